This design comes from an exercise in tuning for small area on the open sky130 flow, not from production work. Where RTL was checked, it was by simulation tests only, not by an equivalence proof against the original. The runs stand in the order in which they began. Some may have run side by side, so a run need not build on the results above it, and the first need not be the original design. Not every run is shown, and edits may drop behaviour that the tests do not exercise. For runs 7, 12 and 13, only the layout was checked, not whether the RTL still works. Power figures rest on the tool's default switching activity, not on a simulated workload.

===== flow/design.v =====
package regfile_pkg;
    localparam int XLEN_DEF = 32;
    localparam int NREG_DEF = 32;
    localparam int AW_DEF   = $clog2(NREG_DEF);
    typedef logic [AW_DEF-1:0]   reg_idx_t;
    typedef logic [XLEN_DEF-1:0] xword_t;
    localparam int unsigned ZERO_REG = 0;
endpackage
module regfile_scoreboard
#(
    parameter int NREG = regfile_pkg::NREG_DEF,
    parameter int AW   = $clog2(NREG)
) (
    input  logic            clk,
    input  logic            rst_n,
    input  logic            wen,
    input  logic [AW-1:0]   dsel,
    input  logic            resv_en,
    input  logic [AW-1:0]   resv_sel,
    output logic [NREG-1:0] busy,
    output logic            resv_err
);
    logic [NREG-1:0] busy_q;
    logic [NREG-1:0] busy_nxt;
    logic            err_q;
    logic            err_nxt;
    logic            wr_ok;
    logic            rv_ok;
    logic            rv_collide;
    assign wr_ok = wen && (dsel != AW'(regfile_pkg::ZERO_REG));
    assign rv_ok = resv_en && (resv_sel != AW'(regfile_pkg::ZERO_REG));
    assign rv_collide = rv_ok && busy_q[resv_sel] && !(wr_ok && (dsel == resv_sel));
    always_comb begin
        busy_nxt = busy_q;
        err_nxt  = err_q;
        if (wr_ok) begin
            busy_nxt[dsel] = 1'b0;
        end
        if (rv_ok) begin
            busy_nxt[resv_sel] = 1'b1;
        end
        if (rv_collide) begin
            err_nxt = 1'b1;
        end
        busy_nxt[0] = 1'b0;
    end
    always_ff @(posedge clk) begin
        if (!rst_n) begin
            busy_q <= '0;
            err_q  <= 1'b0;
        end else begin
            busy_q <= busy_nxt;
            err_q  <= err_nxt;
        end
    end
    assign busy     = busy_q;
    assign resv_err = err_q;
endmodule
module regfile_sb
#(
    parameter int XLEN  = regfile_pkg::XLEN_DEF,
    parameter int NREG  = regfile_pkg::NREG_DEF,
    parameter int NREAD = 2,
    parameter int AW    = $clog2(NREG)
) (
    input  logic                  clk,
    input  logic                  rst_n,
    input  logic                  wen,
    input  logic [AW-1:0]         dsel,
    input  logic [XLEN-1:0]       d,
    input  logic [NREAD*AW-1:0]   rsel,
    output logic [NREAD*XLEN-1:0] rdata,
    output logic [NREAD-1:0]      rbusy,
    input  logic                  resv_en,
    input  logic [AW-1:0]         resv_sel,
    output logic                  resv_err
);
    logic [XLEN-1:0] regs [NREG];
    logic [NREG-1:0] busy;
    logic            wr_ok;
    assign wr_ok = wen && (dsel != AW'(regfile_pkg::ZERO_REG));
    always_ff @(posedge clk) begin
        if (!rst_n) begin
            for (int k = 0; k < NREG; k++) begin
                regs[k] <= '0;
            end
        end else if (wr_ok) begin
            regs[dsel] <= d;
        end
    end
    regfile_scoreboard #(
        .NREG (NREG),
        .AW   (AW)
    ) u_sb (
        .clk      (clk),
        .rst_n    (rst_n),
        .wen      (wen),
        .dsel     (dsel),
        .resv_en  (resv_en),
        .resv_sel (resv_sel),
        .busy     (busy),
        .resv_err (resv_err)
    );
    for (genvar i = 0; i < NREAD; i++) begin : g_rd
        logic [AW-1:0]   sel;
        logic [XLEN-1:0] rd_val;
        logic            rd_busy;
        assign sel = rsel[i*AW +: AW];
        always_comb begin
            rd_val  = regs[sel];
            rd_busy = busy[sel];
            if (wr_ok && (dsel == sel)) begin
                rd_busy = 1'b0;
                if (!(resv_en && (resv_sel == sel))) begin
                    rd_val = d;
                end
            end
            if (sel == AW'(regfile_pkg::ZERO_REG)) begin
                rd_val  = '0;
                rd_busy = 1'b0;
            end
        end
        assign rdata[i*XLEN +: XLEN] = rd_val;
        assign rbusy[i]              = rd_busy;
    end
endmodule

===== flow/run.sh =====
#!/bin/bash
# synth_recipe.tcl (not shown) runs the flow's synth.tcl, then flattens the netlist and writes it again
# the make line also repeats each setting of config.mk as NAME=value (left out here)
make -C /OpenROAD-flow-scripts/flow DESIGN_CONFIG=/design/flow/config.mk WORK_HOME=/design/flow/orfs CLKGATE_MAP_FILE= SYNTH_SCRIPT=/design/flow/synth_recipe.tcl finish

===== flow/config.mk =====
export PLATFORM = sky130hd
export DESIGN_NAME = regfile_sb
export DESIGN_NICKNAME = regfile_sb
export VERILOG_FILES = /design/flow/design.v
export SDC_FILE = /design/flow/constraint.sdc
export NUM_CORES = 4
export LEC_CHECK = 0
export CAP_MARGIN = 20
export CORE_MARGIN = 2
export CORE_UTILIZATION = 40
export SLEW_MARGIN = 20

===== flow/constraint.sdc =====
create_clock -name core_clock -period 7.0 [get_ports {clk}]
set_input_delay 1.4000 -clock core_clock [delete_from_list [all_inputs] [get_ports {clk}]]
set_output_delay 1.4000 -clock core_clock [all_outputs]
set_load 0.01 [all_outputs]

==> metrics.csv, run 1 <==
stage,metric,value,unit
outcome,status,"complete, no violations",
power,worst_ir_drop_vdd,0.203,mV
run,max-cap-violations,0,
logic_synthesis,synth-simple-area-share,0.124,
logic_synthesis,synth_seq_area_share,0.539,
worst_hold_path,hp-class,reg -> reg,
power,combPwrFrac,0.155,
detailed_routing,wirelength,216000,µm
layout,seq_area,0.0314,mm²
cts,clockBufferDepth,3,
logic_synthesis,ys_warn_count,2,
critical_path,worst_ep_required_time,5.60,ns
timing,hold_viol_final,0,
timing,rsz0062_at_grt,false,
placed_design,io_buffers,122,
detailed_routing,ant_nets,0,
layout,final_common_cell,edfxtp_1,
critical_path,regToRegStartpoint,u_sb.busy_q[19]$_SDFF_PN0_,
timing,fin_ws,0.588,ns
detailed_routing,met2_length,95400,µm
placed_design,placedInstanceArea,0.0624,mm²
logic_synthesis,yosys.area.top_type,edfxtp_1,
timing,min_period,6.41,ns
logic_synthesis,synthAdderAreaFrac,0.00193,
critical_path,start_kind,input pin,
critical_path,worst_r2r_path_depth,4,
critical_path,regToRegSetupSlack,5.34,ns
global_route,grt_pass1_wl,308000,µm
layout,fillers,12900,
logic_synthesis,muxShareOfSynthArea,0.210,
critical_path,r2r-end,u_sb.err_q$_SDFFE_PN0P_,
detailed_routing,dr_total_vias,43500,
global_route,track_usage,0.287,
timing,finalSetupTns,0,ns
timing,slew_violations,0,
logic_synthesis,ys_top_cells_by_area,"edfxtp_1, mux4_2, nor3_1",
cts,cts-root-buf,clkbuf_16,
timing,fin_skew,0.00749,ns
critical_path,cp-endpoint,rdata[44],
power,p_int,0.0114,W
power,pwr-share-seq,0.473,
layout,multi_input_area,0.0248,mm²
logic_synthesis,syn_inst,4328,
detailed_routing,wl_per_cell,34.4,µm
timing,holdWs,0.457,ns
logic_synthesis,synth_edf_count,1024,
detailed_routing,wl_met3,28500,µm
global_route,grt_pass1_vias,42000,
logic_synthesis,synthDominantCellAreaShare,0.528,
floorplanning,fp.dieW,386,µm
placed_design,pre_cts_ws,0.754,ns
critical_path,arrival,5.01,ns
cts,cts_tree,done,
power,power.net_switching,0.00430,W
floorplanning,num_io_pins,123,
power,swShare,0.273,
placed_design,dp_hpwl,134000,µm
detailed_routing,met1_length,82000,µm
logic_synthesis,syn_area,0.0582,mm²
timing,finalCritPeriodShare,0.916,
logic_synthesis,synth-seq-cells,1056,
floorplanning,die_area,0.149,mm²
layout,drive_above_1_share,0.240,
timing,worstMarginPinSlew,1.17,ns
detailed_routing,drtIter0Drc,6243,
timing,setup_viol,0,
timing,relSlewSlack,0.219,
floorplanning,die_height,386,µm
logic_synthesis,synth_comb_area_leader,multiplexers,
critical_path,cp-end-kind,primary output,
detailed_routing,drtPass1Iterations,6,
floorplanning,num_rows,140,
detailed_routing,drc_errors,0,
critical_path,crit_type,in -> out,
power,power_leakage,20.7,nW
cts,clkLatencyLatePin,0.76,ns
floorplanning,start_util,0.401,
global_route,grt_max_degree,88,
cts,ctsHtreeMaxLevel,3,
logic_synthesis,async_reset_ff_frac,0,
cts,ctsResizeCount,0,
cts,cts_buffers,114,
detailed_routing,routed.top_layer,met5,
layout,final_cell_mix,"edfxtp_1, nor3_1, mux4_2",
cts,clkSlewWorstSetupHoldPaths,0.06,ns
logic_synthesis,syn_area_per_cell,13.5,µm²
critical_path,startpoint,rsel[8],
cts,post_cts_buffers,0,
cts,hold_buffers,0,
layout,fin_area,0.0660,mm²
global_route,grt.overflow.total,0,
layout,area_growth,13.3,%
global_route,antenna_found_initial,11,
logic_synthesis,ys.flop_type,edfxtp_1,
layout,layout.nets,4346,
power,clkPwrFrac,0.372,
placed_design,gp_congestion,0.891,
power,cellPowerDensity,238,mW/mm²
logic_synthesis,ys_types,60,
logic_synthesis,synthXorXnorAreaFrac,0.00505,
critical_path,critPathMaxFanout,25,
timing,fmax,0.156,GHz
detailed_routing,viasPerCell,6.92,
floorplanning,core_area,0.145,mm²
cts,cts_sinks,1056,
logic_synthesis,synth-compound-area-share,0.0751,
## metal layers
| metal | global-route usage | vias to the layer above |
|---|---|---|
| met3 | 0.0801 | 545 |
| met2 | 0.428 | 3219 |
| li1 | - | 17400 |
| met1 | 0.393 | 22300 |
| met5 | 0 | - |
| met4 | 0.122 | 10 |
## state kept, by name, summed over array words and instances (netlist names)
register and cells:
regs 1024, u_sb.busy_q 31, u_sb.err_q 1
## synth_stat cells (all sizes together) (8+ instances only)
| master | count |
|---|---|
| a2111oi | 8 |
| a21boi | 32 |
| a21oi | 34 |
| a221oi | 79 |
| a22o | 32 |
| and2 | 228 |
| buf | 157 |
| clkbuf | 396 |
| dfxtp | 32 |
| edfxtp | 1024 |
| ha | 9 |
| inv | 34 |
| mux2 | 101 |
| mux2i | 185 |
| mux4 | 410 |
| nand2 | 74 |
| nand2b | 9 |
| nand3 | 41 |
| nor2 | 45 |
| nor3 | 810 |
| nor3b | 27 |
| nor4 | 36 |
| o2111ai | 25 |
| o211ai | 26 |
| o21ai | 73 |
| o221ai | 100 |
| o22ai | 128 |
| o311ai | 26 |
| or2 | 32 |
| or4 | 25 |
| xnor2 | 18 |
| xor2 | 13 |
## how the worst min path moves through the flow
stage	startpoint	slack, ns	to	depth (start not counted)
4_1_cts	u_sb.err_q$_SDFFE_PN0P_	0.46	u_sb.err_q$_SDFFE_PN0P_	2
3_5_place_dp	u_sb.err_q$_SDFFE_PN0P_	0.45	u_sb.err_q$_SDFFE_PN0P_	2
5_1_grt	u_sb.err_q$_SDFFE_PN0P_	0.50	u_sb.err_q$_SDFFE_PN0P_	2
6_report	u_sb.err_q$_SDFFE_PN0P_	0.46	u_sb.err_q$_SDFFE_PN0P_	2
3_3_place_gp	u_sb.err_q$_SDFFE_PN0P_	0.44	u_sb.err_q$_SDFFE_PN0P_	2
2_1_floorplan	u_sb.busy_q[16]$_SDFF_PN0_	0.47	u_sb.busy_q[16]$_SDFF_PN0_	2
## worst max-delay path, cell delays in order
cell             delay (ns)
clkdlybuf4s50_1        0.64
clkinv_1               0.39
nand3b_1               0.31
buf_12                 0.27
o22ai_1                0.15
nor4_1                 0.90
buf_4                  0.24
a22o_1                 0.12
clkdlybuf4s50_1        0.55
## kinds of logic (layout without fill, tap and decap cells)
family                     after synthesis  in the layout
buffers and inverters                  589            626
and+or+nand+nor                       1357           1357
AOI/OAI and AO/OA                      590            590
xor gates and xnor gates                31             31
DFF                                   1056           1056
adders and majority gates                9              9
other                                    0              2
muxes                                  696            696
## power by group through the flow
stage | Clock [W] | Sequential [W] | Combinational, W
after floorplan | 0 | 0.00751 | 0.00135
after global placement | 0 | 0.00753 | 0.00238
after detailed placement | 0 | 0.00756 | 0.00237
after CTS | 0.00588 | 0.00743 | 0.00239
after global routing | 0.00613 | 0.00747 | 0.00251
final | 0.00585 | 0.00743 | 0.00244
## layout make-up
| type | count | area share |
|---|---|---|
| clock buffer | 144 | 0.0456 |
| clock inverter | 56 | 0.00751 |
| sequential | 1056 | 0.476 |
| timing repair buffer | 390 | 0.0561 |
| tap | 1917 | 0.0364 |
| inverter | 36 | 0.00205 |
| antenna | 2 | 0.0000759 |
| multi-input combinational | 2683 | 0.376 |
## through the flow
step           utilization  std cells  power [W]
5_1_grt              0.455       6282     0.0161
3_5_place_dp         0.430       6081    0.00993
6_report             0.455       6284     0.0157
2_1_floorplan            -       4328    0.00887
4_1_cts              0.455       6281     0.0157
3_3_place_gp         0.430       6081    0.00991
==> run 2: changes to the inputs <==
==> flow/design.v (replaced) <==
package regfile_pkg;
    localparam int XLEN_DEF = 32;
    localparam int NREG_DEF = 32;
    localparam int AW_DEF   = $clog2(NREG_DEF);
    typedef logic [AW_DEF-1:0]   reg_idx_t;
    typedef logic [XLEN_DEF-1:0] xword_t;
    localparam int unsigned ZERO_REG = 0;
endpackage
module regfile_dec5 (
    input  logic        en,
    input  logic [4:0]  sel,
    output logic [31:0] out
);
    logic [3:0] hi_n;
    logic [7:0] lo_n;
    for (genvar j = 0; j < 4; j++) begin : g_hi
        assign hi_n[j] = !(en && (sel[4:3] == 2'(j)));
    end
    for (genvar j = 0; j < 8; j++) begin : g_lo
        assign lo_n[j] = !(sel[2:0] == 3'(j));
    end
    assign out[0] = 1'b0;
    for (genvar k = 1; k < 32; k++) begin : g_out
        regfile_nor2 u_nor (.a(hi_n[k >> 3]), .b(lo_n[k & 7]), .y(out[k]));
    end
endmodule
module regfile_rdbit
#(
    parameter int N = 32
) (
    input  logic [N-1:0] sel,
    input  logic [N-1:0] din,
    output logic         dout
);
    localparam int NG  = N / 3;
    localparam int REM = N % 3;
    logic [NG-1:0] grp_n;
    logic          rem_or;
    for (genvar g = 0; g < NG; g++) begin : g_grp
        regfile_aoi222 u_aoi (
            .a (sel[3*g +: 3]),
            .b (din[3*g +: 3]),
            .y (grp_n[g])
        );
    end
    if (REM != 0) begin : g_rem
        assign rem_or = |(sel[N-1:3*NG] & din[N-1:3*NG]);
    end else begin : g_norem
        assign rem_or = 1'b0;
    end
    assign dout = ~&grp_n || rem_or;
endmodule
module regfile_aoi222 (
    input  logic [2:0] a,
    input  logic [2:0] b,
    output logic       y
);
    assign y = ~|(a & b);
endmodule
module regfile_aoi22 (
    input  logic [1:0] a,
    input  logic [1:0] b,
    output logic       y
);
    assign y = ~|(a & b);
endmodule
module regfile_nor2 (
    input  logic a,
    input  logic b,
    output logic y
);
    assign y = ~(a | b);
endmodule
module regfile_sb
#(
    parameter int XLEN  = regfile_pkg::XLEN_DEF,
    parameter int NREG  = regfile_pkg::NREG_DEF,
    parameter int NREAD = 2,
    parameter int AW    = $clog2(NREG)
) (
    input  logic                  clk,
    input  logic                  rst_n,
    input  logic                  wen,
    input  logic [AW-1:0]         dsel,
    input  logic [XLEN-1:0]       d,
    input  logic [NREAD*AW-1:0]   rsel,
    output logic [NREAD*XLEN-1:0] rdata,
    output logic [NREAD-1:0]      rbusy,
    input  logic                  resv_en,
    input  logic [AW-1:0]         resv_sel,
    output logic                  resv_err
);
    logic [XLEN-1:0] regs [1:NREG-1];
    logic [NREG-1:1] busy_q;
    logic            err_q;
    logic            wr_ok;
    logic            rv_ok;
    logic [XLEN-1:0] wdata;
    logic [NREG-1:0] wdec;
    logic [NREG-1:0] rdec;
    assign wr_ok = wen && (dsel != AW'(regfile_pkg::ZERO_REG));
    assign rv_ok = resv_en && (resv_sel != AW'(regfile_pkg::ZERO_REG));
    assign wdata = d & {XLEN{rst_n}};
    regfile_dec5 u_wdec (.en(wen), .sel(dsel), .out(wdec));
    regfile_dec5 u_rdec (.en(resv_en), .sel(resv_sel), .out(rdec));
    for (genvar k = 1; k < NREG; k++) begin : g_reg
        logic wsel;
        assign wsel = wdec[k] || !rst_n;
        always_ff @(posedge clk) begin
            if (wsel) begin
                regs[k] <= wdata;
            end
        end
        always_ff @(posedge clk) begin
            if (!rst_n) begin
                busy_q[k] <= 1'b0;
            end else if (rdec[k]) begin
                busy_q[k] <= 1'b1;
            end else if (wdec[k]) begin
                busy_q[k] <= 1'b0;
            end
        end
    end
    logic rv_busy;
    regfile_rdbit #(.N(NREG - 1)) u_rvbusy (
        .sel (rdec[NREG-1:1]),
        .din (busy_q & ~wdec[NREG-1:1]),
        .dout(rv_busy)
    );
    always_ff @(posedge clk) begin
        if (!rst_n) begin
            err_q <= 1'b0;
        end else if (rv_busy) begin
            err_q <= 1'b1;
        end
    end
    assign resv_err = err_q;
    for (genvar i = 0; i < NREAD; i++) begin : g_rd
        logic [AW-1:0]   sel;
        logic            hit;
        logic            fwd;
        logic [NREG-1:0] sdec;
        logic [NREG-1:0] onehot;
        logic [XLEN-1:0] rd_val;
        logic            rd_busy;
        assign sel = rsel[i*AW +: AW];
        assign hit = wr_ok && (dsel == sel);
        assign fwd = hit && !(resv_en && (resv_sel == sel));
        regfile_dec5 u_sdec (.en(!fwd), .sel(sel), .out(sdec));
        assign onehot = {sdec[NREG-1:1], fwd};
        for (genvar b = 0; b < XLEN; b++) begin : g_bit
            logic [NREG-1:0] col;
            assign col[0] = d[b];
            for (genvar k = 1; k < NREG; k++) begin : g_col
                assign col[k] = regs[k][b];
            end
            regfile_rdbit #(.N(NREG)) u_bit (
                .sel (onehot),
                .din (col),
                .dout(rd_val[b])
            );
        end
        regfile_rdbit #(.N(NREG - 1)) u_busy (
            .sel (sdec[NREG-1:1]),
            .din (busy_q),
            .dout(rd_busy)
        );
        assign rdata[i*XLEN +: XLEN] = rd_val;
        assign rbusy[i]              = rd_busy && !hit;
    end
endmodule
--- a/flow/config.mk
+++ b/flow/config.mk
@@ -9,3 +9,5 @@
 export CORE_MARGIN = 2
 export CORE_UTILIZATION = 40
 export SLEW_MARGIN = 20
+export SYNTH_HIERARCHICAL = 1
+export SYNTH_MINIMUM_KEEP_SIZE = 0
==> run 2 against run 1 <==
The layout now fails its checks (negative setup slack). Die area decreased by 28%. Clock skew increased by 0.011 ns. Sequential cell count decreased by 32. Synthesized area decreased by 29%. Clock power decreased by 3.9%. Largest cell class unchanged.
==> metrics.csv, run 2 <==
stage,metric,value,unit,change
outcome,status,finished with violations,,
outcome,so.violations,negative setup slack,,
global_route,grt_pass1_vias,31800,,-24%
detailed_routing,wl_per_cell,42.7,µm,+24%
timing,setup_viol,15,,+15
detailed_routing,drc_errors,0,,unchanged
layout,drive_above_1_share,0.196,,-0.0438
timing,finalCritPeriodShare,1.01,,+0.0948
placed_design,io_buffers,122,,unchanged
critical_path,worst_ep_required_time,5.60,ns,about the same
placed_design,pre_cts_ws,-0.0825,ns,-0.837 ns
critical_path,cp-end-kind,primary output,,
global_route,antenna_found_initial,9,,-2
placed_design,gp_congestion,0.937,,+5.1%
critical_path,cpMostUsedCell,clkdlybuf4s50_1,,
floorplanning,fp.dieW,326,µm,-15%
critical_path,crit_buf_inv,4,,-1
cts,clkSlewWorstSetupHoldPaths,0.06,ns,about the same
floorplanning,die_height,326,µm,-15%
global_route,grt_max_degree,55,,-38%
critical_path,cp_slowest_cell,nor2_4,,
timing,worstMarginPinSlew,1.43,ns,+0.261 ns
critical_path,crit_type,in -> out,,
power,worst_ir_drop_vdd,0.246,mV,+21%
logic_synthesis,syn_area,0.0415,mm²,-29%
timing,rsz0062_at_grt,true,,
timing,finalSetupTns,-0.481,ns,-0.481 ns
run,max-cap-violations,0,,unchanged
timing,slew_violations,0,,unchanged
global_route,grt_pass1_wl,242000,µm,-22%
power,cellPowerDensity,286,mW/mm²,+20%
cts,hold_buffers,0,,unchanged
critical_path,crit_path_cell_trace,clkdlybuf4s50_1 > or4_1 > o21ai_2 > nor4_2 > nand2_1 > nand3b_1 > buf_12 > nor2_4 > buf_4 > a222oi_1 > nand4_1 > or4_4 > clkdlybuf4s50_1,,
layout,largest-register,regs,,
floorplanning,num_io_pins,123,,unchanged
floorplanning,die_area,0.106,mm²,-28%
timing,fmax,0.141,GHz,-9.4%
timing,hold_viol_final,0,,unchanged
worst_hold_path,hp-class,reg -> reg,,
timing,min_period,7.08,ns,+0.663 ns
critical_path,arrival,5.68,ns,+0.67 ns
layout,layout.nets,2888,,-34%
critical_path,path_delay_family,simple AND/OR/NAND/NOR gates,,
detailed_routing,dr_total_vias,33600,,-23%
timing,fin_skew,0.0180,ns,+0.0106 ns
power,power_leakage,16.7,nW,-19%
detailed_routing,wirelength,184000,µm,-15%
detailed_routing,drtPass1Iterations,13,,+7
detailed_routing,ant_nets,0,,unchanged
cts,cts-root-buf,clkbuf_16,,
cts,cts_sinks,1024,,-3.0%
detailed_routing,viasPerCell,7.81,,+13%
detailed_routing,drtIter0Drc,9709,,+56%
timing,fin_ws,-0.0751,ns,-0.663 ns
global_route,track_usage,0.322,,+0.0350
layout,final_cell_mix,"edfxtp_1, a222oi_1, buf_4",,
critical_path,start_kind,input pin,,
logic_synthesis,syn_area_per_cell,17.5,µm²,+30%
layout,reg.largest.list,"regs: 992 flops, busy_q: 31 flops, err_q: 1 flops",,
cts,clkLatencyLatePin,0.69,ns,-0.07 ns
layout,fillers,8454,,-35%
layout,final_common_cell,edfxtp_1,,
floorplanning,core_area,0.103,mm²,-29%
cts,ctsHtreeMaxLevel,3,,unchanged
floorplanning,num_rows,118,,-16%
cts,cts_tree,done,,
power,power,0.0146,W,-7.2%
timing,relSlewSlack,0.0471,,-0.172
floorplanning,start_util,0.402,,+0.000647
global_route,grt.overflow.total,0,,unchanged
layout,area_growth,23.1,%,
critical_path,max_stage_delay,0.96,ns,+0.06 ns
logic_synthesis,syn_inst,2370,,-45%
cts,clockBufferDepth,3,,unchanged
logic_synthesis,ys_warn_count,8,,+6
layout,largest_reg_flops,992,,-3.1%
critical_path,critPathMaxFanout,26,,+4.0%
placed_design,dp_hpwl,106000,µm,-21%
cts,cts_buffers,103,,-9.6%
## run 2: path summary, 6_finish.rpt
kind	from	end	slack, ns	cells after the start
hold reg to reg	err_q$_SDFFE_PN0P_	err_q$_SDFFE_PN0P_	0.47	1
setup reg to reg	busy_q[10]$_SDFFE_PN0P_	err_q$_SDFFE_PN0P_	5.09	5
setup / recovery	dsel[1]	rdata[41]	-0.08	13
hold / removal	err_q$_SDFFE_PN0P_	err_q$_SDFFE_PN0P_	0.47	1
## run 2: through the flow
step           utilization  hold WS, ns  cell area [µm²]  instances
2_1_floorplan            -        0.509            41500       2370
3_3_place_gp         0.454        0.471            46800       4055
3_5_place_dp         0.457        0.470            47200       4071
4_1_cts              0.491        0.483            50600       4263
5_1_grt              0.495        0.499            51100       4296
6_report             0.495        0.474            51100       4301
## run 2: where the power goes
group	switching [W]	total (W)	internal, W	leakage (nW)
Clock	0.00238	0.00562	0.00324	1.65
Sequential	0.000262	0.00757	0.00730	9.85
Combinational	0.000913	0.00140	0.000490	5.24
## run 2: cell type report
class / instances / area, µm² / area share
timing repair buffer: 354 / 3790 / 0.0742
multi-input combinational: 1349 / 11800 / 0.230
clock buffer: 129 / 2700 / 0.0528
clock inverter: 60 / 673 / 0.0132
antenna: 5 / 12.5 / 0.000245
sequential: 1024 / 30400 / 0.596
tap: 1380 / 1730 / 0.0338
## run 2: what timing repair did
item                                    in CTS  in global routing
pin swaps                                    2                 27
endpoints found under the hold margin        0                  0
setup buffers                                2                 14
cloned                                       1                 12
endpoints found under the setup margin      23                 51
gates resized for setup                      3                 10
## run 2: per-layer routing
metal	vias to the layer above	routed length, µm	GRT usage
met5	-	130	0.00177
met4	10	11600	0.173
met3	656	35100	0.125
met2	3749	74100	0.449
met1	16700	62800	0.432
li1	12500	-	-
## run 2: worst reg2reg max path, cell delays in order, from the launching register on
cell      delay [ns]
dfxtp_1         0.32
nor2b_1         0.15
a222oi_1        0.47
nand4_1         0.23
a2111o_1        0.45
o21a_1          0.18
==> run 3: changes to the inputs <==
--- a/flow/config.mk
+++ b/flow/config.mk
@@ -8,6 +8,7 @@
 export CAP_MARGIN = 20
 export CORE_MARGIN = 2
 export CORE_UTILIZATION = 40
+export CTS_BUF_LIST = sky130_fd_sc_hd__clkbuf_4 sky130_fd_sc_hd__clkbuf_8
 export SLEW_MARGIN = 20
 export SYNTH_HIERARCHICAL = 1
 export SYNTH_MINIMUM_KEEP_SIZE = 0
==> run 3 against run 2 <==
Fails layout checks on max-capacitance violations, max-slew violations, negative setup slack. Combinational power barely moved. Global-route usage rose by 0.20 points. Final cell count rose by 2.7%. Worst setup slack got worse by 0.091 ns. Cell area barely moved. Critical endpoint is now rdata[55].
==> metrics.csv, run 3 <==
stage,metric,value,unit,change
floorplanning,num_io_pins,123,,unchanged
logic_synthesis,syn_area,0.0415,mm²,unchanged
global_route,grt.overflow.total,0,,unchanged
cts,cts-root-buf,clkbuf_8,,
detailed_routing,drtIter0Drc,9723,,+0.14%
critical_path,cpMostUsedCell,clkdlybuf4s50_1,,
placed_design,dp_hpwl,106000,µm,unchanged
floorplanning,core_area,0.103,mm²,unchanged
floorplanning,num_rows,118,,unchanged
layout,reg.largest.list,"regs: 992 flops, busy_q: 31 flops, err_q: 1 flops",,
layout,largest-register,regs,,
layout,layout.nets,2961,,+2.5%
global_route,grt_pass1_wl,243000,µm,+0.40%
layout,final_cell_mix,"edfxtp_1, a222oi_1, buf_4",,
critical_path,arrival,5.77,ns,+0.09 ns
layout,largest_reg_flops,992,,unchanged
timing,fmax,0.140,GHz,-1.3%
cts,cts_tree,done,,
run,max-cap-violations,2,,+2
timing,min_period,7.17,ns,+0.0906 ns
power,swShare,0.261,,+0.0171
power,power,0.0142,W,-3.0%
critical_path,max_stage_delay,1.18,ns,+0.22 ns
outcome,so.violations,"max-capacitance violations, max-slew violations, negative setup slack",,
power,pwr-share-seq,0.535,,+0.017
timing,fin_ws,-0.166,ns,-0.0906 ns
timing,worstMarginPinSlew,1.56,ns,+0.136 ns
cts,clockBufferDepth,3,,unchanged
detailed_routing,drtPass1Iterations,14,,+1
detailed_routing,wl_per_cell,42.6,µm,-0.30%
placed_design,io_buffers,122,,unchanged
power,power_leakage,16.9,nW,+0.73%
floorplanning,start_util,0.402,,unchanged
timing,fin_skew,0.0138,ns,-0.00422 ns
placed_design,gp_congestion,0.937,,unchanged
placed_design,dpl.cell_count,4071,,unchanged
timing,hold_viol_final,0,,unchanged
floorplanning,fp.dieW,326,µm,unchanged
power,cellPowerDensity,277,mW/mm²,-3.0%
layout,drive_above_1_share,0.229,,+0.0331
timing,slew_violations,26,,+26
layout,utilization,0.495,,about the same
global_route,grt_pass1_vias,32300,,+1.7%
cts,ctsHtreeMaxLevel,4,,+1
critical_path,worst_ep_required_time,5.60,ns,about the same
global_route,grt_max_degree,55,,unchanged
cts,cts_buffers,163,,+58%
cts,clkSlewWorstSetupHoldPaths,0.06,ns,about the same
logic_synthesis,syn_area_per_cell,17.5,µm²,unchanged
outcome,status,finished with violations,,
timing,relSlewSlack,-0.0439,,-0.0910
layout,area_growth,23.1,%,about the same
timing,setup_viol,26,,+11
cts,clkLatencyLatePin,0.83,ns,+0.14 ns
power,power.net_switching,0.00369,W,+3.8%
critical_path,crit_path_cell_trace,clkdlybuf4s50_1 > or4_1 > o21ai_4 > nor4_4 > nand2_1 > nand3_1 > buf_12 > nor2_2 > a222oi_1 > nand4_1 > or4_4 > clkdlybuf4s50_1,,
global_route,antenna_found_initial,7,,-2
critical_path,cp_slowest_cell,nor2_2,,
worst_hold_path,hp-class,reg -> reg,,
detailed_routing,drc_errors,0,,unchanged
critical_path,cp-end-kind,primary output,,
placed_design,pre_cts_ws,-0.0825,ns,unchanged
global_route,track_usage,0.324,,+0.00199
detailed_routing,wirelength,188000,µm,+2.3%
floorplanning,die_area,0.106,mm²,unchanged
power,combPwrFrac,0.100,,+0.004
power,worst_ir_drop_vdd,0.162,mV,-34%
power,p_int,0.0105,W,-5.2%
layout,fin_cells,4415,,+2.7%
detailed_routing,dr_total_vias,34200,,+1.9%
layout,fin_area,0.0511,mm²,about the same
detailed_routing,ant_nets,0,,unchanged
power,clkPwrFrac,0.365,,-0.020
timing,finalCritPeriodShare,1.02,,+0.0129
logic_synthesis,syn_inst,2370,,unchanged
cts,cts_sinks,1024,,unchanged
critical_path,start_kind,input pin,,
detailed_routing,viasPerCell,7.76,,-0.69%
placed_design,placedInstanceArea,0.0472,mm²,unchanged
logic_synthesis,ys_warn_count,8,,unchanged
layout,final_common_cell,edfxtp_1,,
critical_path,critPathMaxFanout,13,,-50%
critical_path,crit_type,in -> out,,
floorplanning,die_height,326,µm,unchanged
timing,rsz0062_at_grt,true,,
==> run 3: changes by cell type in the layout (fill, tap and decap cells not counted), moves of 9 or more <==
cell / before / now
clkbuf_8: 0 / 164
clkbuf_16: 104 / 0
clkbuf_4: 0 / 48
clkbuf_1: 25 / 0
clkinv_1: 22 / 39
bufinv_16: 14 / 5
==> run 3: through the flow <==
| stage | hold WS (ns) | setup TNS [ns] |
|---|---|---|
| 2_1_floorplan | 0.509 | 0 |
| 3_3_place_gp | 0.471 | -1.75 |
| 3_5_place_dp | 0.470 | -0.411 |
| 4_1_cts | 0.483 | -0.00624 |
| 5_1_grt | 0.499 | -0.250 |
| 6_report | 0.474 | -1.31 |
==> run 3: per-layer routing <==
| layer | share of wire | wire length, µm | track usage |
|---|---|---|---|
| met2 | 0.40 | 74900 | 0.449 |
| met4 | 0.066 | 12500 | 0.179 |
| met1 | 0.33 | 62900 | 0.430 |
| met3 | 0.20 | 37700 | 0.134 |
| met5 | 0.00068 | 128 | 0 |
==> run 3: power groups by stage <==
| stage | Sequential (W) | Clock [W] | Combinational, W |
|---|---|---|---|
| 2_1_floorplan | 0.00760 | 0 | 0.000544 |
| 3_3_place_gp | 0.00764 | 0 | 0.00129 |
| 3_5_place_dp | 0.00768 | 0 | 0.00131 |
| 4_1_cts | 0.00755 | 0.00516 | 0.00132 |
| 5_1_grt | 0.00761 | 0.00542 | 0.00142 |
| 6_report | 0.00757 | 0.00517 | 0.00142 |
==> run 3: final cells by class <==
| class | instances | area [µm²] |
|---|---|---|
| antenna | 3 | 7.51 |
| clock buffer | 212 | 2620 |
| clock inverter | 80 | 581 |
| fill | 8474 | 52100 |
| multi-input combinational | 1355 | 11800 |
| sequential | 1024 | 30400 |
| tap | 1380 | 1730 |
| timing repair buffer | 361 | 3900 |
==> run 3: worst paths after layout <==
path	end	cells past startpoint	startpoint	slack, ns
hold reg to reg	err_q$_SDFFE_PN0P_	1	err_q$_SDFFE_PN0P_	0.47
setup / recovery	rdata[55]	12	dsel[1]	-0.17
hold / removal	err_q$_SDFFE_PN0P_	1	err_q$_SDFFE_PN0P_	0.47
setup reg to reg	err_q$_SDFFE_PN0P_	5	busy_q[10]$_SDFFE_PN0P_	5.11
==> run 3: timing repair <==
item / 4_1_cts / 5_1_grt
setup endpoints to repair: 23 / 50
hold endpoints to repair: 0 / 0
hold buffers: 0 / 0
setup buffers: 2 / 18
gates cloned: 1 / 18
gates resized for setup: 3 / 14
pin swaps: 2 / 31
==> run 3: worst max-delay path, delay by kind of cell <==
kind | cells | cell delay, ns
and+or+nand+nor | 7 | 2.58
AOI/OAI and AO/OA | 2 | 0.49
buffers and inverters | 3 | 1.24
==> run 4: changes to the inputs <==
--- a/flow/design.v
+++ b/flow/design.v
@@ -30,25 +30,32 @@
 ) (
     input  logic [N-1:0] sel,
     input  logic [N-1:0] din,
+    input  logic         fwd,
+    input  logic         fwd_d,
     output logic         dout
 );
     localparam int NG  = N / 3;
     localparam int REM = N % 3;
-    logic [NG-1:0] grp_n;
-    logic          rem_or;
+    localparam int NL  = NG + ((REM != 0) ? 1 : 0);
+    localparam int NT  = (NL + 3) / 4;
+    localparam int WL  = NL - 4 * (NT - 1);
+    logic [NL-1:0] low_n;
+    logic [NT-1:0] any;
     for (genvar g = 0; g < NG; g++) begin : g_grp
         regfile_aoi222 u_aoi (
             .a (sel[3*g +: 3]),
             .b (din[3*g +: 3]),
-            .y (grp_n[g])
+            .y (low_n[g])
         );
     end
     if (REM != 0) begin : g_rem
-        assign rem_or = |(sel[N-1:3*NG] & din[N-1:3*NG]);
-    end else begin : g_norem
-        assign rem_or = 1'b0;
+        assign low_n[NG] = ~|(sel[N-1:3*NG] & din[N-1:3*NG]);
     end
-    assign dout = ~&grp_n || rem_or;
+    for (genvar t = 0; t < NT - 1; t++) begin : g_nand
+        regfile_nand #(.W(4)) u_nand (.a(low_n[4*t +: 4]), .y(any[t]));
+    end
+    regfile_nand #(.W(WL)) u_nand_last (.a(low_n[NL-1 -: WL]), .y(any[NT-1]));
+    assign dout = fwd ? fwd_d : |any;
 endmodule
 module regfile_aoi222 (
     input  logic [2:0] a,
@@ -70,6 +77,15 @@
     output logic y
 );
     assign y = ~(a | b);
+endmodule
+module regfile_nand
+#(
+    parameter int W = 4
+) (
+    input  logic [W-1:0] a,
+    output logic       y
+);
+    assign y = ~&a;
 endmodule
 module regfile_sb
 #(
@@ -125,6 +141,8 @@
     regfile_rdbit #(.N(NREG - 1)) u_rvbusy (
         .sel (rdec[NREG-1:1]),
         .din (busy_q & ~wdec[NREG-1:1]),
+        .fwd (1'b0),
+        .fwd_d(1'b0),
         .dout(rv_busy)
     );
     always_ff @(posedge clk) begin
@@ -140,32 +158,33 @@
         logic            hit;
         logic            fwd;
         logic [NREG-1:0] sdec;
-        logic [NREG-1:0] onehot;
         logic [XLEN-1:0] rd_val;
         logic            rd_busy;
         assign sel = rsel[i*AW +: AW];
         assign hit = wr_ok && (dsel == sel);
         assign fwd = hit && !(resv_en && (resv_sel == sel));
-        regfile_dec5 u_sdec (.en(!fwd), .sel(sel), .out(sdec));
-        assign onehot = {sdec[NREG-1:1], fwd};
+        regfile_dec5 u_sdec (.en(1'b1), .sel(sel), .out(sdec));
         for (genvar b = 0; b < XLEN; b++) begin : g_bit
-            logic [NREG-1:0] col;
-            assign col[0] = d[b];
+            logic [NREG-2:0] col;
             for (genvar k = 1; k < NREG; k++) begin : g_col
-                assign col[k] = regs[k][b];
+                assign col[k-1] = regs[k][b];
             end
-            regfile_rdbit #(.N(NREG)) u_bit (
-                .sel (onehot),
+            regfile_rdbit #(.N(NREG - 1)) u_bit (
+                .sel (sdec[NREG-1:1]),
                 .din (col),
+                .fwd (fwd),
+                .fwd_d(d[b]),
                 .dout(rd_val[b])
             );
         end
         regfile_rdbit #(.N(NREG - 1)) u_busy (
             .sel (sdec[NREG-1:1]),
             .din (busy_q),
+            .fwd (hit),
+            .fwd_d(1'b0),
             .dout(rd_busy)
         );
         assign rdata[i*XLEN +: XLEN] = rd_val;
-        assign rbusy[i]              = rd_busy && !hit;
+        assign rbusy[i]              = rd_busy;
     end
 endmodule
--- a/flow/config.mk
+++ b/flow/config.mk
@@ -8,7 +8,6 @@
 export CAP_MARGIN = 20
 export CORE_MARGIN = 2
 export CORE_UTILIZATION = 40
-export CTS_BUF_LIST = sky130_fd_sc_hd__clkbuf_4 sky130_fd_sc_hd__clkbuf_8
 export SLEW_MARGIN = 20
 export SYNTH_HIERARCHICAL = 1
 export SYNTH_MINIMUM_KEEP_SIZE = 0
==> run 4 against run 3 <==
Fails layout checks on negative setup slack. Clock power is 7.7% higher. Synthesized area is essentially flat. Cell area shrank 1.2%. Routed wire length is 16% lower. Count of clock-buffer cells in the layout fell by 88. Critical path depth unchanged. Register-to-register slack better by 0.04 ns. Global-route usage fell by 3.6 points. Non-clock buffer count is 56 lower. Die area about the same. Largest cell class unchanged. Largest power group unchanged.
==> metrics.csv, run 4 <==
stage,metric,value,unit,change
critical_path,regToRegStartpoint,busy_q[4]$_SDFFE_PN0P_,,
global_route,antenna_found_initial,0,,-7
cts,ctsResizeCount,0,,-3
floorplanning,start_util,0.402,,about the same
power,power.net_switching,0.00338,W,-8.4%
layout,seq_area,0.0304,mm²,unchanged
layout,largest_reg_flops,992,,unchanged
cts,clockBufferDepth,3,,unchanged
layout,fin_cells,4384,,-0.70%
power,swShare,0.239,,-0.0223
floorplanning,die_height,326,µm,about the same
cts,hold_buffers,0,,unchanged
power,pwr-share-seq,0.533,,-0.002
timing,setup_viol,1,,-96%
layout,final_cell_mix,"edfxtp_1, a222oi_1, nand4_1",,
cts,cts-root-buf,clkbuf_16,,
placed_design,dpl.cell_count,4189,,+2.9%
layout,layout.nets,2974,,+0.44%
floorplanning,core_area,0.103,mm²,unchanged
placed_design,io_buffers,122,,unchanged
global_route,grt_max_degree,69,,+25%
timing,worstMarginPinSlew,1.23,ns,-0.329 ns
critical_path,startpoint,rsel[3],,
cts,clkLatencyLatePin,0.69,ns,-0.14 ns
run,max-cap-violations,0,,-2
critical_path,crit_type,in -> out,,
layout,area_growth,21.5,%,
detailed_routing,met1_length,57800,µm,-8.1%
layout,fillers,8610,,+1.6%
timing,rsz0062_at_grt,false,,
detailed_routing,drtPass1Iterations,10,,-4
global_route,grt_pass1_vias,31000,,-4.3%
timing,hold_viol_final,0,,unchanged
outcome,status,finished with violations,,
timing,fmax,0.143,GHz,+2.2%
worst_hold_path,hold_start,err_q$_SDFFE_PN0P_,,
placed_design,dp_hpwl,96500,µm,-9.0%
floorplanning,fp.dieW,326,µm,about the same
floorplanning,num_rows,118,,unchanged
logic_synthesis,syn_area,0.0415,mm²,about the same
power,clkPwrFrac,0.393,,+0.028
logic_synthesis,ys_warn_count,8,,unchanged
cts,post_cts_buffers,0,,-2
timing,fin_ws,-0.0133,ns,+0.152 ns
logic_synthesis,syn_area_per_cell,16.6,µm²,-5.4%
floorplanning,die_area,0.106,mm²,about the same
timing,min_period,7.01,ns,-0.152 ns
critical_path,worst_ep_required_time,5.60,ns,about the same
timing,finalCritPeriodShare,1.00,,-0.0218
detailed_routing,wirelength,159000,µm,-16%
power,p_int,0.0108,W,+3.2%
detailed_routing,ant_nets,0,,unchanged
worst_hold_path,holdPathEnd,err_q$_SDFFE_PN0P_,,
detailed_routing,routed.top_layer,met4,,
power,power_leakage,16.4,nW,-2.8%
global_route,grt.overflow.total,0,,unchanged
cts,cts_buffers,105,,-36%
logic_synthesis,syn_inst,2507,,+5.8%
critical_path,regToRegSetupSlack,5.15,ns,+0.04 ns
detailed_routing,wl_met3,23000,µm,-39%
layout,final_common_cell,edfxtp_1,,
layout,reg.largest.list,"regs: 992 flops, busy_q: 31 flops, err_q: 1 flops",,
layout,multi_input_area,0.0114,mm²,-3.3%
cts,cts_tree,done,,
critical_path,cp-end-kind,primary output,,
cts,cts_sinks,1024,,unchanged
timing,slew_violations,0,,-100%
placed_design,gp_congestion,0.951,,+1.5%
critical_path,critPathMaxFanout,12,,-1
global_route,grt_pass1_wl,223000,µm,-8.0%
worst_hold_path,hp-class,reg -> reg,,
timing,holdWs,0.477,ns,+0.00355 ns
timing,relSlewSlack,0.177,,+0.221
detailed_routing,wl_per_cell,36.2,µm,-15%
global_route,track_usage,0.288,,-0.0361
detailed_routing,dr_total_vias,32000,,-6.7%
power,worst_ir_drop_vdd,0.223,mV,+37%
detailed_routing,viasPerCell,7.29,,-6.0%
critical_path,worst_r2r_path_depth,6,,+1
critical_path,arrival,5.61,ns,-0.16 ns
worst_hold_path,hold_depth,1,,unchanged
outcome,so.violations,negative setup slack,,
detailed_routing,drc_errors,0,,unchanged
layout,drive_above_1_share,0.151,,-0.0774
layout,insertedDiodeCount,0,,-3
cts,clkSlewWorstSetupHoldPaths,0.06,ns,about the same
layout,largest-register,regs,,
critical_path,r2r-end,err_q$_SDFFE_PN0P_,,
cts,ctsHtreeMaxLevel,3,,-1
timing,fin_skew,0.0314,ns,+0.0175 ns
critical_path,start_kind,input pin,,
power,combPwrFrac,0.074,,-0.026
detailed_routing,drtIter0Drc,7972,,-18%
detailed_routing,met2_length,69800,µm,-6.9%
floorplanning,num_io_pins,123,,unchanged
power,cellPowerDensity,281,mW/mm²,+1.4%
## run 4: worst max-delay path: stages
cell	delay, ns
clkdlybuf4s50_1	0.62
nand3b_1	0.60
buf_4	0.26
nor2_4	0.10
buf_4	0.23
buf_4	0.14
a222oi_1	0.28
nand4_1	0.31
nor4_1	0.84
buf_4	0.23
a21oi_1	0.04
clkdlybuf4s50_1	0.52
## run 4: how the worst max path moves through the flow
| stage | endpoint | depth (start not counted) | slack (ns) |
|---|---|---|---|
| finish | rdata[11] | 12 | -0.01 |
| CTS | rdata[11] | 12 | 0.12 |
| global route | rdata[7] | 11 | 0.001 |
| floorplan | rdata[0] | 6 | 1.97 |
| global placement | rdata[11] | 12 | 0.08 |
| detailed placement | rdata[11] | 12 | 0.14 |
## run 4: metal layers
metal | vias up | GRT usage
met1 | 15800 | 0.392
met3 | 442 | 0.0728
li1 | 12700 | -
met2 | 2948 | 0.435
met4 | 0 | 0.133
met5 | - | 0
## run 4: area by class of cell
class | count | area share
tap | 1380 | 0.0342
multi-input combinational | 1415 | 0.226
clock inverter | 69 | 0.0135
inverter | 67 | 0.00498
clock buffer | 124 | 0.0539
sequential | 1024 | 0.603
timing repair buffer | 305 | 0.0641
## run 4: per-stage QoR
stage | worst slack (ns) | TNS [ns] | total power, W | utilization | cell area [µm²]
3_3_place_gp | 0.0835 | 0 | 0.00863 | 0.455 | 47000
4_1_cts | 0.123 | 0 | 0.0142 | 0.488 | 50400
2_1_floorplan | 1.97 | 0 | 0.00800 | - | 41600
3_5_place_dp | 0.141 | 0 | 0.00869 | 0.456 | 47000
5_1_grt | 0.00138 | 0 | 0.0145 | 0.489 | 50500
6_report | -0.0133 | -0.0133 | 0.0142 | 0.489 | 50500
## run 4: power groups by stage
| stage | clock [W] | combinational, W | sequential (W) |
|---|---|---|---|
| after floorplan | 0 | 0.000408 | 0.00760 |
| after global placement | 0 | 0.00100 | 0.00763 |
| after detailed placement | 0 | 0.00102 | 0.00768 |
| after CTS | 0.00561 | 0.00102 | 0.00755 |
| after global routing | 0.00584 | 0.00108 | 0.00761 |
| final | 0.00557 | 0.00105 | 0.00756 |
==> run 5: changes to the inputs <==
--- a/flow/config.mk
+++ b/flow/config.mk
@@ -7,7 +7,8 @@
 export LEC_CHECK = 0
 export CAP_MARGIN = 20
 export CORE_MARGIN = 2
-export CORE_UTILIZATION = 40
+export CORE_UTILIZATION = 55
+export SETUP_SLACK_MARGIN = 0.2
 export SLEW_MARGIN = 20
 export SYNTH_HIERARCHICAL = 1
 export SYNTH_MINIMUM_KEEP_SIZE = 0
==> run 5 against run 4 <==
Worst setup slack gained 0.31 ns. Now clean on timing, DRC and antenna. Fmax grew 4.6%. Sequential power is essentially flat. Cell area shrank 2.0%. Routed wire length shrank 1.7%. Synthesized cell count is the same.
==> metrics.csv, run 5 <==
stage,metric,value,unit,change
layout,fin_cells,3963,,-9.6%
global_route,grt_pass1_wl,218000,µm,-2.1%
run,max-cap-violations,0,,unchanged
layout,area_growth,19.1,%,
layout,largest-register,regs,,
detailed_routing,ant_nets,0,,unchanged
cts,clkSlewWorstSetupHoldPaths,0.06,ns,about the same
floorplanning,num_rows,100,,-15%
cts,cts-root-buf,clkbuf_16,,
layout,largest_reg_flops,992,,unchanged
logic_synthesis,syn_area,0.0415,mm²,unchanged
detailed_routing,viasPerCell,8.05,,+10%
detailed_routing,dr_total_vias,31900,,-0.24%
power,worst_ir_drop_vdd,0.218,mV,-2.2%
cts,clockBufferDepth,3,,unchanged
outcome,status,"complete, no violations",,
critical_path,crit_type,in -> out,,
cts,cts_tree,done,,
layout,insertedDiodeCount,0,,unchanged
global_route,use_met1,0.519,,+0.127
layout,fin_area,0.0495,mm²,-2.0%
layout,final_cell_mix,"edfxtp_1, a222oi_1, buf_4",,
layout,layout.nets,2965,,-0.30%
worst_hold_path,hp-class,reg -> reg,,
timing,setup_viol,0,,-1
timing,min_period,6.70,ns,-0.309 ns
timing,worstMarginPinSlew,1.19,ns,-0.0441 ns
power,power.net_switching,0.00329,W,-2.9%
global_route,antenna_found_initial,0,,unchanged
global_route,busiest_layer,met2,,
power,cellPowerDensity,280,mW/mm²,-0.29%
global_route,grt_pass1_vias,30800,,-0.35%
floorplanning,fp.dieW,279,µm,-15%
detailed_routing,drc_errors,0,,unchanged
critical_path,worst_ep_required_time,5.60,ns,about the same
power,clkPwrFrac,0.381,,-0.012
timing,slew_violations,0,,unchanged
floorplanning,num_io_pins,123,,unchanged
detailed_routing,drtIter0Drc,8200,,+2.9%
logic_synthesis,ys_warn_count,8,,unchanged
timing,relSlewSlack,0.206,,+0.0294
cts,cts_sinks,1024,,unchanged
timing,rsz0062_at_grt,false,,
power,swShare,0.237,,-0.00163
placed_design,dp_hpwl,94400,µm,-2.2%
floorplanning,die_height,279,µm,-15%
global_route,grt.overflow.total,0,,unchanged
power,p_int,0.0106,W,-2.0%
cts,ctsHtreeMaxLevel,3,,unchanged
detailed_routing,wl_per_cell,39.4,µm,+8.7%
placed_design,placedInstanceArea,0.0462,mm²,-1.6%
floorplanning,die_area,0.0777,mm²,-27%
critical_path,start_kind,input pin,,
power,power_leakage,16.3,nW,-0.75%
timing,finalSetupTns,0,ns,+0.0133 ns
cts,cts_buffers,101,,-3.8%
layout,seq_area,0.0304,mm²,unchanged
logic_synthesis,syn_area_per_cell,16.6,µm²,unchanged
layout,drive_above_1_share,0.147,,-0.00450
floorplanning,start_util,0.557,,+0.155
placed_design,dpl.cell_count,3775,,-9.9%
placed_design,gp_congestion,1.03,,+7.8%
detailed_routing,drtPass1Iterations,12,,+2
layout,final_common_cell,edfxtp_1,,
critical_path,arrival,5.30,ns,-0.31 ns
cts,clkLatencyLatePin,0.66,ns,-0.03 ns
cts,ctsResizeCount,0,,unchanged
layout,multi_input_area,0.0114,mm²,-0.31%
layout,utilization,0.664,,+0.174
global_route,grt_max_degree,62,,-10%
power,combPwrFrac,0.074,,about the same
global_route,grt_util_met2,0.601,,+0.166
timing,fin_skew,0.00567,ns,-0.0257 ns
critical_path,cp-end-kind,primary output,,
critical_path,critPathMaxFanout,22,,+10
power,pwr-share-seq,0.546,,+0.013
timing,fmax,0.149,GHz,+4.6%
cts,hold_buffers,0,,unchanged
global_route,met3_usage,0.0942,,+0.0214
logic_synthesis,syn_inst,2507,,unchanged
timing,hold_viol_final,0,,unchanged
placed_design,io_buffers,122,,unchanged
layout,fillers,5212,,-39%
floorplanning,core_area,0.0746,mm²,-28%
cts,post_cts_buffers,0,,unchanged
layout,reg.largest.list,"regs: 992 flops, busy_q: 31 flops, err_q: 1 flops",,
timing,finalCritPeriodShare,0.958,,-0.0442
global_route,track_usage,0.394,,+0.107
detailed_routing,wirelength,156000,µm,-1.7%
[run 5: changes by cell type in the layout (fill, tap and decap cells not counted), sizes merged]
cell,before,now
inv,72,67
buf,184,179
clkinv,45,55
clkinvlp,9,1
clkbuf,124,125
bufinv,10,7
[run 5: worst max-delay path, stage by stage]
cell	delay, ns
clkdlybuf4s50_1	0.49
or3b_1	0.68
nor2_4	0.17
buf_12	0.24
a222oi_1	0.38
nand4_1	0.31
nor4_1	0.97
a21oi_1	0.09
clkdlybuf4s50_1	0.53
[run 5: worst paths after layout]
path                            slack (ns)                 end              startpoint  cells after the start
worst max-delay path                  0.30           rdata[41]                 rsel[8]                      9
worst min-delay path                  0.47  err_q$_SDFFE_PN0P_      err_q$_SDFFE_PN0P_                      1
worst max register to register        4.84  err_q$_SDFFE_PN0P_  busy_q[1]$_SDFFE_PN0P_                      6
worst min register to register        0.47  err_q$_SDFFE_PN0P_      err_q$_SDFFE_PN0P_                      1
[run 5: final cells by class]
type / instances / area share
clock inverter: 63 / 0.0112
multi-input combinational: 1415 / 0.230
timing repair buffer: 300 / 0.0605
clock buffer: 125 / 0.0535
tap: 969 / 0.0245
inverter: 67 / 0.00508
sequential: 1024 / 0.615
[run 5: power by group through the flow]
stage	combinational [W]	sequential, W	clock, W
final	0.00102	0.00756	0.00528
after floorplan	0.000408	0.00760	0
after CTS	0.000988	0.00755	0.00530
after global routing	0.00104	0.00761	0.00554
after detailed placement	0.000983	0.00768	0
after global placement	0.000971	0.00764	0
[run 5: layer usage]
layer	vias up	share of wire
li1	12700	-
met2	3017	0.45
met1	15700	0.34
met5	-	0.00074
met3	480	0.14
met4	4	0.068
[run 5: per-stage QoR]
stage	setup WS (ns)	hold WS, ns	power (W)
floorplan	1.97	0.509	0.00800
global placement	0.593	0.452	0.00861
detailed placement	0.596	0.461	0.00866
CTS	0.578	0.475	0.0138
global route	0.294	0.494	0.0142
finish	0.296	0.473	0.0139
==> run 6: changes to the inputs <==
--- a/flow/config.mk
+++ b/flow/config.mk
@@ -7,7 +7,9 @@
 export LEC_CHECK = 0
 export CAP_MARGIN = 20
 export CORE_MARGIN = 2
-export CORE_UTILIZATION = 55
+export CORE_UTILIZATION = 40
+export CTS_CLUSTER_DIAMETER = 100
+export CTS_CLUSTER_SIZE = 30
 export SETUP_SLACK_MARGIN = 0.2
 export SLEW_MARGIN = 20
 export SYNTH_HIERARCHICAL = 1
==> run 6 against run 5 <==
Still clean on timing, DRC and antenna. Sequential power barely moved. Routed wire length rose by 0.24%. Critical path depth rose by 1. Clock power down 43%. Combinational power is essentially flat. Fmax decreased by 1.3%. Cell area down 2.5%. Non-clock buffer count up 4. Count of clock-buffer cells in the layout down 77. Die area grew 37%. Synthesized cell count did not move. First-iteration DRC count fell by 2.8%. Largest power group unchanged.
==> metrics.csv, run 6 <==
stage,metric,value,unit,change
layout,reg.largest.list,"regs: 992 flops, busy_q: 31 flops, err_q: 1 flops",,
floorplanning,start_util,0.402,,-0.155
timing,worstMarginPinSlew,1.18,ns,-0.0101 ns
timing,finalSetupTns,0,ns,unchanged
timing,hold_viol_final,0,,unchanged
critical_path,startpoint,rsel[0],,
cts,cts_sinks,1024,,unchanged
floorplanning,num_io_pins,123,,unchanged
cts,clockBufferDepth,3,,unchanged
run,max-cap-violations,0,,unchanged
placed_design,io_buffers,122,,unchanged
placed_design,dp_hpwl,96500,µm,+2.2%
floorplanning,die_area,0.106,mm²,+37%
critical_path,critPathMaxFanout,13,,-41%
cts,post_cts_buffers,0,,unchanged
timing,finalCritPeriodShare,0.970,,+0.0126
floorplanning,die_height,326,µm,+17%
critical_path,cp_slowest_cell,clkdlybuf4s50_1,,
placed_design,gp_congestion,0.951,,-7.3%
cts,clkSlewWorstSetupHoldPaths,0.12,ns,+0.06 ns
cts,cts-root-buf,clkbuf_16,,
cts,cts_tree,done,,
critical_path,start_kind,input pin,,
global_route,antenna_found_initial,0,,unchanged
timing,min_period,6.79,ns,+0.0885 ns
detailed_routing,wirelength,156000,µm,+0.24%
layout,drive_above_1_share,0.123,,-0.0237
layout,insertedDiodeCount,0,,unchanged
layout,layout.nets,2909,,-1.9%
power,combPwrFrac,0.090,,+0.016
critical_path,crit_buf_inv,4,,+1
global_route,track_usage,0.282,,-0.112
critical_path,worst_ep_required_time,5.60,ns,about the same
layout,largest-register,regs,,
detailed_routing,ant_nets,0,,unchanged
timing,slew_violations,0,,unchanged
cts,cts_buffers,41,,-59%
logic_synthesis,syn_inst,2507,,unchanged
floorplanning,core_area,0.103,mm²,+38%
critical_path,cp-end-kind,primary output,,
critical_path,crit_type,in -> out,,
detailed_routing,drtPass1Iterations,13,,+1
layout,area_growth,16.2,%,
critical_path,regToRegStartpoint,busy_q[4]$_SDFFE_PN0P_,,
timing,relSlewSlack,0.213,,+0.00673
critical_path,path_delay_family,simple AND/OR/NAND/NOR gates,,
floorplanning,num_rows,118,,+18%
logic_synthesis,syn_area_per_cell,16.6,µm²,unchanged
cts,ctsHtreeMaxLevel,2,,-1
cts,clkLatencyLatePin,0.63,ns,-0.03 ns
timing,setup_viol,0,,unchanged
detailed_routing,drtIter0Drc,7969,,-2.8%
logic_synthesis,syn_area,0.0415,mm²,unchanged
power,swShare,0.243,,+0.00592
detailed_routing,wl_per_cell,36.8,µm,-6.4%
logic_synthesis,ys_warn_count,8,,unchanged
worst_hold_path,hp-class,reg -> reg,,
timing,fmax,0.147,GHz,-1.3%
power,power.net_switching,0.00282,W,-14%
power,cellPowerDensity,241,mW/mm²,-14%
detailed_routing,viasPerCell,7.38,,-8.2%
layout,final_common_cell,edfxtp_1,,
layout,largest_reg_flops,992,,unchanged
outcome,status,"complete, no violations",,
layout,fin_area,0.0483,mm²,-2.5%
layout,final_cell_mix,"edfxtp_1, a222oi_1, nand4_1",,
power,clkPwrFrac,0.261,,-0.120
power,p_int,0.00880,W,-17%
critical_path,crit_path_cell_trace,clkdlybuf4s50_1 > nand3b_1 > nor2_4 > buf_4 > a222oi_1 > nand4_1 > nor4_1 > buf_4 > a21oi_1 > clkdlybuf4s50_1,,
layout,fillers,8775,,+68%
global_route,grt_pass1_vias,30200,,-2.2%
critical_path,max_stage_delay,0.73,ns,-0.24 ns
global_route,grt.overflow.total,0,,unchanged
timing,fin_skew,0.0180,ns,+0.0124 ns
global_route,grt_pass1_wl,219000,µm,+0.31%
power,pwr-share-seq,0.649,,+0.103
floorplanning,fp.dieW,326,µm,+17%
detailed_routing,dr_total_vias,31300,,-1.8%
detailed_routing,drc_errors,0,,unchanged
placed_design,placedInstanceArea,0.0470,mm²,+1.7%
power,power_leakage,15.3,nW,-5.8%
global_route,grt_max_degree,69,,+11%
timing,rsz0062_at_grt,false,,
worst_hold_path,hold_start,err_q$_SDFFE_PN0P_,,
power,worst_ir_drop_vdd,0.175,mV,-19%
critical_path,arrival,5.39,ns,+0.09 ns
[run 6: changes by cell type in the layout (fill, tap and decap cells not counted), moves of 12 or more]
cell       before  now
buf_12         35   50
nor2_2         14    0
buf_4         144  132
clkbuf_16     102   42
clkbuf_1       22    5
clkinv_1       27    0
nor2_4         48   62
clkinv_2       20    0
[run 6: path summary, 6_finish.rpt]
kind | cells after the start | slack (ns) | endpoint
max | 10 | 0.21 | rdata[27]
min reg2reg | 1 | 0.49 | err_q$_SDFFE_PN0P_
min | 1 | 0.49 | err_q$_SDFFE_PN0P_
max reg2reg | 6 | 5.11 | err_q$_SDFFE_PN0P_
[run 6: timing repair]
action	CTS	global route
endpoints found under the setup margin	3	0
hold buffers	0	0
resized for setup	3	0
[run 6: stage by stage]
step | worst slack [ns] | instances | util | total power, W | hold WS (ns)
after floorplan | 1.97 | 2518 | - | 0.00800 | 0.509
after CTS | 0.253 | 4242 | 0.467 | 0.0116 | 0.498
final | 0.207 | 4243 | 0.468 | 0.0116 | 0.492
after global placement | 0.0835 | 4189 | 0.455 | 0.00863 | 0.454
after detailed placement | 0.141 | 4189 | 0.456 | 0.00869 | 0.470
after global routing | 0.211 | 4243 | 0.468 | 0.0119 | 0.525
[run 6: layer usage]
metal | GRT usage | vias to the layer above | routed length (µm)
li1 | - | 12500 | -
met1 | 0.389 | 15600 | 57100
met5 | 0 | - | 0
met4 | 0.120 | 0 | 7290
met3 | 0.0610 | 352 | 22400
met2 | 0.434 | 2860 | 69500
[run 6: power by group through the flow]
stage / combinational, W / sequential [W] / clock (W)
after floorplan: 0.000408 / 0.00760 / 0
after global placement: 0.00100 / 0.00763 / 0
after detailed placement: 0.00102 / 0.00768 / 0
after CTS: 0.00102 / 0.00753 / 0.00304
after global routing: 0.00108 / 0.00760 / 0.00322
final: 0.00105 / 0.00754 / 0.00303
[run 6: cell type report]
type / instances / area, µm² / share of cell area
flip-flops and latches: 1024 / 30400 / 0.630
multi-input cells: 1415 / 11500 / 0.237
repair buffers: 304 / 3220 / 0.0667
well taps: 1380 / 1730 / 0.0358
clock buffers: 48 / 1080 / 0.0224
inverters: 67 / 251 / 0.00521
clock inverters: 5 / 103 / 0.00213
[run 6: worst reg2reg max path, cell delays in order, from the launching register on]
cell and delay, ns:
dfxtp_1 0.37, nor2b_1 0.16, a222oi_1 0.39, nand4_1 0.27, nor4_1 0.34, a21oi_1 0.08, o21a_1 0.18
==> run 7: changes to the inputs <==
--- a/flow/design.v
+++ b/flow/design.v
@@ -6,10 +6,13 @@
     typedef logic [XLEN_DEF-1:0] xword_t;
     localparam int unsigned ZERO_REG = 0;
 endpackage
-module regfile_dec5 (
-    input  logic        en,
-    input  logic [4:0]  sel,
-    output logic [31:0] out
+module regfile_dec5
+#(
+    parameter int NCOPY = 1
+) (
+    input  logic              en,
+    input  logic [4:0]        sel,
+    output logic [32*NCOPY-1:0] out
 );
     logic [3:0] hi_n;
     logic [7:0] lo_n;
@@ -19,9 +22,11 @@
     for (genvar j = 0; j < 8; j++) begin : g_lo
         assign lo_n[j] = !(sel[2:0] == 3'(j));
     end
-    assign out[0] = 1'b0;
-    for (genvar k = 1; k < 32; k++) begin : g_out
-        regfile_nor2 u_nor (.a(hi_n[k >> 3]), .b(lo_n[k & 7]), .y(out[k]));
+    for (genvar c = 0; c < NCOPY; c++) begin : g_copy
+        assign out[32*c] = 1'b0;
+        for (genvar k = 1; k < 32; k++) begin : g_out
+            regfile_nor2 u_nor (.a(hi_n[k >> 3]), .b(lo_n[k & 7]), .y(out[32*c+k]));
+        end
     end
 endmodule
 module regfile_rdbit
@@ -157,20 +162,20 @@
         logic [AW-1:0]   sel;
         logic            hit;
         logic            fwd;
-        logic [NREG-1:0] sdec;
+        logic [2*NREG-1:0] sdec;
         logic [XLEN-1:0] rd_val;
         logic            rd_busy;
         assign sel = rsel[i*AW +: AW];
         assign hit = wr_ok && (dsel == sel);
         assign fwd = hit && !(resv_en && (resv_sel == sel));
-        regfile_dec5 u_sdec (.en(1'b1), .sel(sel), .out(sdec));
+        regfile_dec5 #(.NCOPY(2)) u_sdec (.en(1'b1), .sel(sel), .out(sdec));
         for (genvar b = 0; b < XLEN; b++) begin : g_bit
             logic [NREG-2:0] col;
             for (genvar k = 1; k < NREG; k++) begin : g_col
                 assign col[k-1] = regs[k][b];
             end
             regfile_rdbit #(.N(NREG - 1)) u_bit (
-                .sel (sdec[NREG-1:1]),
+                .sel ((b < XLEN / 2) ? sdec[NREG-1:1] : sdec[2*NREG-1:NREG+1]),
                 .din (col),
                 .fwd (fwd),
                 .fwd_d(d[b]),
==> flow/flow/run.sh (new file) <==
#!/bin/bash
# Own layout flow: the standard ORFS flow (standard.sh, with its unchanged synthesis,
# floorplan, power grid and tap cells), with two settings changed:
#  - port buffers use the smallest plain buffer instead of the default delay-buffer cell
#    (every input and output port still gets its own buffer; repair may upsize them);
#  - clock tree synthesis inserts no dummy loads and clusters more sinks per leaf buffer.
set -euo pipefail
bash standard.sh \
  "BUFFER_PORTS_ARGS=-buffer_cell sky130_fd_sc_hd__buf_1" \
  "CTS_ARGS=-sink_clustering_enable -repair_clock_nets -dont_use_dummy_load -sink_clustering_size 25 -sink_clustering_max_diameter 100" \
  finish > standard_flow.log 2>&1
==> flow/standard.sh (new file) <==
#!/bin/bash
# synth_recipe.tcl (not shown) runs the flow's synth.tcl, then flattens the netlist and writes it again
# the make line also repeats each setting of config.mk as NAME=value (left out here)
make -C /OpenROAD-flow-scripts/flow DESIGN_CONFIG=/design/flow/config.mk WORK_HOME=/design/flow/orfs CLKGATE_MAP_FILE= SYNTH_SCRIPT=/design/flow/synth_recipe.tcl "${@:-finish}"
--- a/flow/config.mk
+++ b/flow/config.mk
@@ -7,9 +7,7 @@
 export LEC_CHECK = 0
 export CAP_MARGIN = 20
 export CORE_MARGIN = 2
-export CORE_UTILIZATION = 40
-export CTS_CLUSTER_DIAMETER = 100
-export CTS_CLUSTER_SIZE = 30
+export CORE_UTILIZATION = 55
 export SETUP_SLACK_MARGIN = 0.2
 export SLEW_MARGIN = 20
 export SYNTH_HIERARCHICAL = 1
removed: flow/run.sh
==> run 7 against run 6 <==
Still clean. Clock skew is essentially flat. Fmax grew 8.8%. Non-clock buffer count shrank 20. Synthesized cell count grew 2.5%. Critical path depth shrank 1. Final cell count shrank 8.6%. Total power shrank 1.7%. Synthesized area grew 0.56%. Register-to-register slack gained 0.11 ns. Sequential power is essentially flat. Cell area shrank 4.7%. First-iteration DRC count shrank 7.9%. Largest cell class unchanged. Largest power group unchanged.
==> metrics.csv, run 7 <==
stage,metric,value,unit,change
global_route,grt_max_degree,75,,+8.7%
power,swShare,0.239,,-0.00392
critical_path,critPathMaxFanout,17,,+4
logic_synthesis,syn_inst,2569,,+2.5%
cts,cts-root-buf,clkbuf_16,,
cts,cts_sinks,1024,,unchanged
placed_design,placedInstanceArea,0.0447,mm²,-4.9%
cts,clkLatencyLatePin,0.63,ns,about the same
detailed_routing,drtIter0Drc,7342,,-7.9%
power,power_leakage,14.9,nW,-3.0%
critical_path,crit_path_cell_trace,buf_1 > nand3b_1 > nor2_1 > buf_4 > a222oi_1 > nand4_1 > nor4_1 > a21oi_1 > buf_1,,
power,worst_ir_drop_vdd,0.219,mV,+25%
detailed_routing,drtPass1Iterations,14,,+1
timing,setup_viol,0,,unchanged
layout,drive_above_1_share,0.0924,,-0.0309
layout,area_growth,10.1,%,
power,p_int,0.00869,W,-1.2%
placed_design,gp_congestion,0.994,,+4.5%
worst_hold_path,hold_depth,1,,unchanged
floorplanning,fp.dieW,280,µm,-14%
global_route,grt.overflow.total,0,,unchanged
global_route,grt_pass1_wl,210000,µm,-4.1%
cts,clkSlewWorstSetupHoldPaths,0.08,ns,-0.04 ns
logic_synthesis,syn_area_per_cell,16.3,µm²,-1.9%
timing,fmax,0.160,GHz,+8.8%
critical_path,worst_ep_required_time,5.60,ns,about the same
timing,hold_viol_final,0,,unchanged
detailed_routing,ant_nets,0,,unchanged
detailed_routing,viasPerCell,8.08,,+9.5%
detailed_routing,dr_total_vias,31300,,+0.064%
global_route,antenna_found_initial,1,,+1
layout,layout.nets,2957,,+1.7%
floorplanning,num_rows,101,,-14%
cts,cts_buffers,47,,+15%
global_route,grt_pass1_vias,29600,,-1.9%
layout,reg.largest.list,"regs: 992 flops, busy_q: 31 flops, err_q: 1 flops",,
critical_path,regToRegSetupSlack,5.22,ns,+0.11 ns
critical_path,arrival,4.84,ns,-0.55 ns
timing,finalSetupTns,0,ns,unchanged
worst_hold_path,holdPathEnd,err_q$_SDFFE_PN0P_,,
outcome,status,"complete, no violations",,
detailed_routing,wirelength,151000,µm,-3.3%
power,clkPwrFrac,0.262,,about the same
critical_path,cpMostUsedCell,buf_1,,
cts,hold_buffers,0,,unchanged
critical_path,r2r-end,err_q$_SDFFE_PN0P_,,
layout,final_cell_mix,"edfxtp_1, a222oi_1, nor2_1",,
power,combPwrFrac,0.077,,-0.013
logic_synthesis,ys_warn_count,8,,unchanged
critical_path,start_kind,input pin,,
cts,ctsResizeCount,0,,-3
worst_hold_path,hp-class,reg -> reg,,
critical_path,cp_slowest_cell,nor4_1,,
timing,rsz0062_at_grt,false,,
floorplanning,die_height,280,µm,-14%
timing,worstMarginPinSlew,1.26,ns,+0.0780 ns
timing,fin_skew,0.0185,ns,+0.000437 ns
cts,clockBufferDepth,3,,unchanged
layout,final_common_cell,edfxtp_1,,
worst_hold_path,hold_start,err_q$_SDFFE_PN0P_,,
timing,min_period,6.24,ns,-0.549 ns
power,pwr-share-seq,0.660,,+0.011
layout,largest_reg_flops,992,,unchanged
cts,post_cts_buffers,0,,unchanged
critical_path,max_stage_delay,1.06,ns,+0.33 ns
critical_path,crit_type,in -> out,,
critical_path,regToRegStartpoint,busy_q[1]$_SDFFE_PN0P_,,
placed_design,io_buffers,122,,unchanged
timing,slew_violations,0,,unchanged
power,cellPowerDensity,248,mW/mm²,+3.2%
global_route,track_usage,0.378,,+0.0957
placed_design,dp_hpwl,89300,µm,-7.5%
power,power.net_switching,0.00273,W,-3.3%
critical_path,worst_r2r_path_depth,6,,unchanged
floorplanning,start_util,0.553,,+0.150
logic_synthesis,syn_area,0.0418,mm²,+0.56%
detailed_routing,wl_per_cell,39.0,µm,+5.8%
floorplanning,core_area,0.0756,mm²,-27%
layout,fillers,5697,,-35%
floorplanning,num_io_pins,123,,unchanged
layout,fin_area,0.0460,mm²,-4.7%
timing,relSlewSlack,0.153,,-0.0598
floorplanning,die_area,0.0782,mm²,-27%
detailed_routing,drc_errors,0,,unchanged
cts,cts_tree,done,,
critical_path,path_delay_family,simple AND/OR/NAND/NOR gates,,
run,max-cap-violations,0,,unchanged
critical_path,crit_buf_inv,3,,-1
timing,finalCritPeriodShare,0.892,,-0.0785
cts,ctsHtreeMaxLevel,2,,unchanged
critical_path,cp-end-kind,primary output,,
layout,largest-register,regs,,
[run 7: worst max-delay path by stage]
stage / endpoint / start / depth (start not counted) / slack [ns]
after CTS: rdata[62] / rsel[9] / 9 / 1.11
after global routing: rdata[36] / rsel[9] / 9 / 0.70
after global placement: rdata[10] / rsel[4] / 9 / 1.19
after floorplan: rdata[0] / dsel[2] / 6 / 2.16
final: rdata[42] / rsel[7] / 9 / 0.76
after detailed placement: rdata[62] / rsel[9] / 9 / 1.11
[run 7: routing by layer]
| layer | GRT usage | wire (µm) | vias to the layer above |
|---|---|---|---|
| met5 | 0 | 0 | - |
| met4 | 0.206 | 9910 | 0 |
| met3 | 0.0797 | 21500 | 438 |
| met2 | 0.580 | 67300 | 2896 |
| met1 | 0.510 | 52500 | 15400 |
| li1 | - | - | 12600 |
[run 7: power by group through the flow]
stage / Sequential (W) / Clock, W / Combinational (W)
after global placement: 0.00764 / 0 / 0.000835
after floorplan: 0.00760 / 0 / 0.000414
after CTS: 0.00753 / 0.00302 / 0.000850
after detailed placement: 0.00767 / 0 / 0.000849
final: 0.00754 / 0.00300 / 0.000883
after global routing: 0.00759 / 0.00322 / 0.000912
[run 7: final cells by class]
class | instances | area [µm²] | share of cell area
sequential | 1024 | 30400 | 0.662
antenna | 2 | 5.00 | 0.000109
tap | 978 | 1220 | 0.0266
clock buffer | 47 | 1180 | 0.0256
inverter | 67 | 251 | 0.00547
timing repair buffer | 284 | 1710 | 0.0371
multi-input combinational | 1477 | 11200 | 0.243
[run 7: metrics by stage]
stage | total power, W | hold WS, ns | util | setup slack, ns | std cells
after floorplan | 0.00801 | 0.509 | - | 2.16 | 2580
after global placement | 0.00847 | 0.460 | 0.592 | 1.19 | 3828
after detailed placement | 0.00852 | 0.457 | 0.592 | 1.11 | 3828
after CTS | 0.0114 | 0.475 | 0.607 | 1.11 | 3875
after global routing | 0.0117 | 0.502 | 0.608 | 0.700 | 3878
final | 0.0114 | 0.482 | 0.608 | 0.757 | 3879
==> run 8: changes to the inputs <==
--- a/flow/design.v
+++ b/flow/design.v
@@ -6,13 +6,10 @@
     typedef logic [XLEN_DEF-1:0] xword_t;
     localparam int unsigned ZERO_REG = 0;
 endpackage
-module regfile_dec5
-#(
-    parameter int NCOPY = 1
-) (
-    input  logic              en,
-    input  logic [4:0]        sel,
-    output logic [32*NCOPY-1:0] out
+module regfile_dec5 (
+    input  logic        en,
+    input  logic [4:0]  sel,
+    output logic [31:0] out
 );
     logic [3:0] hi_n;
     logic [7:0] lo_n;
@@ -22,11 +19,9 @@
     for (genvar j = 0; j < 8; j++) begin : g_lo
         assign lo_n[j] = !(sel[2:0] == 3'(j));
     end
-    for (genvar c = 0; c < NCOPY; c++) begin : g_copy
-        assign out[32*c] = 1'b0;
-        for (genvar k = 1; k < 32; k++) begin : g_out
-            regfile_nor2 u_nor (.a(hi_n[k >> 3]), .b(lo_n[k & 7]), .y(out[32*c+k]));
-        end
+    assign out[0] = 1'b0;
+    for (genvar k = 1; k < 32; k++) begin : g_out
+        regfile_nor2 u_nor (.a(hi_n[k >> 3]), .b(lo_n[k & 7]), .y(out[k]));
     end
 endmodule
 module regfile_rdbit
@@ -162,20 +157,20 @@
         logic [AW-1:0]   sel;
         logic            hit;
         logic            fwd;
-        logic [2*NREG-1:0] sdec;
+        logic [NREG-1:0] sdec;
         logic [XLEN-1:0] rd_val;
         logic            rd_busy;
         assign sel = rsel[i*AW +: AW];
         assign hit = wr_ok && (dsel == sel);
         assign fwd = hit && !(resv_en && (resv_sel == sel));
-        regfile_dec5 #(.NCOPY(2)) u_sdec (.en(1'b1), .sel(sel), .out(sdec));
+        regfile_dec5 u_sdec (.en(1'b1), .sel(sel), .out(sdec));
         for (genvar b = 0; b < XLEN; b++) begin : g_bit
             logic [NREG-2:0] col;
             for (genvar k = 1; k < NREG; k++) begin : g_col
                 assign col[k-1] = regs[k][b];
             end
             regfile_rdbit #(.N(NREG - 1)) u_bit (
-                .sel ((b < XLEN / 2) ? sdec[NREG-1:1] : sdec[2*NREG-1:NREG+1]),
+                .sel (sdec[NREG-1:1]),
                 .din (col),
                 .fwd (fwd),
                 .fwd_d(d[b]),
--- a/flow/config.mk
+++ b/flow/config.mk
@@ -8,6 +8,7 @@
 export CAP_MARGIN = 20
 export CORE_MARGIN = 2
 export CORE_UTILIZATION = 55
+export GPL_TIMING_DRIVEN = 0
 export SETUP_SLACK_MARGIN = 0.2
 export SLEW_MARGIN = 20
 export SYNTH_HIERARCHICAL = 1
==> run 8 against run 7 <==
Still clean. Sequential share of layout area decreased by 2.2 points. Die area decreased by 0.55%. Clock power about the same. Clock skew increased by 0.0089 ns. Utilization increased by 2.9 points. Non-clock buffer count decreased by 52. Critical endpoint is now rdata[14]. Largest power group unchanged.
==> metrics.csv, run 8 <==
stage,metric,value,unit,change
logic_synthesis,syn_area,0.0415,mm²,-0.56%
cts,clkSlewWorstSetupHoldPaths,0.11,ns,+0.03 ns
cts,hold_buffers,0,,unchanged
power,cellPowerDensity,241,mW/mm²,-2.9%
cts,cts_tree,done,,
layout,fillers,5419,,-4.9%
timing,worstMarginPinSlew,1.17,ns,-0.0903 ns
detailed_routing,wirelength,157000,µm,+3.7%
floorplanning,num_io_pins,123,,unchanged
timing,holdWs,0.493,ns,+0.0117 ns
layout,largest-register,regs,,
power,worst_ir_drop_vdd,0.290,mV,+33%
timing,fin_ws,0.338,ns,-0.418 ns
placed_design,pre_cts_ws,0.598,ns,-0.509 ns
critical_path,arrival,5.26,ns,+0.42 ns
floorplanning,die_height,279,µm,-0.27%
critical_path,crit_type,in -> out,,
timing,fin_skew,0.0273,ns,+0.00886 ns
critical_path,path_delay_family,simple AND/OR/NAND/NOR gates,,
placed_design,io_buffers,121,,-0.82%
timing,fmax,0.150,GHz,-6.3%
detailed_routing,drtIter0Drc,7558,,+2.9%
floorplanning,start_util,0.557,,+0.00428
timing,hold_viol_final,0,,unchanged
global_route,grt_max_degree,50,,-33%
cts,cts_sinks,1024,,unchanged
critical_path,regToRegStartpoint,busy_q[13]$_SDFFE_PN0P_,,
detailed_routing,dr_total_vias,31300,,-0.29%
global_route,grt_pass1_vias,30200,,+2.1%
critical_path,cp-end-kind,primary output,,
run,max-cap-violations,0,,unchanged
timing,finalSetupTns,0,ns,unchanged
worst_hold_path,hp-class,reg -> reg,,
floorplanning,core_area,0.0746,mm²,-1.3%
timing,finalCritPeriodShare,0.952,,+0.0598
floorplanning,die_area,0.0777,mm²,-0.55%
layout,layout.nets,2843,,-3.9%
placed_design,dp_hpwl,98900,µm,+11%
layout,drive_above_1_share,0.0973,,+0.00486
worst_hold_path,hold_start,err_q$_SDFFE_PN0P_,,
critical_path,cp_slowest_cell,nor4_1,,
logic_synthesis,syn_area_per_cell,16.6,µm²,+1.9%
critical_path,critPathMaxFanout,18,,+1
cts,post_cts_buffers,0,,unchanged
timing,slew_violations,0,,unchanged
cts,ctsResizeCount,0,,unchanged
cts,clockBufferDepth,3,,unchanged
critical_path,worst_ep_required_time,5.60,ns,about the same
timing,min_period,6.66,ns,+0.418 ns
global_route,antenna_found_initial,1,,unchanged
timing,setup_viol,0,,unchanged
power,power_leakage,15.0,nW,+1.0%
critical_path,crit_path_cell_trace,buf_1 > nand3b_1 > nor2_4 > buf_16 > a222oi_1 > nand4_1 > nor4_1 > a21oi_1 > buf_1,,
cts,clkLatencyLatePin,0.62,ns,about the same
logic_synthesis,syn_inst,2507,,-2.4%
critical_path,max_stage_delay,0.93,ns,-0.13 ns
layout,final_cell_mix,"edfxtp_1, a222oi_1, nand4_1",,
critical_path,startpoint,rsel[4],,
detailed_routing,drtPass1Iterations,13,,-1
floorplanning,fp.dieW,279,µm,-0.27%
cts,ctsHtreeMaxLevel,2,,unchanged
layout,largest_reg_flops,992,,unchanged
global_route,grt.overflow.total,0,,unchanged
detailed_routing,wl_per_cell,41.8,µm,+7.1%
detailed_routing,ant_nets,0,,unchanged
global_route,track_usage,0.397,,+0.0192
detailed_routing,drc_errors,0,,unchanged
critical_path,start_kind,input pin,,
layout,reg.largest.list,"regs: 992 flops, busy_q: 31 flops, err_q: 1 flops",,
global_route,grt_pass1_wl,218000,µm,+3.9%
layout,final_common_cell,edfxtp_1,,
critical_path,crit_buf_inv,3,,unchanged
cts,cts-root-buf,clkbuf_16,,
critical_path,cpMostUsedCell,buf_1,,
layout,area_growth,14.5,%,
timing,rsz0062_at_grt,false,,
cts,cts_buffers,47,,unchanged
outcome,status,"complete, no violations",,
floorplanning,num_rows,100,,-0.99%
logic_synthesis,ys_warn_count,8,,unchanged
placed_design,gp_congestion,1.01,,+2.1%
detailed_routing,viasPerCell,8.32,,+3.0%
timing,relSlewSlack,0.221,,+0.0679
[run 8: cell types whose count changed in the layout (fill, tap and decap cells not counted), moves of 8 or more]
cell	change
buf_4	-158
nor2_1	-124
buf_16	+64
nor2_4	+62
nand2b_2	-24
nand2b_4	+24
buf_12	+23
buf_8	+10
clkbuf_1	+8
[run 8: final timing paths]
path,end,slack [ns],cells after the start
max,rdata[14],0.34,9
min,err_q$_SDFFE_PN0P_,0.49,1
min reg2reg,err_q$_SDFFE_PN0P_,0.49,1
max reg2reg,err_q$_SDFFE_PN0P_,5.07,6
[run 8: through the flow]
stage	std cells	power, W	utilization	instance area, µm²
floorplan	2518	0.00800	-	41600
global placement	3608	0.00845	0.580	43200
detailed placement	3705	0.00856	0.621	46300
CTS	3752	0.0114	0.637	47500
global route	3754	0.0118	0.638	47500
finish	3756	0.0115	0.638	47500
[run 8: layout make-up]
class / instances / area (µm²) / share of cell area
Multi-Input combinational cell: 1415 / 11500 / 0.243
Sequential cell: 1024 / 30400 / 0.640
Tap cell: 969 / 1210 / 0.0255
Clock buffer: 47 / 1180 / 0.0247
Timing Repair Buffer: 220 / 2870 / 0.0603
Antenna cell: 2 / 5.00 / 0.000105
Buffer: 12 / 55.1 / 0.00116
Inverter: 67 / 251 / 0.00529
[run 8: worst register-to-register path, stage by stage (launching register included)]
cell and delay (ns):
dfxtp_1 0.33, nor2b_1 0.14, a222oi_1 0.43, nand4_1 0.18
nor4_1 0.50, a21oi_1 0.08, o21a_1 0.18
[run 8: per-layer routing]
metal  wire length, µm  up-vias  track usage
met4             11600        0        0.242
met1             52900    15500        0.524
met3             22000      489       0.0783
li1                  -    12400            -
met5                 0        -            0
met2             70400     2927        0.615
[run 8: report_power, final]
part / internal (W) / switching [W] / total (W)
clock network: 0.00120 / 0.00180 / 0.00300
logic: 0.000221 / 0.000707 / 0.000928
registers: 0.00729 / 0.000249 / 0.00754
==> run 9: changes to the inputs <==
--- a/flow/config.mk
+++ b/flow/config.mk
@@ -8,7 +8,6 @@
 export CAP_MARGIN = 20
 export CORE_MARGIN = 2
 export CORE_UTILIZATION = 55
-export GPL_TIMING_DRIVEN = 0
 export SETUP_SLACK_MARGIN = 0.2
 export SLEW_MARGIN = 20
 export SYNTH_HIERARCHICAL = 1
==> run 9 against run 8 <==
Sequential share of layout area is 2.3 points higher. Routed wire length down 2.5%. Sequential cell count stayed put. Die area unchanged. Synthesized cell count is the same. Clock power about the same. Largest power group unchanged. Highest routed layer unchanged.
==> metrics.csv, run 9 <==
stage,metric,value,unit,change
outcome,status,"complete, no violations",,
layout,insertedDiodeCount,0,,-2
run,max-cap-violations,0,,unchanged
floorplanning,core_area,0.0746,mm²,unchanged
global_route,grt.overflow.total,0,,unchanged
layout,final_common_cell,edfxtp_1,,
floorplanning,num_rows,100,,unchanged
critical_path,regToRegStartpoint,busy_q[10]$_SDFFE_PN0P_,,
placed_design,gp_congestion,1.05,,+3.2%
power,cellPowerDensity,250,mW/mm²,+3.5%
worst_hold_path,hp-class,reg -> reg,,
cts,clkSlewWorstSetupHoldPaths,0.11,ns,about the same
critical_path,regToRegSetupSlack,4.93,ns,-0.14 ns
critical_path,crit_buf_inv,3,,unchanged
logic_synthesis,syn_area_per_cell,16.6,µm²,unchanged
power,worst_ir_drop_vdd,0.261,mV,-10%
critical_path,worst_ep_required_time,5.60,ns,about the same
placed_design,pre_cts_ws,0.933,ns,+0.335 ns
critical_path,worst_r2r_path_depth,6,,unchanged
logic_synthesis,ys_warn_count,8,,unchanged
floorplanning,num_io_pins,123,,unchanged
timing,setup_viol,0,,unchanged
detailed_routing,viasPerCell,8.36,,+0.44%
global_route,grt_max_degree,61,,+22%
global_route,grt_pass1_vias,29600,,-2.1%
global_route,antenna_found_initial,2,,+1
floorplanning,die_area,0.0777,mm²,unchanged
cts,cts-root-buf,clkbuf_16,,
placed_design,dp_hpwl,93000,µm,-6.0%
layout,layout.nets,2853,,+0.35%
cts,clkLatencyLatePin,0.64,ns,+0.02 ns
critical_path,arrival,4.86,ns,-0.40 ns
timing,finalCritPeriodShare,0.894,,-0.0573
detailed_routing,dr_total_vias,31500,,+0.65%
global_route,track_usage,0.385,,-0.0121
detailed_routing,wirelength,153000,µm,-2.5%
timing,min_period,6.26,ns,-0.401 ns
cts,ctsHtreeMaxLevel,2,,unchanged
timing,finalSetupTns,0,ns,unchanged
timing,rsz0062_at_grt,false,,
critical_path,r2r-end,err_q$_SDFFE_PN0P_,,
timing,holdWs,0.476,ns,-0.0179 ns
layout,final_cell_mix,"edfxtp_1, a222oi_1, nand4_1",,
cts,ctsResizeCount,0,,unchanged
layout,utilization,0.615,,-0.0221
timing,worstMarginPinSlew,1.21,ns,+0.0432 ns
layout,fin_area,0.0459,mm²,-3.5%
global_route,grt_pass1_wl,214000,µm,-2.1%
power,power_leakage,14.6,nW,-2.8%
critical_path,path_delay_family,simple AND/OR/NAND/NOR gates,,
timing,fmax,0.160,GHz,+6.4%
cts,hold_buffers,0,,unchanged
detailed_routing,drtIter0Drc,8382,,+11%
worst_hold_path,hold_start,err_q$_SDFFE_PN0P_,,
cts,post_cts_buffers,0,,unchanged
critical_path,critPathMaxFanout,22,,+4
critical_path,crit_type,in -> out,,
floorplanning,die_height,279,µm,unchanged
worst_hold_path,holdPathEnd,err_q$_SDFFE_PN0P_,,
detailed_routing,drc_errors,0,,unchanged
timing,slew_violations,0,,unchanged
layout,fillers,5593,,+3.2%
layout,drive_above_1_share,0.102,,+0.00502
layout,largest_reg_flops,992,,unchanged
critical_path,cp_slowest_cell,nor4_1,,
placed_design,io_buffers,122,,+0.83%
detailed_routing,ant_nets,0,,unchanged
worst_hold_path,hold_depth,1,,unchanged
placed_design,placedInstanceArea,0.0447,mm²,-3.5%
timing,fin_skew,0.0153,ns,-0.0120 ns
timing,relSlewSlack,0.190,,-0.0307
layout,area_growth,10.5,%,
critical_path,start_kind,input pin,,
timing,hold_viol_final,0,,unchanged
detailed_routing,drtPass1Iterations,13,,unchanged
cts,cts_sinks,1024,,unchanged
critical_path,cpMostUsedCell,buf_1,,
critical_path,crit_path_cell_trace,buf_1 > nand3b_1 > nor2_4 > buf_4 > a222oi_1 > nand4_1 > nor4_1 > a21oi_1 > buf_1,,
timing,fin_ws,0.740,ns,+0.401 ns
layout,largest-register,regs,,
cts,clockBufferDepth,3,,unchanged
layout,reg.largest.list,"regs: 992 flops, busy_q: 31 flops, err_q: 1 flops",,
critical_path,cp-end-kind,primary output,,
cts,cts_buffers,47,,unchanged
critical_path,max_stage_delay,0.87,ns,-0.06 ns
detailed_routing,wl_per_cell,40.6,µm,-2.7%
floorplanning,start_util,0.557,,unchanged
logic_synthesis,syn_area,0.0415,mm²,unchanged
floorplanning,fp.dieW,279,µm,unchanged
logic_synthesis,syn_inst,2507,,unchanged
cts,cts_tree,done,,
[run 9: cell types whose count changed in the layout (fill, tap and decap cells not counted), moves of 2 or more]
cell,change
nor2_4,-14
buf_16,-65
buf_12,-17
nand2b_2,+19
nand2b_4,-19
and2_4,-2
buf_8,-9
buf_4,+110
clkbuf_1,-8
and2_1,+3
diode_2,-2
nor2_2,+14
clkbuf_2,-2
[run 9: cell type report]
| class | count | area, µm² | share of cell area |
|---|---|---|---|
| clock buffers | 47 | 1180 | 0.0256 |
| inverters | 67 | 251 | 0.00548 |
| multi-input cells | 1415 | 11400 | 0.248 |
| flip-flops and latches | 1024 | 30400 | 0.663 |
| well taps | 969 | 1210 | 0.0264 |
| repair buffers | 242 | 1450 | 0.0316 |
[run 9: worst max path at each step]
stage             from   endpoint  slack, ns  depth (start not counted)
6_report       rsel[3]  rdata[27]       0.74                          9
5_1_grt        rsel[3]  rdata[27]       0.73                          9
4_1_cts        rsel[8]  rdata[48]       0.92                          9
3_5_place_dp   rsel[3]  rdata[27]       0.93                          9
3_3_place_gp   rsel[3]  rdata[27]       0.96                          9
2_1_floorplan  rsel[3]   rdata[0]       1.97                          6
[run 9: routing by layer]
layer | GRT usage | routed length [µm] | vias to the layer above | part of all wire
met5 | 0 | 0 | - | 0
met4 | 0.207 | 9910 | 0 | 0.065
met3 | 0.0659 | 21500 | 440 | 0.14
met2 | 0.594 | 68700 | 3044 | 0.45
met1 | 0.529 | 52800 | 15600 | 0.35
li1 | - | - | 12400 | -
[run 9: per-stage QoR]
step | power, W | instances
4_1_cts | 0.0114 | 3764
3_5_place_dp | 0.00854 | 3717
3_3_place_gp | 0.00849 | 3714
6_report | 0.0115 | 3764
2_1_floorplan | 0.00800 | 2518
5_1_grt | 0.0117 | 3764
[run 9: power by group]
| group | leakage, nW | internal, W | switching, W | total [W] |
|---|---|---|---|---|
| Clock | 0.579 | 0.00120 | 0.00181 | 0.00302 |
| Combinational | 4.16 | 0.000200 | 0.000690 | 0.000890 |
| Sequential | 9.85 | 0.00729 | 0.000263 | 0.00755 |
==> run 10: changes to the inputs <==
--- a/flow/design.v
+++ b/flow/design.v
@@ -6,32 +6,39 @@
     typedef logic [XLEN_DEF-1:0] xword_t;
     localparam int unsigned ZERO_REG = 0;
 endpackage
-module regfile_dec5 (
-    input  logic        en,
-    input  logic [4:0]  sel,
-    output logic [31:0] out
+module regfile_dec5
+#(
+    parameter int NCOPY  = 1,
+    parameter bit USE_EN = 1
+) (
+    input  logic              en,
+    input  logic [4:0]        sel,
+    output logic [32*NCOPY-1:0] out
 );
     logic [3:0] hi_n;
     logic [7:0] lo_n;
     for (genvar j = 0; j < 4; j++) begin : g_hi
-        assign hi_n[j] = !(en && (sel[4:3] == 2'(j)));
+        assign hi_n[j] = !((en || !USE_EN) && (sel[4:3] == 2'(j)));
     end
     for (genvar j = 0; j < 8; j++) begin : g_lo
         assign lo_n[j] = !(sel[2:0] == 3'(j));
     end
-    assign out[0] = 1'b0;
-    for (genvar k = 1; k < 32; k++) begin : g_out
-        regfile_nor2 u_nor (.a(hi_n[k >> 3]), .b(lo_n[k & 7]), .y(out[k]));
+    for (genvar c = 0; c < NCOPY; c++) begin : g_copy
+        assign out[32*c] = 1'b0;
+        for (genvar k = 1; k < 32; k++) begin : g_out
+            regfile_nor2 u_nor (.a(hi_n[k >> 3]), .b(lo_n[k & 7]), .y(out[32*c+k]));
+        end
     end
 endmodule
 module regfile_rdbit
 #(
-    parameter int N = 32
+    parameter int N    = 32,
+    parameter int MODE = 0
 ) (
     input  logic [N-1:0] sel,
     input  logic [N-1:0] din,
     input  logic         fwd,
-    input  logic         fwd_d,
+    input  logic         fwd_dn,
     output logic         dout
 );
     localparam int NG  = N / 3;
@@ -55,7 +62,13 @@
         regfile_nand #(.W(4)) u_nand (.a(low_n[4*t +: 4]), .y(any[t]));
     end
     regfile_nand #(.W(WL)) u_nand_last (.a(low_n[NL-1 -: WL]), .y(any[NT-1]));
-    assign dout = fwd ? fwd_d : |any;
+    if (MODE == 1) begin : g_fwd
+        assign dout = fwd ? !fwd_dn : |any;
+    end else if (MODE == 2) begin : g_kill
+        assign dout = |any && !fwd;
+    end else begin : g_plain
+        assign dout = |any;
+    end
 endmodule
 module regfile_aoi222 (
     input  logic [2:0] a,
@@ -117,6 +130,8 @@
     assign wr_ok = wen && (dsel != AW'(regfile_pkg::ZERO_REG));
     assign rv_ok = resv_en && (resv_sel != AW'(regfile_pkg::ZERO_REG));
     assign wdata = d & {XLEN{rst_n}};
+    logic [XLEN-1:0] d_n;
+    assign d_n = ~d;
     regfile_dec5 u_wdec (.en(wen), .sel(dsel), .out(wdec));
     regfile_dec5 u_rdec (.en(resv_en), .sel(resv_sel), .out(rdec));
     for (genvar k = 1; k < NREG; k++) begin : g_reg
@@ -138,11 +153,11 @@
         end
     end
     logic rv_busy;
-    regfile_rdbit #(.N(NREG - 1)) u_rvbusy (
+    regfile_rdbit #(.N(NREG - 1), .MODE(0)) u_rvbusy (
         .sel (rdec[NREG-1:1]),
         .din (busy_q & ~wdec[NREG-1:1]),
         .fwd (1'b0),
-        .fwd_d(1'b0),
+        .fwd_dn(1'b0),
         .dout(rv_busy)
     );
     always_ff @(posedge clk) begin
@@ -163,25 +178,25 @@
         assign sel = rsel[i*AW +: AW];
         assign hit = wr_ok && (dsel == sel);
         assign fwd = hit && !(resv_en && (resv_sel == sel));
-        regfile_dec5 u_sdec (.en(1'b1), .sel(sel), .out(sdec));
+        regfile_dec5 #(.USE_EN(0)) u_sdec (.en(1'b1), .sel(sel), .out(sdec));
         for (genvar b = 0; b < XLEN; b++) begin : g_bit
             logic [NREG-2:0] col;
             for (genvar k = 1; k < NREG; k++) begin : g_col
                 assign col[k-1] = regs[k][b];
             end
-            regfile_rdbit #(.N(NREG - 1)) u_bit (
+            regfile_rdbit #(.N(NREG - 1), .MODE(1)) u_bit (
                 .sel (sdec[NREG-1:1]),
                 .din (col),
                 .fwd (fwd),
-                .fwd_d(d[b]),
+                .fwd_dn(d_n[b]),
                 .dout(rd_val[b])
             );
         end
-        regfile_rdbit #(.N(NREG - 1)) u_busy (
+        regfile_rdbit #(.N(NREG - 1), .MODE(2)) u_busy (
             .sel (sdec[NREG-1:1]),
             .din (busy_q),
             .fwd (hit),
-            .fwd_d(1'b0),
+            .fwd_dn(1'b0),
             .dout(rd_busy)
         );
         assign rdata[i*XLEN +: XLEN] = rd_val;
==> run 10 against run 9 <==
Fmax down 1.1%. Combinational power up 27%. Non-clock buffer count up 4. Sequential power about the same. Cell area about the same. Sequential share of layout area about the same. Highest routed layer is now met5.
==> metrics.csv, run 10 <==
stage,metric,value,unit,change
outcome,status,"complete, no violations",,
layout,area_growth,10.8,%,
critical_path,regToRegStartpoint,busy_q[16]$_SDFFE_PN0P_,,
global_route,grt_pass1_wl,215000,µm,+0.40%
layout,fin_area,0.0459,mm²,about the same
power,swShare,0.250,,+0.00806
timing,relSlewSlack,0.163,,-0.0274
critical_path,cp-endpoint,rdata[17],,
detailed_routing,wirelength,154000,µm,+0.93%
timing,hold_viol_final,0,,unchanged
layout,multi_input_area,0.0113,mm²,-0.52%
floorplanning,fp.dieW,278,µm,-0.19%
timing,min_period,6.33,ns,+0.0716 ns
global_route,grt_max_degree,56,,-8.2%
cts,cts_tree,done,,
timing,fmax,0.158,GHz,-1.1%
placed_design,placedInstanceArea,0.0446,mm²,-0.13%
cts,cts-root-buf,clkbuf_16,,
floorplanning,num_rows,100,,unchanged
floorplanning,die_height,278,µm,-0.19%
placed_design,dp_hpwl,95600,µm,+2.8%
detailed_routing,drtPass1Iterations,13,,unchanged
layout,largest-register,regs,,
detailed_routing,wl_per_cell,41.5,µm,+2.1%
layout,fillers,5449,,-2.6%
critical_path,startpoint,rsel[3],,
floorplanning,core_area,0.0744,mm²,-0.17%
critical_path,start_kind,input pin,,
cts,hold_buffers,0,,unchanged
cts,clkSlewWorstSetupHoldPaths,0.10,ns,about the same
cts,cts_sinks,1024,,unchanged
critical_path,critPathMaxFanout,18,,-18%
critical_path,crit_type,in -> out,,
critical_path,worst_r2r_path_depth,5,,-1
critical_path,worst_ep_required_time,5.60,ns,about the same
cts,post_cts_buffers,0,,unchanged
logic_synthesis,syn_area,0.0414,mm²,-0.39%
timing,worstMarginPinSlew,1.24,ns,+0.0325 ns
detailed_routing,drc_errors,0,,unchanged
timing,rsz0062_at_grt,false,,
layout,reg.largest.list,"regs: 992 flops, busy_q: 31 flops, err_q: 1 flops",,
power,pwr-share-seq,0.646,,-0.013
power,p_int,0.00877,W,+0.84%
timing,setup_viol,0,,unchanged
logic_synthesis,syn_area_per_cell,16.8,µm²,+1.1%
power,clkPwrFrac,0.257,,-0.006
layout,layout.nets,2808,,-1.6%
critical_path,r2r-end,err_q$_SDFFE_PN0P_,,
floorplanning,start_util,0.556,,-0.00123
run,max-cap-violations,0,,unchanged
logic_synthesis,ys_warn_count,8,,unchanged
layout,final_common_cell,edfxtp_1,,
detailed_routing,ant_nets,0,,unchanged
global_route,grt.overflow.total,0,,unchanged
power,worst_ir_drop_vdd,0.223,mV,-15%
power,combPwrFrac,0.096,,+0.018
cts,ctsHtreeMaxLevel,2,,unchanged
global_route,track_usage,0.390,,+0.00469
cts,clkLatencyLatePin,0.61,ns,-0.03 ns
layout,drive_above_1_share,0.104,,+0.00167
layout,seq_area,0.0304,mm²,unchanged
power,power,0.0117,W,+1.9%
detailed_routing,dr_total_vias,31100,,-1.3%
critical_path,regToRegSetupSlack,5.03,ns,+0.10 ns
cts,ctsResizeCount,0,,unchanged
global_route,antenna_found_initial,6,,+4
power,power_leakage,14.4,nW,-1.6%
logic_synthesis,syn_inst,2469,,-1.5%
detailed_routing,viasPerCell,8.34,,-0.15%
critical_path,arrival,4.93,ns,+0.07 ns
detailed_routing,drtIter0Drc,8138,,-2.9%
global_route,grt_pass1_vias,29300,,-1.1%
timing,fin_skew,0.00350,ns,-0.0118 ns
timing,finalSetupTns,0,ns,unchanged
floorplanning,die_area,0.0774,mm²,-0.38%
cts,clockBufferDepth,3,,unchanged
timing,slew_violations,0,,unchanged
layout,final_cell_mix,"edfxtp_1, a222oi_1, nand4_1",,
critical_path,cp-end-kind,primary output,,
placed_design,gp_congestion,0.999,,-4.6%
power,power.net_switching,0.00291,W,+5.3%
worst_hold_path,hold_start,err_q$_SDFFE_PN0P_,,
worst_hold_path,hp-class,reg -> reg,,
placed_design,io_buffers,122,,unchanged
layout,largest_reg_flops,992,,unchanged
floorplanning,num_io_pins,123,,unchanged
timing,finalCritPeriodShare,0.905,,+0.0102
power,cellPowerDensity,255,mW/mm²,+2.0%
cts,cts_buffers,47,,unchanged
## run 10: final cells by class
cell class | instances | area share
clock buffers | 47 | 0.0256
flip-flops and latches | 1024 | 0.663
multi-input cells | 1401 | 0.247
inverters | 32 | 0.00262
repair buffers | 246 | 0.0350
diodes | 2 | 0.000109
well taps | 969 | 0.0264
## run 10: power groups by stage
stage	clock network (W)	registers, W	logic [W]
detailed placement	0	0.00768	0.00109
floorplan	0	0.00760	0.000514
global placement	0	0.00764	0.00107
global route	0.00321	0.00760	0.00115
CTS	0.00301	0.00754	0.00109
finish	0.00301	0.00755	0.00113
## run 10: layer usage
metal | vias up | wire length (µm) | global-route usage
met1 | 15400 | 53200 | 0.519
met5 | - | 22 | 0
met2 | 2881 | 69300 | 0.606
met3 | 455 | 22300 | 0.0900
li1 | 12300 | - | -
met4 | 4 | 9640 | 0.199
## run 10: how the worst min path moves through the flow
stage	to	slack [ns]	depth (start not counted)
3_3_place_gp	err_q$_SDFFE_PN0P_	0.52	1
5_1_grt	err_q$_SDFFE_PN0P_	0.58	1
2_1_floorplan	err_q$_SDFFE_PN0P_	0.51	1
3_5_place_dp	err_q$_SDFFE_PN0P_	0.53	1
6_report	err_q$_SDFFE_PN0P_	0.55	1
4_1_cts	err_q$_SDFFE_PN0P_	0.55	1
## run 10: critical path, stage by stage
cell      delay, ns
buf_1          0.31
nand2b_1       0.67
nor2_4         0.29
buf_4          0.31
a222oi_1       0.30
nand4_1        0.26
nor4_1         1.09
a21oi_1        0.09
buf_1          0.18
## run 10: through the flow
step	hold WS, ns	worst slack [ns]	utilization	std cells
global placement	0.522	0.948	0.599	3669
floorplan	0.509	1.99	-	2469
detailed placement	0.527	0.881	0.600	3670
CTS	0.550	0.860	0.615	3717
finish	0.547	0.668	0.616	3721
global route	0.576	0.557	0.616	3719
==> run 11: changes to the inputs <==
--- a/flow/config.mk
+++ b/flow/config.mk
@@ -5,10 +5,10 @@
 export SDC_FILE = /design/flow/constraint.sdc
 export NUM_CORES = 4
 export LEC_CHECK = 0
-export CAP_MARGIN = 20
+export CAP_MARGIN = 5
 export CORE_MARGIN = 2
 export CORE_UTILIZATION = 55
 export SETUP_SLACK_MARGIN = 0.2
-export SLEW_MARGIN = 20
+export SLEW_MARGIN = 5
 export SYNTH_HIERARCHICAL = 1
 export SYNTH_MINIMUM_KEEP_SIZE = 0
==> run 11 against run 10 <==
Synthesized cell count did not move. Worst hold slack about the same. Still clean on timing, DRC and antenna. Synthesized area stayed put. Highest routed layer unchanged. Die area is the same. Critical path depth unchanged. Final cell count decreased by 0.13%. Largest power group unchanged. First-iteration DRC count is 1.8% lower.
==> metrics.csv, run 11 <==
stage,metric,value,unit,change
detailed_routing,ant_nets,0,,unchanged
timing,fmax,0.159,GHz,+0.58%
placed_design,placedInstanceArea,0.0446,mm²,about the same
detailed_routing,wl_per_cell,41.5,µm,about the same
detailed_routing,drtIter0Drc,7994,,-1.8%
global_route,grt_pass1_wl,214000,µm,about the same
layout,insertedDiodeCount,0,,-2
timing,finalCritPeriodShare,0.899,,-0.00523
global_route,antenna_found_initial,2,,-4
logic_synthesis,ys_warn_count,8,,unchanged
cts,hold_buffers,0,,unchanged
outcome,status,"complete, no violations",,
floorplanning,num_io_pins,123,,unchanged
cts,cts-root-buf,clkbuf_16,,
critical_path,cp_slowest_cell,nor4_1,,
critical_path,crit_path_cell_trace,buf_1 > nand2b_1 > nor2_4 > buf_4 > a222oi_1 > nand4_1 > nor4_1 > a21oi_1 > buf_1,,
power,cellPowerDensity,255,mW/mm²,+0.11%
layout,layout.nets,2805,,-0.11%
floorplanning,num_rows,100,,unchanged
critical_path,arrival,4.90,ns,-0.03 ns
timing,finalSetupTns,0,ns,unchanged
run,max-cap-violations,0,,unchanged
logic_synthesis,syn_area,0.0414,mm²,unchanged
placed_design,dp_hpwl,95500,µm,-0.11%
critical_path,path_delay_family,simple AND/OR/NAND/NOR gates,,
timing,slew_violations,0,,unchanged
cts,cts_tree,done,,
layout,area_growth,10.7,%,
cts,clkLatencyLatePin,0.62,ns,about the same
detailed_routing,drtPass1Iterations,14,,+1
critical_path,max_stage_delay,1.05,ns,-0.04 ns
cts,cts_buffers,47,,unchanged
global_route,grt_max_degree,56,,unchanged
layout,final_cell_mix,"edfxtp_1, a222oi_1, nand4_1",,
logic_synthesis,syn_area_per_cell,16.8,µm²,unchanged
layout,drive_above_1_share,0.0979,,-0.00607
critical_path,cpMostUsedCell,buf_1,,
critical_path,start_kind,input pin,,
timing,worstMarginPinSlew,1.36,ns,+0.119 ns
floorplanning,die_area,0.0774,mm²,unchanged
critical_path,worst_ep_required_time,5.60,ns,about the same
global_route,grt_pass1_vias,29400,,+0.44%
global_route,track_usage,0.390,,-0.000421
cts,clkSlewWorstSetupHoldPaths,0.11,ns,about the same
floorplanning,core_area,0.0744,mm²,unchanged
critical_path,critPathMaxFanout,18,,unchanged
timing,min_period,6.30,ns,-0.0366 ns
timing,fin_skew,0.0193,ns,+0.0158 ns
critical_path,cp-end-kind,primary output,,
detailed_routing,viasPerCell,8.34,,about the same
timing,relSlewSlack,0.0912,,-0.0717
floorplanning,fp.dieW,278,µm,unchanged
cts,post_cts_buffers,0,,unchanged
placed_design,io_buffers,122,,unchanged
layout,final_common_cell,edfxtp_1,,
layout,reg.largest.list,"regs: 992 flops, busy_q: 31 flops, err_q: 1 flops",,
logic_synthesis,syn_inst,2469,,unchanged
floorplanning,start_util,0.556,,unchanged
floorplanning,die_height,278,µm,unchanged
worst_hold_path,hp-class,reg -> reg,,
cts,clockBufferDepth,3,,unchanged
timing,hold_viol_final,0,,unchanged
critical_path,crit_buf_inv,3,,unchanged
detailed_routing,dr_total_vias,31000,,-0.21%
cts,ctsHtreeMaxLevel,2,,unchanged
layout,fin_area,0.0458,mm²,-0.18%
detailed_routing,drc_errors,0,,unchanged
critical_path,crit_type,in -> out,,
detailed_routing,wirelength,154000,µm,-0.21%
timing,rsz0062_at_grt,false,,
global_route,grt.overflow.total,0,,unchanged
layout,largest_reg_flops,992,,unchanged
power,power_leakage,14.3,nW,-0.25%
timing,setup_viol,0,,unchanged
power,worst_ir_drop_vdd,0.224,mV,+0.41%
layout,largest-register,regs,,
cts,ctsResizeCount,0,,unchanged
placed_design,gp_congestion,0.999,,unchanged
cts,cts_sinks,1024,,unchanged
[run 11: final cells by class]
class | count | area, µm²
clock buffers | 47 | 1180
fillers | 5474 | 28700
inverters | 32 | 120
multi-input cells | 1401 | 11300
flip-flops and latches | 1024 | 30400
well taps | 969 | 1210
repair buffers | 243 | 1550
[run 11: power breakdown]
group          switching (W)  internal (W)
Sequential          0.000257       0.00729
Clock                0.00180       0.00120
Combinational       0.000851      0.000271
[run 11: worst paths after layout]
path,startpoint,endpoint,slack [ns],cells past startpoint
setup / recovery,rsel[3],rdata[17],0.70,9
hold / removal,err_q$_SDFFE_PN0P_,err_q$_SDFFE_PN0P_,0.55,1
setup reg to reg,busy_q[16]$_SDFFE_PN0P_,err_q$_SDFFE_PN0P_,5.03,5
hold reg to reg,err_q$_SDFFE_PN0P_,err_q$_SDFFE_PN0P_,0.55,1
[run 11: per-stage QoR]
stage          hold slack, ns   util  total power [W]  setup WS [ns]  std cells
5_1_grt                 0.584  0.615           0.0119          0.685       3716
4_1_cts                 0.557  0.615           0.0116          0.876       3716
6_report                0.547  0.615           0.0117          0.705       3716
3_5_place_dp            0.530  0.599          0.00876          0.896       3669
2_1_floorplan           0.509      -          0.00811           1.99       2469
3_3_place_gp            0.522  0.599          0.00871          0.948       3669
[run 11: routing by layer]
| layer | vias up | GRT usage | share of wire |
|---|---|---|---|
| li1 | 12300 | - | - |
| met4 | 2 | 0.213 | 0.063 |
| met5 | - | 0 | 0.000097 |
| met3 | 446 | 0.0842 | 0.14 |
| met2 | 2846 | 0.604 | 0.45 |
| met1 | 15400 | 0.518 | 0.35 |
==> run 12: changes to the inputs <==
--- a/flow/design.v
+++ b/flow/design.v
@@ -9,19 +9,21 @@
 module regfile_dec5
 #(
     parameter int NCOPY  = 1,
-    parameter bit USE_EN = 1
+    parameter bit USE_EN  = 1,
+    parameter bit USE_ALL = 0
 ) (
     input  logic              en,
+    input  logic              all,
     input  logic [4:0]        sel,
     output logic [32*NCOPY-1:0] out
 );
     logic [3:0] hi_n;
     logic [7:0] lo_n;
     for (genvar j = 0; j < 4; j++) begin : g_hi
-        assign hi_n[j] = !((en || !USE_EN) && (sel[4:3] == 2'(j)));
+        assign hi_n[j] = !((all && USE_ALL) || ((en || !USE_EN) && (sel[4:3] == 2'(j))));
     end
     for (genvar j = 0; j < 8; j++) begin : g_lo
-        assign lo_n[j] = !(sel[2:0] == 3'(j));
+        assign lo_n[j] = !((all && USE_ALL) || (sel[2:0] == 3'(j)));
     end
     for (genvar c = 0; c < NCOPY; c++) begin : g_copy
         assign out[32*c] = 1'b0;
@@ -132,11 +134,11 @@
     assign wdata = d & {XLEN{rst_n}};
     logic [XLEN-1:0] d_n;
     assign d_n = ~d;
-    regfile_dec5 u_wdec (.en(wen), .sel(dsel), .out(wdec));
-    regfile_dec5 u_rdec (.en(resv_en), .sel(resv_sel), .out(rdec));
+    regfile_dec5 #(.USE_ALL(1)) u_wdec (.en(wen), .all(!rst_n), .sel(dsel), .out(wdec));
+    regfile_dec5 u_rdec (.en(resv_en), .all(1'b0), .sel(resv_sel), .out(rdec));
     for (genvar k = 1; k < NREG; k++) begin : g_reg
         logic wsel;
-        assign wsel = wdec[k] || !rst_n;
+        assign wsel = wdec[k];
         always_ff @(posedge clk) begin
             if (wsel) begin
                 regs[k] <= wdata;
@@ -178,7 +180,7 @@
         assign sel = rsel[i*AW +: AW];
         assign hit = wr_ok && (dsel == sel);
         assign fwd = hit && !(resv_en && (resv_sel == sel));
-        regfile_dec5 #(.USE_EN(0)) u_sdec (.en(1'b1), .sel(sel), .out(sdec));
+        regfile_dec5 #(.USE_EN(0)) u_sdec (.en(1'b1), .all(1'b0), .sel(sel), .out(sdec));
         for (genvar b = 0; b < XLEN; b++) begin : g_bit
             logic [NREG-2:0] col;
             for (genvar k = 1; k < NREG; k++) begin : g_col
==> run 12 against run 11 <==
Combinational power rose by 14%. Count of clock-buffer cells in the layout down 1. Sequential share of layout area down 0.18 points. Largest cell class unchanged. Largest power group unchanged.
==> metrics.csv, run 12 <==
stage,metric,value,unit,change
cts,cts_tree,done,,
detailed_routing,ant_nets,0,,unchanged
global_route,antenna_found_initial,2,,unchanged
placed_design,dpl.cell_count,3705,,+0.98%
placed_design,gp_congestion,0.991,,-0.79%
critical_path,start_kind,input pin,,
layout,drive_above_1_share,0.118,,+0.0203
floorplanning,fp.dieW,277,µm,-0.33%
global_route,track_usage,0.393,,+0.00384
layout,layout.nets,2840,,+1.2%
detailed_routing,wirelength,155000,µm,+0.57%
cts,clockBufferDepth,3,,unchanged
layout,utilization,0.619,,+0.00379
placed_design,dp_hpwl,97400,µm,+2.0%
power,power,0.0119,W,+1.9%
timing,finalCritPeriodShare,0.907,,+0.00818
timing,hold_viol_final,0,,unchanged
timing,rsz0062_at_grt,false,,
global_route,grt_max_degree,46,,-18%
critical_path,max_stage_delay,0.80,ns,-0.25 ns
critical_path,path_delay_family,simple AND/OR/NAND/NOR gates,,
critical_path,cpMostUsedCell,buf_1,,
floorplanning,die_area,0.0769,mm²,-0.65%
timing,fin_skew,0.0198,ns,+0.000427 ns
layout,area_growth,11.7,%,
placed_design,io_buffers,122,,unchanged
cts,cts_buffers,46,,-2.1%
outcome,status,"complete, no violations",,
layout,insertedDiodeCount,0,,unchanged
power,power_leakage,13.8,nW,-3.8%
timing,slew_violations,0,,unchanged
cts,cts_sinks,1024,,unchanged
layout,fin_area,0.0459,mm²,+0.28%
logic_synthesis,ys_warn_count,8,,unchanged
critical_path,arrival,4.95,ns,+0.05 ns
timing,min_period,6.35,ns,+0.0572 ns
logic_synthesis,syn_area,0.0411,mm²,-0.66%
global_route,grt_pass1_vias,29700,,+1.1%
detailed_routing,viasPerCell,8.37,,+0.40%
floorplanning,core_area,0.0742,mm²,-0.34%
logic_synthesis,syn_inst,2474,,+0.20%
global_route,grt_pass1_wl,216000,µm,+0.88%
worst_hold_path,hp-class,reg -> reg,,
global_route,grt.overflow.total,0,,unchanged
power,worst_ir_drop_vdd,0.196,mV,-13%
layout,fin_cells,3751,,+0.94%
run,max-cap-violations,0,,unchanged
layout,largest-register,regs,,
cts,cts-root-buf,clkbuf_16,,
timing,setup_viol,0,,unchanged
layout,final_common_cell,edfxtp_1,,
timing,finalSetupTns,0,ns,unchanged
timing,worstMarginPinSlew,1.38,ns,+0.0141 ns
placed_design,placedInstanceArea,0.0447,mm²,+0.30%
cts,ctsResizeCount,0,,unchanged
detailed_routing,wl_per_cell,41.3,µm,-0.37%
detailed_routing,drc_errors,0,,unchanged
floorplanning,die_height,277,µm,-0.33%
critical_path,worst_ep_required_time,5.60,ns,about the same
critical_path,crit_buf_inv,3,,unchanged
critical_path,crit_path_cell_trace,buf_1 > nand2b_1 > nor2_4 > buf_4 > a222oi_1 > nand4_1 > nor4_1 > a21oi_1 > buf_1,,
floorplanning,num_io_pins,123,,unchanged
cts,ctsHtreeMaxLevel,2,,unchanged
floorplanning,start_util,0.554,,-0.00178
cts,clkLatencyLatePin,0.64,ns,+0.02 ns
cts,hold_buffers,0,,unchanged
detailed_routing,dr_total_vias,31400,,+1.3%
layout,reg.largest.list,"regs: 992 flops, busy_q: 31 flops, err_q: 1 flops",,
layout,final_cell_mix,"edfxtp_1, a222oi_1, buf_4",,
cts,post_cts_buffers,0,,unchanged
layout,largest_reg_flops,992,,unchanged
critical_path,critPathMaxFanout,18,,unchanged
logic_synthesis,syn_area_per_cell,16.6,µm²,-0.86%
detailed_routing,drtIter0Drc,8549,,+6.9%
critical_path,cp_slowest_cell,nor4_1,,
power,cellPowerDensity,259,mW/mm²,+1.6%
timing,relSlewSlack,0.0808,,-0.0104
critical_path,cp-end-kind,primary output,,
timing,fmax,0.157,GHz,-0.90%
detailed_routing,drtPass1Iterations,19,,+5
critical_path,crit_type,in -> out,,
cts,clkSlewWorstSetupHoldPaths,0.11,ns,about the same
floorplanning,num_rows,100,,unchanged
==> run 12: report_power, final <==
| part | switching (W) | leakage, nW | total [W] | internal, W |
|---|---|---|---|---|
| logic | 0.000965 | 4.06 | 0.00128 | 0.000311 |
| registers | 0.000289 | 9.15 | 0.00765 | 0.00736 |
| clock network | 0.00179 | 0.567 | 0.00297 | 0.00118 |
| total | 0.00304 | 13.8 | 0.0119 | 0.00885 |
==> run 12: final cells by class <==
| cell class | instances | area [µm²] |
|---|---|---|
| repair buffers | 272 | 1730 |
| inverters | 38 | 144 |
| multi-input cells | 1402 | 11200 |
| well taps | 969 | 1210 |
| fillers | 5481 | 28300 |
| flip-flops and latches | 1024 | 30400 |
| clock buffers | 46 | 1150 |
==> run 12: metal layers <==
layer / routed length (µm) / track usage
met2: 68400 / 0.597
met1: 51900 / 0.524
met3: 23700 / 0.0945
met4: 10900 / 0.225
met5: 27 / 0
==> run 12: metrics by stage <==
step | setup WS [ns] | hold WS [ns]
3_3_place_gp | 0.883 | 0.455
4_1_cts | 0.920 | 0.497
3_5_place_dp | 0.947 | 0.472
6_report | 0.648 | 0.491
2_1_floorplan | 1.95 | 0.505
5_1_grt | 0.713 | 0.531
==> run 12: worst paths after layout <==
path / slack, ns / startpoint / depth (start not counted) / end
setup / recovery: 0.65 / rsel[8] / 9 / rdata[45]
hold / removal: 0.49 / err_q$_SDFFE_PN0P_ / 2 / err_q$_SDFFE_PN0P_
setup reg to reg: 5.06 / busy_q[10]$_SDFFE_PN0P_ / 6 / err_q$_SDFFE_PN0P_
hold reg to reg: 0.49 / err_q$_SDFFE_PN0P_ / 2 / err_q$_SDFFE_PN0P_
==> run 12: worst min-delay path, stage by stage, from the launching register on <==
cell     delay, ns
dfxtp_1       0.35
nor2_1        0.05
nor2_1        0.07
==> run 13: changes to the inputs <==
--- a/flow/config.mk
+++ b/flow/config.mk
@@ -7,7 +7,8 @@
 export LEC_CHECK = 0
 export CAP_MARGIN = 5
 export CORE_MARGIN = 2
-export CORE_UTILIZATION = 55
+export CORE_UTILIZATION = 65
+export PLACE_DENSITY = 0.72
 export SETUP_SLACK_MARGIN = 0.2
 export SLEW_MARGIN = 5
 export SYNTH_HIERARCHICAL = 1
==> run 13 against run 12 <==
Register-to-register slack about the same. Cell area fell by 0.58%. Die area decreased by 15%. Fmax decreased by 0.83%. Worst hold slack worse by 0.021 ns. Utilization rose by 11 points. Sequential cell count is the same. Synthesized cell count stayed put. Combinational power hardly changed.
==> metrics.csv, run 13 <==
stage,metric,value,unit,change
detailed_routing,viasPerCell,8.97,,+7.2%
global_route,grt_pass1_wl,217000,µm,+0.35%
placed_design,pre_cts_ws,0.926,ns,-0.0215 ns
global_route,grt_max_degree,46,,unchanged
layout,final_cell_mix,"edfxtp_1, a222oi_1, nand4_1",,
timing,worstMarginPinSlew,1.41,ns,+0.0307 ns
layout,largest-register,regs,,
timing,slew_violations,0,,unchanged
logic_synthesis,syn_area,0.0411,mm²,unchanged
detailed_routing,dr_total_vias,32400,,+3.3%
worst_hold_path,hp-class,reg -> reg,,
placed_design,placedInstanceArea,0.0444,mm²,-0.67%
global_route,grt_pass1_vias,31300,,+5.4%
detailed_routing,drtPass1Iterations,15,,-4
timing,min_period,6.41,ns,+0.0530 ns
placed_design,dp_hpwl,92300,µm,-5.2%
cts,cts_sinks,1024,,unchanged
cts,cts_tree,done,,
power,cellPowerDensity,261,mW/mm²,+0.91%
timing,hold_viol_final,0,,unchanged
critical_path,crit_type,in -> out,,
floorplanning,die_area,0.0653,mm²,-15%
detailed_routing,drc_errors,0,,unchanged
critical_path,startpoint,rsel[9],,
cts,ctsHtreeMaxLevel,2,,unchanged
detailed_routing,wl_per_cell,42.4,µm,+2.7%
cts,ctsResizeCount,0,,unchanged
critical_path,start_kind,input pin,,
floorplanning,num_io_pins,123,,unchanged
logic_synthesis,syn_area_per_cell,16.6,µm²,unchanged
power,power_leakage,13.7,nW,-0.52%
power,worst_ir_drop_vdd,0.244,mV,+25%
critical_path,regToRegSetupSlack,5.05,ns,about the same
cts,hold_buffers,0,,unchanged
logic_synthesis,syn_inst,2474,,unchanged
critical_path,critPathMaxFanout,21,,+3
outcome,status,"complete, no violations",,
placed_design,io_buffers,122,,unchanged
logic_synthesis,ys_warn_count,8,,unchanged
floorplanning,num_rows,92,,-8.0%
detailed_routing,wirelength,153000,µm,-1.1%
critical_path,arrival,5.01,ns,+0.06 ns
layout,area_growth,11.0,%,
timing,setup_viol,0,,unchanged
critical_path,worst_r2r_path_depth,6,,unchanged
timing,relSlewSlack,0.0570,,-0.0239
timing,finalCritPeriodShare,0.915,,+0.00757
detailed_routing,drtIter0Drc,9783,,+14%
cts,post_cts_buffers,0,,unchanged
layout,reg.largest.list,"regs: 992 flops, busy_q: 31 flops, err_q: 1 flops",,
cts,cts-root-buf,clkbuf_16,,
layout,largest_reg_flops,992,,unchanged
run,max-cap-violations,0,,unchanged
critical_path,r2r-end,err_q$_SDFFE_PN0P_,,
global_route,grt.overflow.total,0,,unchanged
layout,layout.nets,2826,,-0.49%
cts,clkLatencyLatePin,0.62,ns,-0.02 ns
timing,fin_skew,0.0543,ns,+0.0345 ns
critical_path,regToRegStartpoint,busy_q[7]$_SDFFE_PN0P_,,
global_route,track_usage,0.461,,+0.0675
detailed_routing,met1_length,46200,µm,-11%
floorplanning,start_util,0.654,,+0.100
layout,final_common_cell,edfxtp_1,,
timing,rsz0062_at_grt,false,,
timing,finalSetupTns,0,ns,unchanged
layout,drive_above_1_share,0.113,,-0.00554
global_route,antenna_found_initial,0,,-2
placed_design,gp_congestion,1.05,,+5.8%
cts,clockBufferDepth,3,,unchanged
critical_path,worst_ep_required_time,5.60,ns,about the same
detailed_routing,wl_met3,29100,µm,+23%
detailed_routing,routed.top_layer,met5,,
detailed_routing,ant_nets,0,,unchanged
timing,fin_ws,0.595,ns,-0.0530 ns
cts,cts_buffers,47,,+2.2%
layout,fin_area,0.0456,mm²,-0.58%
critical_path,cp-endpoint,rdata[49],,
floorplanning,die_height,255,µm,-7.9%
detailed_routing,met2_length,64000,µm,-6.5%
layout,insertedDiodeCount,0,,unchanged
critical_path,cp-end-kind,primary output,,
floorplanning,fp.dieW,255,µm,-7.9%
timing,holdWs,0.470,ns,-0.0208 ns
floorplanning,core_area,0.0629,mm²,-15%
cts,clkSlewWorstSetupHoldPaths,0.05,ns,-0.06 ns
timing,fmax,0.156,GHz,-0.83%
run 13: metal layers:
metal	GRT usage	up-vias
met5	0.00658	-
met4	0.306	2
li1	-	12300
met2	0.662	3944
met1	0.602	15300
met3	0.156	852
run 13: worst min-delay path by stage:
stage | startpoint | endpoint | slack, ns | cells past startpoint
2_1_floorplan | err_q$_SDFFE_PN0P_ | err_q$_SDFFE_PN0P_ | 0.50 | 2
3_3_place_gp | err_q$_SDFFE_PN0P_ | err_q$_SDFFE_PN0P_ | 0.46 | 2
3_5_place_dp | err_q$_SDFFE_PN0P_ | err_q$_SDFFE_PN0P_ | 0.46 | 2
4_1_cts | err_q$_SDFFE_PN0P_ | err_q$_SDFFE_PN0P_ | 0.48 | 2
5_1_grt | err_q$_SDFFE_PN0P_ | err_q$_SDFFE_PN0P_ | 0.50 | 2
6_report | err_q$_SDFFE_PN0P_ | err_q$_SDFFE_PN0P_ | 0.47 | 2
run 13: cell type report:
| type | count | area, µm² |
|---|---|---|
| clock buffer | 47 | 1180 |
| fill | 4052 | 17200 |
| inverter | 38 | 144 |
| multi-input combinational | 1402 | 11200 |
| sequential | 1024 | 30400 |
| tap | 846 | 1060 |
| timing repair buffer | 257 | 1600 |
run 13: power breakdown:
part           internal [W]  switching (W)
clock network       0.00120        0.00177
registers           0.00736       0.000305
logic              0.000305       0.000981
total               0.00887        0.00306
run 13: worst max-delay path, cell delays in order:
cell and delay, ns:
buf_1 0.26, nand2b_1 0.74, nor2_4 0.33, buf_4 0.31, a222oi_1 0.54, nand4_1 0.41
nor4_1 0.71, a21oi_1 0.09, buf_1 0.18
run 13: stage by stage:
| step | utilization | cells | total power [W] |
|---|---|---|---|
| after floorplan | - | 2474 | 0.00826 |
| after global placement | 0.707 | 3567 | 0.00892 |
| after detailed placement | 0.707 | 3567 | 0.00898 |
| after CTS | 0.726 | 3614 | 0.0118 |
| after global routing | 0.726 | 3614 | 0.0122 |
| final | 0.726 | 3614 | 0.0119 |
==> run 14: changes to the inputs <==
--- a/flow/design.v
+++ b/flow/design.v
@@ -9,21 +9,19 @@
 module regfile_dec5
 #(
     parameter int NCOPY  = 1,
-    parameter bit USE_EN  = 1,
-    parameter bit USE_ALL = 0
+    parameter bit USE_EN = 1
 ) (
     input  logic              en,
-    input  logic              all,
     input  logic [4:0]        sel,
     output logic [32*NCOPY-1:0] out
 );
     logic [3:0] hi_n;
     logic [7:0] lo_n;
     for (genvar j = 0; j < 4; j++) begin : g_hi
-        assign hi_n[j] = !((all && USE_ALL) || ((en || !USE_EN) && (sel[4:3] == 2'(j))));
+        assign hi_n[j] = !((en || !USE_EN) && (sel[4:3] == 2'(j)));
     end
     for (genvar j = 0; j < 8; j++) begin : g_lo
-        assign lo_n[j] = !((all && USE_ALL) || (sel[2:0] == 3'(j)));
+        assign lo_n[j] = !(sel[2:0] == 3'(j));
     end
     for (genvar c = 0; c < NCOPY; c++) begin : g_copy
         assign out[32*c] = 1'b0;
@@ -134,11 +132,11 @@
     assign wdata = d & {XLEN{rst_n}};
     logic [XLEN-1:0] d_n;
     assign d_n = ~d;
-    regfile_dec5 #(.USE_ALL(1)) u_wdec (.en(wen), .all(!rst_n), .sel(dsel), .out(wdec));
-    regfile_dec5 u_rdec (.en(resv_en), .all(1'b0), .sel(resv_sel), .out(rdec));
+    regfile_dec5 u_wdec (.en(wen), .sel(dsel), .out(wdec));
+    regfile_dec5 u_rdec (.en(resv_en), .sel(resv_sel), .out(rdec));
     for (genvar k = 1; k < NREG; k++) begin : g_reg
         logic wsel;
-        assign wsel = wdec[k];
+        assign wsel = wdec[k] || !rst_n;
         always_ff @(posedge clk) begin
             if (wsel) begin
                 regs[k] <= wdata;
@@ -180,7 +178,7 @@
         assign sel = rsel[i*AW +: AW];
         assign hit = wr_ok && (dsel == sel);
         assign fwd = hit && !(resv_en && (resv_sel == sel));
-        regfile_dec5 #(.USE_EN(0)) u_sdec (.en(1'b1), .all(1'b0), .sel(sel), .out(sdec));
+        regfile_dec5 #(.USE_EN(0)) u_sdec (.en(1'b1), .sel(sel), .out(sdec));
         for (genvar b = 0; b < XLEN; b++) begin : g_bit
             logic [NREG-2:0] col;
             for (genvar k = 1; k < NREG; k++) begin : g_col
--- a/flow/config.mk
+++ b/flow/config.mk
@@ -5,11 +5,11 @@
 export SDC_FILE = /design/flow/constraint.sdc
 export NUM_CORES = 4
 export LEC_CHECK = 0
-export CAP_MARGIN = 5
+export CAP_MARGIN = 20
 export CORE_MARGIN = 2
 export CORE_UTILIZATION = 65
 export PLACE_DENSITY = 0.72
 export SETUP_SLACK_MARGIN = 0.2
-export SLEW_MARGIN = 5
+export SLEW_MARGIN = 20
 export SYNTH_HIERARCHICAL = 1
 export SYNTH_MINIMUM_KEEP_SIZE = 0
==> run 14 against run 13 <==
Worst setup slack improved by 0.25 ns. Register-to-register slack improved by 0.10 ns. Cell area decreased by 0.70%. Global-route usage decreased by 3.0 points. Clock power barely moved. Largest power group unchanged. Critical path type unchanged. Fmax increased by 4.1%. Clock skew decreased by 0.046 ns. Die area is 0.65% higher. First-iteration DRC count down 8.0%. Critical endpoint is now rdata[1].
==> metrics.csv, run 14 <==
stage,metric,value,unit,change
critical_path,crit_path_cell_trace,buf_1 > nand2b_1 > nor2_4 > a222oi_1 > nand4_1 > nor4_1 > a21oi_1 > buf_1,,
detailed_routing,drtPass1Iterations,14,,-1
floorplanning,die_height,256,µm,+0.32%
layout,largest_reg_flops,992,,unchanged
critical_path,startpoint,rsel[4],,
cts,post_cts_buffers,0,,unchanged
timing,min_period,6.15,ns,-0.252 ns
global_route,grt_pass1_vias,29700,,-5.3%
cts,hold_buffers,0,,unchanged
power,worst_ir_drop_vdd,0.228,mV,-6.6%
cts,clockBufferDepth,3,,unchanged
detailed_routing,ant_nets,0,,unchanged
outcome,status,"complete, no violations",,
placed_design,io_buffers,122,,unchanged
timing,finalCritPeriodShare,0.879,,-0.0359
placed_design,placedInstanceArea,0.0438,mm²,-1.5%
timing,setup_viol,0,,unchanged
critical_path,regToRegStartpoint,busy_q[10]$_SDFFE_PN0P_,,
global_route,track_usage,0.431,,-0.0298
detailed_routing,wl_per_cell,40.9,µm,-3.6%
detailed_routing,wirelength,145000,µm,-5.4%
detailed_routing,dr_total_vias,31300,,-3.4%
cts,clkSlewWorstSetupHoldPaths,0.09,ns,+0.04 ns
run,max-cap-violations,0,,unchanged
cts,clkLatencyLatePin,0.61,ns,about the same
critical_path,max_stage_delay,1.10,ns,+0.36 ns
timing,hold_viol_final,0,,unchanged
layout,fin_area,0.0453,mm²,-0.70%
logic_synthesis,ys_warn_count,8,,unchanged
power,power_leakage,14.1,nW,+3.0%
timing,slew_violations,0,,unchanged
layout,final_common_cell,edfxtp_1,,
critical_path,cpMostUsedCell,buf_1,,
cts,ctsHtreeMaxLevel,2,,unchanged
layout,reg.largest.list,"regs: 992 flops, busy_q: 31 flops, err_q: 1 flops",,
floorplanning,die_area,0.0657,mm²,+0.65%
critical_path,crit_type,in -> out,,
critical_path,cp-end-kind,primary output,,
cts,cts-root-buf,clkbuf_16,,
timing,relSlewSlack,0.147,,+0.0904
detailed_routing,drc_errors,0,,unchanged
critical_path,critPathMaxFanout,33,,+57%
worst_hold_path,hp-class,reg -> reg,,
critical_path,worst_ep_required_time,5.60,ns,about the same
critical_path,path_delay_family,simple AND/OR/NAND/NOR gates,,
placed_design,gp_congestion,1.12,,+6.6%
logic_synthesis,syn_inst,2469,,-0.20%
timing,fin_skew,0.00877,ns,-0.0455 ns
placed_design,dp_hpwl,84000,µm,-9.0%
global_route,grt.overflow.total,0,,unchanged
global_route,grt_max_degree,69,,+50%
timing,finalSetupTns,0,ns,unchanged
layout,largest-register,regs,,
critical_path,cp_slowest_cell,nor2_4,,
global_route,grt_pass1_wl,204000,µm,-5.9%
layout,drive_above_1_share,0.0886,,-0.0242
cts,ctsResizeCount,0,,unchanged
floorplanning,num_rows,92,,unchanged
detailed_routing,drtIter0Drc,8998,,-8.0%
critical_path,arrival,4.75,ns,-0.26 ns
floorplanning,core_area,0.0630,mm²,+0.18%
cts,cts_sinks,1024,,unchanged
power,cellPowerDensity,256,mW/mm²,-2.0%
layout,final_cell_mix,"edfxtp_1, a222oi_1, nand4_1",,
floorplanning,fp.dieW,256,µm,+0.32%
critical_path,start_kind,input pin,,
layout,layout.nets,2757,,-2.4%
layout,area_growth,9.53,%,
timing,rsz0062_at_grt,false,,
floorplanning,start_util,0.657,,+0.00312
cts,cts_buffers,47,,unchanged
logic_synthesis,syn_area,0.0414,mm²,+0.66%
detailed_routing,viasPerCell,8.84,,-1.5%
critical_path,crit_buf_inv,2,,-1
logic_synthesis,syn_area_per_cell,16.8,µm²,+0.86%
cts,cts_tree,done,,
timing,worstMarginPinSlew,1.28,ns,-0.132 ns
worst_hold_path,hold_start,err_q$_SDFFE_PN0P_,,
floorplanning,num_io_pins,123,,unchanged
timing,fmax,0.163,GHz,+4.1%
global_route,antenna_found_initial,1,,+1
## run 14: layout make-up
cell class	instances	area [µm²]
antenna	1	2.50
inverter	32	120
clock buffer	47	1180
multi-input combinational	1401	11300
fill	3988	17600
sequential	1024	30400
timing repair buffer	195	1240
tap	846	1060
## run 14: worst paths after layout
path	slack, ns	end	depth (start not counted)
worst max-delay path	0.85	rdata[1]	8
worst min-delay path	0.49	err_q$_SDFFE_PN0P_	1
worst min register to register	0.49	err_q$_SDFFE_PN0P_	1
worst max register to register	5.15	err_q$_SDFFE_PN0P_	5
## run 14: routing by layer
metal	global-route usage	vias to the layer above	wire, µm
li1	-	12200	-
met1	0.582	15000	45300
met2	0.640	3557	63100
met3	0.0929	573	24700
met4	0.284	2	12000
met5	0	-	7
## run 14: power by group
part	switching (W)	leakage (nW)	internal [W]	total, W
combinational	0.000817	3.69	0.000264	0.00108
clock	0.00177	0.579	0.00120	0.00297
sequential	0.000263	9.85	0.00729	0.00756
## run 14: worst register-to-register path: stages (launching register included)
cell and delay [ns]:
dfxtp_1 0.34, nor2b_1 0.14, a222oi_1 0.46, nand4_1 0.27, or3_1 0.37, o21a_1 0.17
## run 14: metrics by stage
stage                     hold slack (ns)  total power, W  setup WS [ns]  cells  utilization
after CTS                           0.491          0.0115           1.10   3531        0.714
final                               0.494          0.0116          0.846   3546        0.720
after global routing                0.522          0.0119          0.838   3545        0.720
after floorplan                     0.509         0.00811           1.99   2469            -
after global placement              0.453         0.00863           1.16   3483        0.695
after detailed placement            0.469         0.00870           1.11   3484        0.696
==> run 15: changes to the inputs <==
--- a/flow/config.mk
+++ b/flow/config.mk
@@ -7,8 +7,8 @@
 export LEC_CHECK = 0
 export CAP_MARGIN = 20
 export CORE_MARGIN = 2
-export CORE_UTILIZATION = 65
-export PLACE_DENSITY = 0.72
+export CORE_UTILIZATION = 70
+export PLACE_DENSITY = 0.76
 export SETUP_SLACK_MARGIN = 0.2
 export SLEW_MARGIN = 20
 export SYNTH_HIERARCHICAL = 1
==> run 15 against run 14 <==
Still clean. First-iteration DRC count grew 12%. Register-to-register slack gained 0.05 ns. Fmax shrank 3.4%. Routed wire length grew 5.1%. Cell area grew 0.15%. Critical path type unchanged.
==> metrics.csv, run 15 <==
stage,metric,value,unit,change
outcome,status,"complete, no violations",,
detailed_routing,drtIter0Drc,10100,,+12%
timing,fmax,0.157,GHz,-3.4%
floorplanning,num_rows,89,,-3.3%
critical_path,worst_ep_required_time,5.60,ns,about the same
detailed_routing,drtPass1Iterations,17,,+3
global_route,grt_util_met2,0.720,,+0.0800
timing,slew_violations,0,,unchanged
logic_synthesis,syn_area_per_cell,16.8,µm²,unchanged
critical_path,cp-end-kind,primary output,,
layout,final_common_cell,edfxtp_1,,
global_route,busiest_layer,met2,,
timing,fin_skew,0.0144,ns,+0.00558 ns
global_route,grt_pass1_vias,31100,,+4.8%
global_route,antenna_found_initial,3,,+2
power,worst_ir_drop_vdd,0.290,mV,+27%
layout,fillers,3333,,-16%
placed_design,placedInstanceArea,0.0442,mm²,+0.95%
timing,min_period,6.37,ns,+0.214 ns
floorplanning,die_area,0.0611,mm²,-7.0%
power,pwr-share-seq,0.651,,about the same
timing,rsz0062_at_grt,false,,
timing,relSlewSlack,0.129,,-0.0185
layout,largest-register,regs,,
floorplanning,die_height,247,µm,-3.6%
layout,drive_above_1_share,0.0992,,+0.0106
floorplanning,core_area,0.0587,mm²,-6.8%
power,power_leakage,14.2,nW,+0.89%
floorplanning,num_io_pins,123,,unchanged
logic_synthesis,ys_warn_count,8,,unchanged
layout,largest_reg_flops,992,,unchanged
critical_path,arrival,4.97,ns,+0.22 ns
cts,cts-root-buf,clkbuf_16,,
detailed_routing,wl_per_cell,43.5,µm,+6.2%
cts,clkLatencyLatePin,0.63,ns,+0.02 ns
timing,finalSetupTns,0,ns,unchanged
global_route,grt.overflow.total,0,,unchanged
global_route,track_usage,0.499,,+0.0677
timing,finalCritPeriodShare,0.910,,+0.0306
layout,layout.nets,2790,,+1.2%
layout,final_cell_mix,"edfxtp_1, a222oi_1, nand4_1",,
layout,area_growth,9.70,%,
layout,reg.largest.list,"regs: 992 flops, busy_q: 31 flops, err_q: 1 flops",,
power,combPwrFrac,0.096,,+0.003
global_route,met3_usage,0.162,,+0.0690
logic_synthesis,syn_inst,2469,,unchanged
global_route,grt_pass1_wl,214000,µm,+4.9%
power,power.net_switching,0.00289,W,+1.5%
detailed_routing,drc_errors,0,,unchanged
power,cellPowerDensity,256,mW/mm²,about the same
cts,cts_sinks,1024,,unchanged
critical_path,critPathMaxFanout,18,,-45%
cts,hold_buffers,0,,unchanged
critical_path,crit_type,in -> out,,
cts,ctsHtreeMaxLevel,2,,unchanged
detailed_routing,viasPerCell,9.22,,+4.3%
global_route,use_met1,0.640,,+0.0575
timing,worstMarginPinSlew,1.30,ns,+0.0277 ns
cts,cts_buffers,46,,-2.1%
cts,cts_tree,done,,
detailed_routing,ant_nets,0,,unchanged
placed_design,gp_congestion,1.05,,-5.8%
detailed_routing,dr_total_vias,32300,,+3.2%
power,p_int,0.00874,W,-0.18%
critical_path,regToRegSetupSlack,5.20,ns,+0.05 ns
power,swShare,0.249,,+0.00315
layout,fin_area,0.0454,mm²,+0.15%
timing,setup_viol,0,,unchanged
worst_hold_path,hold_depth,1,,unchanged
layout,fin_cells,3507,,-1.1%
detailed_routing,wirelength,152000,µm,+5.1%
placed_design,dp_hpwl,91900,µm,+9.3%
cts,clkSlewWorstSetupHoldPaths,0.11,ns,+0.02 ns
timing,hold_viol_final,0,,unchanged
global_route,grt_max_degree,60,,-13%
cts,ctsResizeCount,0,,unchanged
cts,clockBufferDepth,3,,unchanged
critical_path,start_kind,input pin,,
floorplanning,start_util,0.705,,+0.0479
power,clkPwrFrac,0.253,,-0.003
cts,post_cts_buffers,0,,unchanged
floorplanning,fp.dieW,247,µm,-3.6%
logic_synthesis,syn_area,0.0414,mm²,unchanged
critical_path,worst_r2r_path_depth,5,,unchanged
timing,holdWs,0.536,ns,+0.0413 ns
worst_hold_path,hp-class,reg -> reg,,
layout,utilization,0.773,,+0.0536
placed_design,dpl.cell_count,3459,,-0.72%
run,max-cap-violations,0,,unchanged
placed_design,io_buffers,122,,unchanged
[run 15: worst max-delay path, cell delays in order]
cell and delay, ns:
buf_1 0.32, nand2b_1 0.71, nor2_4 0.30, buf_4 0.31, a222oi_1 0.73, nand4_1 0.22, nor4_1 0.68, a21oi_1 0.11
buf_1 0.17
[run 15: worst paths after layout]
path	from	to
worst max-delay path	rsel[3]	rdata[27]
worst min-delay path	err_q$_SDFFE_PN0P_	err_q$_SDFFE_PN0P_
worst max register to register	busy_q[22]$_SDFFE_PN0P_	err_q$_SDFFE_PN0P_
worst min register to register	err_q$_SDFFE_PN0P_	err_q$_SDFFE_PN0P_
[run 15: through the flow]
step | setup WS [ns] | total power, W
after floorplan | 1.99 | 0.00811
after global placement | 0.987 | 0.00866
after detailed placement | 0.928 | 0.00874
after CTS | 0.898 | 0.0115
after global routing | 0.581 | 0.0118
final | 0.632 | 0.0116
[run 15: power groups by stage]
stage | Combinational [W] | Clock (W) | Sequential, W
3_5_place_dp | 0.00104 | 0 | 0.00769
5_1_grt | 0.00113 | 0.00310 | 0.00761
4_1_cts | 0.00105 | 0.00291 | 0.00755
3_3_place_gp | 0.00102 | 0 | 0.00763
6_report | 0.00112 | 0.00295 | 0.00757
2_1_floorplan | 0.000514 | 0 | 0.00760
[run 15: layout make-up]
class / count / area, µm² / share of cell area
timing repair buffer: 229 / 1370 / 0.0301
multi-input combinational: 1401 / 11400 / 0.250
tap: 773 / 967 / 0.0213
antenna: 2 / 5.00 / 0.000110
inverter: 32 / 120 / 0.00265
clock buffer: 46 / 1150 / 0.0254
sequential: 1024 / 30400 / 0.670
[run 15: routing by layer]
layer,part of all wire,up-vias,routed length [µm]
met2,0.43,4097,65100
met3,0.19,782,29100
met4,0.091,2,13900
met1,0.29,15200,44300
met5,0.000085,-,13
li1,-,12200,-

-- port drivers added, routing unchanged --
In the flow no input, the clock included, has a driving cell. The finished layouts below were timed again as built, in two steps. Step 1, drivers: a clkbuf_16 drives clk and a buf_2 each remaining input, both assumed. Step 2 times the ports against the registers' clock, not the clock port: input delays grow and output delays shrink by t, the midpoint of the rising clock arrivals with the driver on. Slacks: ideal / step 1 / step 2; pairs: ideal / step 1.
run	t, ns	setup slack, ns	worst register clock-pin slew, ns
run 1	0.822	0.588 / 0.553 / 0.553	0.07 / 0.07
run 2	0.760	-0.075 / -0.105 / -0.105	0.07 / 0.07
run 3	0.907	-0.166 / -0.196 / -0.196	0.07 / 0.07
run 4	0.746	-0.013 / -0.046 / -0.046	0.07 / 0.07
run 5	0.738	0.296 / 0.258 / 0.258	0.07 / 0.07
run 6	0.697	0.207 / 0.175 / 0.175	0.12 / 0.12
run 7	0.697	0.757 / 0.730 / 0.730	0.11 / 0.11
run 8	0.695	0.338 / 0.307 / 0.307	0.11 / 0.11
run 9	0.693	0.740 / 0.715 / 0.715	0.11 / 0.11
run 10	0.699	0.668 / 0.645 / 0.645	0.10 / 0.10
run 11	0.695	0.705 / 0.678 / 0.678	0.12 / 0.12
run 12	0.696	0.648 / 0.609 / 0.609	0.11 / 0.11
run 13	0.676	0.595 / 0.556 / 0.556	0.11 / 0.11
run 14	0.696	0.846 / 0.821 / 0.821	0.10 / 0.10
run 15	0.697	0.632 / 0.609 / 0.609	0.11 / 0.11
